Background: an optimization exercise with open tools, aiming at small area, a short achievable clock period and few clock cycles per item. Do not read the settings as production practice. At most, simulation tests tie the RTL to the original design; equivalence was not proved. Runs are listed by start time; runs that overlapped did not see each other's results, and the first one shown may already differ from the original design. The series may have gaps, and a smaller design here may also do less where the tests do not look. No functional check of the RTL was part of runs 2 to 4. Power is estimated from default activity; no workload was simulated.

<file path="design/flow/design.v">
package pheapPkg;
    typedef struct packed {
        logic [16-1:0] key;     
        logic [16-1:0] value;
    } kvT;
    typedef enum logic [1:0] {
        IDLE,
        ENQ,
        DEQ,
        REPLACE
    } heapOpT;
    typedef struct packed {
        kvT                       kv;
        logic                     active;     
        logic [5-1:0] capacity;   
    } entryT;
    typedef struct packed {
        entryT left;
        entryT right;
    } entryPairT;
    typedef struct packed {
        logic                     valid;
        heapOpT                   op;
        kvT                       kv;
        logic [5-1:0] pos;    
    } levelCmdT;
    localparam int STAT_CNTW = 27;
    typedef struct packed {
        logic [STAT_CNTW-1:0] count;
        logic                 underflow;
        logic                 overflow;
        logic                 busy;
        logic                 full;
        logic                 empty;      
    } pqStatusT;
endpackage
`timescale 1ns/100ps
module pheapTop
(
    input  logic        clk,
    input  logic        rstN,
    input  logic        cyc,
    input  logic        stb,
    input  logic        we,
    input  logic [2:0]  adr,
    input  logic [31:0] datW,
    output logic        ack,
    output logic [31:0] datR
);
    localparam int N  = (1 << 5) - 1;    
    localparam int KW = 16;
    localparam int W  = 16 + 16;
    logic [N-1:0][W-1:0] ent;       
    logic [N-1:0]        vld;       
    logic                overflow;
    logic                underflow;
    logic       acc;
    logic       empty;
    logic       full;
    logic       doPush;
    logic       doPop;
    logic       doRep;
    logic       statusRd;
    logic [N:0] gt;                 
    assign acc      = cyc && stb;
    assign ack      = acc;
    assign empty    = !vld[0];
    assign full     = vld[N-1];
    assign doPush   = acc && we && (adr == 3'd0) && !full;
    assign doPop    = acc && we && (adr == 3'd1) && !empty;
    assign doRep    = acc && we && (adr == 3'd2);
    assign statusRd = acc && !we && (adr == 3'd4);
    for (genvar i = 0; i < N; i++) begin : genCmp
        assign gt[i] = !vld[i] || (ent[i][W-1 -: KW] > datW[W-1 -: KW]);
    end
    assign gt[N] = 1'b1;
    for (genvar i = 0; i < N; i++) begin : genSlot
        logic [W-1:0] fromL;
        logic [W-1:0] fromR;
        logic         gtL;
        logic         gtHere;
        logic         takeL;
        logic         takeR;
        logic         takeN;
        if (i == 0) begin : genFirst
            assign fromL  = datW;
            assign gtL    = 1'b0;
            assign gtHere = 1'b0;               
        end else begin : genNext
            assign fromL  = ent[i-1];
            assign gtL    = gt[i-1];
            assign gtHere = gt[i];
        end
        if (i == N - 1) begin : genLast
            assign fromR = ent[i];
        end else begin : genPrev
            assign fromR = ent[i+1];
        end
        assign takeL = doPush && gt[i] && gtL;
        assign takeN = (doPush && gt[i] && !gtL) || (doRep && gt[i+1] && !gtHere);
        assign takeR = doPop || (doRep && !gt[i+1]);
        always_ff @(posedge clk) begin
            if (takeN) begin
                ent[i] <= datW;
            end else if (takeL) begin
                ent[i] <= fromL;
            end else if (takeR) begin
                ent[i] <= fromR;
            end
        end
    end
    always_ff @(posedge clk) begin
        if (!rstN) begin
            vld       <= '0;
            overflow  <= 1'b0;
            underflow <= 1'b0;
        end else begin
            if (doPush) begin
                vld <= {vld[N-2:0], 1'b1};
            end else if (doPop) begin
                vld <= {1'b0, vld[N-1:1]};
            end else if (doRep) begin
                vld[0] <= 1'b1;                    
            end
            overflow  <= (overflow && !statusRd) ||
                         (acc && we && (adr == 3'd0) && full);
            underflow <= (underflow && !statusRd) ||
                         (acc && we && (adr == 3'd1) && empty);
        end
    end
    logic [5-1:0] count;
    always_comb begin
        count = '0;
        for (int i = 0; i < N; i++) begin
            count = count + 5'(vld[i]);
        end
    end
    pheapPkg::pqStatusT status;
    always_comb begin
        status           = '0;
        status.count     = pheapPkg::STAT_CNTW'(count);
        status.underflow = underflow;
        status.overflow  = overflow;
        status.full      = full;
        status.empty     = empty;
    end
    always_comb begin
        case (adr)
            3'd3:   datR = ent[0];
            3'd4: datR = status;
            default:         datR = '0;
        endcase
    end
endmodule
</file>
<file path="design/flow/run.sh">
#!/bin/bash
# synth_recipe.tcl (not shown) runs the flow's synth.tcl, then flattens the netlist and writes it again
# the make line also repeats each setting of config.mk as NAME=value (left out here)
make -C /OpenROAD-flow-scripts/flow DESIGN_CONFIG=/design/flow/config.mk WORK_HOME=/design/flow/orfs CLKGATE_MAP_FILE= SYNTH_SCRIPT=/design/flow/synth_recipe.tcl finish
</file>
<file path="design/flow/config.mk">
export PLATFORM = sky130hd
export DESIGN_NAME = pheapTop
export DESIGN_NICKNAME = pheapTop
export VERILOG_FILES = /design/flow/design.v
export SDC_FILE = /design/flow/constraint.sdc
export NUM_CORES = 4
export LEC_CHECK = 0
export CAP_MARGIN = 20
export CORE_MARGIN = 2
export CORE_UTILIZATION = 45
export PLACE_DENSITY = 0.65
export SLEW_MARGIN = 20
</file>
<file path="design/flow/constraint.sdc">
create_clock -name core_clock -period 8.0 [get_ports {clk}]
set_input_delay 1.6000 -clock core_clock [delete_from_list [all_inputs] [get_ports {clk}]]
set_output_delay 1.6000 -clock core_clock [all_outputs]
set_load 0.01 [all_outputs]
</file>
==> flow_summary.json, run 1 <==
{
  "final_common_cell": "edfxtp_1",
  "clock_skew_ns": 0.0431,
  "synth_area_um2": 64500,
  "clock_sinks": 1025,
  "critPathCaptureType": "output pin",
  "syn_to_final_growth_pct": 10.4,
  "fin_nets": 6482,
  "portBuffers": 72,
  "grt_max_degree": 66,
  "finalWirelength_um": 202000,
  "crit_type": "reg -> out",
  "grt_usage": 0.269,
  "drtPass1Iterations": 5,
  "avgRoutedWirePerCell_um": 25.5,
  "layout_common_cells": "992 x edfxtp_1, 893 x mux2i_1, 696 x nand2_1, 633 x o21ai_0, 503 x ha_1",
  "period_needed_ns": 7.85,
  "die-area_um2": 146000,
  "comb_power_share": 0.058,
  "drive_gt1_frac": 0.0991,
  "hp-start": "vld[11]",
  "synth_top_area_share": 0.462,
  "seqPwrFrac": 0.489,
  "fin_ws_ns": 0.153,
  "synthCells": 5975,
  "clk_latency_ns": 0.78,
  "pre_cts_slack_ns": 0.601,
  "filler_cell_count": 12469,
  "clkPwrFrac": 0.453,
  "grt_antenna_before_repair": 5,
  "yosysWarnings": 1,
  "synth_ff_type": "edfxtp_1",
  "max_freq_ghz": 0.127,
  "cts_max_level": 3,
  "ys_seq_elements": 1025,
  "synthTopCellsByArea": "edfxtp_1 46%, mux2i_1 14%, ha_1 9.8%, o21ai_0 4.9%, nand2_1 4.1%",
  "status": "finished clean",
  "r2r-start": "ent[383]",
  "path_clk_slew_ns": 0.06,
  "start_kind": "register",
  "grt_first_pass_wirelength_um": 300000,
  "synth_edf_count": 992,
  "gr-total-overflow": 0,
  "drt_iter0_drc": 5561,
  "cts-root-buf": "clkbuf_16",
  "initial_core_util": 0.455,
  "min_path_type": "reg -> reg",
  "vias_per_cell": 6.13,
  "coreArea_um2": 142000,
  "fin_crit_sh": 0.981,
  "worst_slew_pin_slew_ns": 1.10,
  "finalHoldViolations": 0,
  "intPower_uw": 9160,
  "globalplace.congestion": 0.991,
  "synthesis.nets": 6541,
  "cellLeakagePower_uw": 0.0292,
  "slew_headroom": 0.268,
  "finalMaxSlewViolations": 0,
  "grt_pass1_vias": 46366,
  "required_ns": 6.40,
  "cts.path.max_buffers": 3,
  "rows": 138,
  "arrival_ns": 6.25,
  "drc": 0,
  "final_util": 0.502,
  "syn_area_per_cell_um2": 10.8,
  "dp_hpwl_um": 144000,
  "antenna_left": 0,
  "crit_fanout": 4,
  "dieHeight_um": 383,
  "die-width_um": 383,
  "ys_seq_area_frac": 0.472,
  "max-vdd-ir-drop_mv": 0.200,
  "ys_async_sr_fraction": 0,
  "cts_made_buffers": 117,
  "vias": 48468,
  "p_sw_frac": 0.239,
  "synth_cell_types": 83,
  "cap_viol_max_count": 0,
  "switchingPower_uw": 2880,
  "rsz0062_at_grt": "yes",
  "fin_setup_tns_ns": 0,
  "yosys.area.top_type": "edfxtp_1",
  "cts_tree": "done",
  "post_cts_buffers": 0,
  "power_density_nw_per_um2": 169,
  "setup_viol": 0,
  "cts_hold_buf": 0,
  "io_pins": 73,
  "startpoint": "vld[1]"
}
-- metal layers --
metal	global-route usage	part of all wire	up-vias	wire [um]
li1	-	-	22299	-
met1	0.367	0.42	23563	83800
met2	0.429	0.46	2188	92700
met3	0.0463	0.091	414	18300
met4	0.0986	0.035	4	7080
met5	0	0.00017	-	34
-- timing repair --
item,4_1_cts,5_1_grt
setup endpoints to repair,4,2
pin swaps,4,3
resized for setup,8,6
-- registers in the layout (all words and copies together) (netlist names) --
register	flops
vld	31
ent	992
underflow	1
overflow	1
-- critical path, stage by stage (launching register included) --
cell	delay, ns
dfxtp_1	0.35
inv_1	0.12
fa_2	0.60
fa_1	0.46
fa_1	0.48
fa_1	0.59
fa_1	0.47
fa_1	0.46
fa_2	0.36
fa_2	0.36
inv_1	0.06
a21o_1	0.10
a21oi_1	0.07
xor2_1	0.16
o21ai_0	0.16
buf_4	0.15
clkdlybuf4s50_1	0.53
-- area by class of cell --
cell class,count,area (um2),area share
Multi-Input combinational cell,4430,32300,0.453
Sequential cell,1025,30500,0.427
Clock buffer,139,3010,0.0422
Tap cell,1890,2360,0.0332
Timing Repair Buffer,233,1880,0.0264
Clock inverter,79,827,0.0116
Inverter,109,409,0.00574
Antenna cell,4,10.0,0.000140
-- kinds of logic (layout without fill, tap and decap cells) --
logic type / count (synthesis) / in the layout / synth area share
AND/OR/NAND/NOR: 1417 / 1417 / 0.0968
adder cells (fa/ha/maj): 526 / 526 / 0.105
AO/OA/AOI/OAI: 1449 / 1449 / 0.127
XOR/XNOR: 3 / 3 / 0.000407
buffers and inverters: 520 / 560 / 0.0356
other: 0 / 4 / 0
multiplexers: 1035 / 1035 / 0.164
flip-flops: 1025 / 1025 / 0.472
-- synth_stat cells (all sizes together) (33+ instances only) --
| cell | count |
|---|---|
| nand4 | 94 |
| a21oi | 496 |
| nand3 | 66 |
| buf | 186 |
| dfxtp | 33 |
| o21ai | 652 |
| edfxtp | 992 |
| o22ai | 35 |
| nor2b | 41 |
| nand2 | 699 |
| and2 | 35 |
| mux2i | 904 |
| inv | 109 |
| nor2 | 362 |
| clkbuf | 225 |
| ha | 503 |
| mux2 | 131 |
| o211ai | 42 |
| a21o | 45 |
-- power by group through the flow --
stage	logic [uW]	registers, uW	clock network [uW]
3_5_place_dp	678	6000	0
4_1_cts	681	5880	5520
5_1_grt	751	5880	5710
6_report	697	5880	5460
2_1_floorplan	412	5980	0
3_3_place_gp	653	6000	0
-- path summary, 6_finish.rpt --
path | end | slack [ns] | cells after the start
setup reg to reg | ent[395] | 3.75 | 9
setup / recovery | datR[9] | 0.15 | 16
hold reg to reg | vld[11] | 0.49 | 2
hold / removal | vld[11] | 0.49 | 2
-- stage by stage --
step                cells  total power [uW]  area, um2  hold slack [ns]
floorplan            5975              6390      64500            0.456
global placement     7686              6650      67400            0.469
detailed placement   7687              6670      67400            0.482
CTS                  7905             12100      71300            0.489
global route         7905             12300      71300            0.509
finish               7909             12000      71300            0.489
Testbench counts, summed over its fixed seeds: cycles 12,000, items 12,000.
==> run 2, diff against run 1 <==
--- a/design/flow/design.v
+++ b/design/flow/design.v
@@ -70,8 +70,21 @@
     assign doPop    = acc && we && (adr == 3'd1) && !empty;
     assign doRep    = acc && we && (adr == 3'd2);
     assign statusRd = acc && !we && (adr == 3'd4);
+    function automatic logic keyGt(input logic [KW-1:0] a, input logic [KW-1:0] b);
+        logic [KW-1:0] g;
+        logic [KW-1:0] l;
+        g = a & ~b;
+        l = ~a & b;
+        for (int w = 1; w < KW; w = w * 2) begin
+            for (int j = 0; j + w < KW; j += 2 * w) begin
+                g[j] = g[j + w] | (~l[j + w] & g[j]);
+                l[j] = l[j + w] | (~g[j + w] & l[j]);
+            end
+        end
+        keyGt = g[0];
+    endfunction
     for (genvar i = 0; i < N; i++) begin : genCmp
-        assign gt[i] = !vld[i] || (ent[i][W-1 -: KW] > datW[W-1 -: KW]);
+        assign gt[i] = !vld[i] || keyGt(ent[i][W-1 -: KW], datW[W-1 -: KW]);
     end
     assign gt[N] = 1'b1;
     for (genvar i = 0; i < N; i++) begin : genSlot
@@ -100,13 +113,10 @@
         assign takeN = (doPush && gt[i] && !gtL) || (doRep && gt[i+1] && !gtHere);
         assign takeR = doPop || (doRep && !gt[i+1]);
         always_ff @(posedge clk) begin
-            if (takeN) begin
-                ent[i] <= datW;
-            end else if (takeL) begin
-                ent[i] <= fromL;
-            end else if (takeR) begin
-                ent[i] <= fromR;
-            end
+            ent[i] <= ({W{takeN}} & datW) |
+                      ({W{takeL}} & fromL) |
+                      ({W{takeR}} & fromR) |
+                      ({W{!(takeN || takeL || takeR)}} & ent[i]);
         end
     end
     always_ff @(posedge clk) begin
@@ -130,9 +140,15 @@
     end
     logic [5-1:0] count;
     always_comb begin
-        count = '0;
-        for (int i = 0; i < N; i++) begin
-            count = count + 5'(vld[i]);
+        for (int b = 0; b < 5; b++) begin
+            count[b] = 1'b0;
+            for (int k = 1; k * (1 << b) - 1 < N; k += 2) begin
+                if ((k + 1) * (1 << b) - 1 < N) begin
+                    count[b] = count[b] | (vld[k * (1 << b) - 1] & !vld[(k + 1) * (1 << b) - 1]);
+                end else begin
+                    count[b] = count[b] | vld[k * (1 << b) - 1];
+                end
+            end
         end
     end
     pheapPkg::pqStatusT status;
--- a/design/flow/config.mk
+++ b/design/flow/config.mk
@@ -7,6 +7,7 @@
 export LEC_CHECK = 0
 export CAP_MARGIN = 20
 export CORE_MARGIN = 2
-export CORE_UTILIZATION = 45
-export PLACE_DENSITY = 0.65
+export CORE_UTILIZATION = 60
+export PLACE_DENSITY = 0.7
+export SETUP_SLACK_MARGIN = 4.4
 export SLEW_MARGIN = 20
==> flow_summary.json, run 2 <==
{
  "rows": 114,
  "gr-total-overflow": 280,
  "syn_area_per_cell_um2": 8.65,
  "cts_hold_buf": 0,
  "synth_cell_types": 93,
  "cts_max_level": 3,
  "die-width_um": 316,
  "yosysWarnings": 1,
  "cts.path.max_buffers": 3,
  "yosys.area.top_type": "dfxtp_1",
  "globalplace.congestion": 1.08,
  "synthesis.nets": 6809,
  "clock_sinks": 1025,
  "ys_top_cells_by_count": "1025 x dfxtp_1, 726 x a221o_1, 592 x nand2_1",
  "io_pins": 73,
  "cts_made_buffers": 110,
  "synthTopCellsByArea": "dfxtp_1 35%, a221o_1 12%, a222oi_1 4.7%, a22o_1 4.4%, maj3_1 4.2%",
  "dp_hpwl_um": 203000,
  "synth_top_area_share": 0.351,
  "synth_area_um2": 58500,
  "failed_stage": "global routing",
  "cts-root-buf": "clkbuf_16",
  "ys_seq_elements": 1025,
  "portBuffers": 72,
  "ys_seq_area_frac": 0.351,
  "grt_max_degree": 82,
  "placed_cell_area_um2": 61600,
  "initial_core_util": 0.605,
  "placed_cells": 7609,
  "synthCells": 6769,
  "grt_pass1_vias": 79974,
  "yosysMostFrequentCell": "dfxtp_1",
  "firstError": "[ERROR GRT-0116] Global routing finished with congestion. Check the congestion regions in the DRC Viewer.",
  "synth_edf_count": 0,
  "status": "stopped before the end",
  "synth_ff_type": "dfxtp_1",
  "dieHeight_um": 316,
  "grt_first_pass_wirelength_um": 622000,
  "ys_async_sr_fraction": 0,
  "grt_usage": 0.850
}
run 2: power groups by stage:
stage	combinational (uW)	sequential, uW	clock, uW
after floorplan	2110	6860	0
after global placement	2510	7460	0
after detailed placement	2600	7470	0
after CTS	3160	7390	5330
run 2: cells by family after synthesis:
logic type / share of synthesized area
adders and majority gates: 0.0465
buffers and inverters: 0.0827
DFF: 0.351
muxes: 0.0101
and+or+nand+nor: 0.134
AOI/OAI and AO/OA: 0.376
run 2: how the worst max path moves through the flow:
stage / end / cells after the start / startpoint / slack [ns]
CTS: datR[28] / 8 / adr[0] / 3.87
detailed placement: datR[14] / 4 / adr[2] / 1.93
global placement: ent[107] / 10 / datW[16] / 1.94
floorplan: ent[657] / 14 / datW[24] / 3.69
run 2: stage by stage:
step / hold WS [ns] / setup slack [ns] / util
after CTS: 0.468 / 3.87 / 0.841
after detailed placement: 0.450 / 1.93 / 0.637
after global placement: 0.444 / 1.94 / 0.636
after floorplan: 0.435 / 3.69 / -
run 2: repair_timing:
item                       in CTS
hold endpoints to repair        0
pin swaps                     586
resized for setup            1458
setup buffers                 599
setup endpoints to repair    1044
gates cloned                  255
run 2: per-layer routing:
| metal | overflow | track usage |
|---|---|---|
| met5 | 5 | 0.567 |
| met4 | 135 | 0.814 |
| met3 | 20 | 0.753 |
| met2 | 114 | 0.953 |
| met1 | 6 | 0.865 |
==> run 3, diff against run 2 <==
==> design/flow/design.v (replaced) <==
package pheapPkg;
    typedef struct packed {
        logic [16-1:0] key;     
        logic [16-1:0] value;
    } kvT;
    typedef enum logic [1:0] {
        IDLE,
        ENQ,
        DEQ,
        REPLACE
    } heapOpT;
    typedef struct packed {
        kvT                       kv;
        logic                     active;     
        logic [5-1:0] capacity;   
    } entryT;
    typedef struct packed {
        entryT left;
        entryT right;
    } entryPairT;
    typedef struct packed {
        logic                     valid;
        heapOpT                   op;
        kvT                       kv;
        logic [5-1:0] pos;    
    } levelCmdT;
    localparam int STAT_CNTW = 27;
    typedef struct packed {
        logic [STAT_CNTW-1:0] count;
        logic                 underflow;
        logic                 overflow;
        logic                 busy;
        logic                 full;
        logic                 empty;      
    } pqStatusT;
endpackage
module keyCmp
(
    input  logic [16-1:0] a,
    input  logic [16-1:0] b,
    output logic                   gt      
);
    always_comb begin : cmpTree
        logic [16-1:0] g;
        logic [16-1:0] t;
        g = a & ~b;
        t = a | ~b;
        for (int w = 1; w < 16; w = w * 2) begin
            for (int j = 0; j + w < 16; j += 2 * w) begin
                g[j] = g[j + w] | (t[j + w] & g[j]);
                t[j] = t[j + w] & t[j];
            end
        end
        gt = g[0];
    end
endmodule
`timescale 1ns/100ps
module pheapTop
(
    input  logic        clk,
    input  logic        rstN,
    input  logic        cyc,
    input  logic        stb,
    input  logic        we,
    input  logic [2:0]  adr,
    input  logic [31:0] datW,
    output logic        ack,
    output logic [31:0] datR
);
    localparam int N  = (1 << 5) - 1;    
    localparam int KW = 16;
    localparam int W  = 16 + 16;
    localparam int CW = 5;
    logic [N-1:0][W-1:0] ent;         
    logic [N-1:0]        vld;         
    logic                pPush;       
    logic                pPop;
    logic                pRep;
    logic [W-1:0]        pKv;
    logic [CW-1:0]       count;       
    logic [W-1:0]        head;        
    logic                overflow;
    logic                underflow;
    logic acc;
    logic empty;
    logic full;
    logic isPush;
    logic isPop;
    logic isRep;
    logic statusRd;
    logic nPush;
    logic nPop;
    logic nRep;
    assign acc      = cyc && stb;
    assign ack      = acc;
    assign empty    = (count == '0);
    assign full     = (count == CW'(N));
    assign isPush   = acc && we && (adr == 3'd0);
    assign isPop    = acc && we && (adr == 3'd1);
    assign isRep    = acc && we && (adr == 3'd2);
    assign statusRd = acc && !we && (adr == 3'd4);
    assign nPush    = (isPush && !full) || (isRep && empty);    
    assign nPop     = isPop && !empty;
    assign nRep     = isRep && !empty;
    always_ff @(posedge clk) begin
        pKv <= datW;
        if (!rstN) begin
            pPush     <= 1'b0;
            pPop      <= 1'b0;
            pRep      <= 1'b0;
            count     <= '0;
            overflow  <= 1'b0;
            underflow <= 1'b0;
        end else begin
            pPush     <= nPush;
            pPop      <= nPop;
            pRep      <= nRep;
            if (nPush) begin
                count <= count + 1'b1;
            end else if (nPop) begin
                count <= count - 1'b1;
            end
            overflow  <= (overflow && !statusRd) || (isPush && full);
            underflow <= (underflow && !statusRd) || (isPop && empty);
        end
    end
    logic [N:0]          gt;          
    logic [N-1:0][W-1:0] nxt;
    logic [N-1:0]        takeL;
    logic [N-1:0]        takeR;
    logic [N-1:0]        takeN;
    for (genvar i = 0; i < N; i++) begin : genCmp
        logic g;
        keyCmp uCmp (.a(ent[i][W-1 -: KW]), .b(pKv[W-1 -: KW]), .gt(g));
        assign gt[i] = !vld[i] || g;
    end
    assign gt[N] = 1'b1;
    for (genvar i = 0; i < N; i++) begin : genSlot
        logic [W-1:0] fromL;
        logic [W-1:0] fromR;
        logic         gtL;
        logic         gtHere;
        if (i == 0) begin : genFirst
            assign fromL  = pKv;
            assign gtL    = 1'b0;
            assign gtHere = 1'b0;               
        end else begin : genNext
            assign fromL  = ent[i-1];
            assign gtL    = gt[i-1];
            assign gtHere = gt[i];
        end
        if (i == N - 1) begin : genLast
            assign fromR = ent[i];
        end else begin : genPrev
            assign fromR = ent[i+1];
        end
        assign takeL[i] = pPush && gt[i] && gtL;
        assign takeN[i] = (pPush && gt[i] && !gtL) || (pRep && gt[i+1] && !gtHere);
        assign takeR[i] = pPop || (pRep && !gt[i+1]);
        assign nxt[i] = ({W{takeN[i]}} & pKv) |
                        ({W{takeL[i]}} & fromL) |
                        ({W{takeR[i]}} & fromR) |
                        ({W{!(takeN[i] || takeL[i] || takeR[i])}} & ent[i]);
    end
    always_ff @(posedge clk) begin
        ent <= nxt;
        if (!rstN) begin
            vld <= '0;
        end else if (pPush) begin
            vld <= {vld[N-2:0], 1'b1};
        end else if (pPop) begin
            vld <= {1'b0, vld[N-1:1]};
        end
    end
    logic gtHead;
    logic gtE0;
    logic gtE1;
    logic gtE2;
    logic gtP;
    logic gtSecond;
    keyCmp uCmpHead (.a(head[W-1 -: KW]),   .b(datW[W-1 -: KW]), .gt(gtHead));
    keyCmp uCmpE0   (.a(ent[0][W-1 -: KW]), .b(datW[W-1 -: KW]), .gt(gtE0));
    keyCmp uCmpE1   (.a(ent[1][W-1 -: KW]), .b(datW[W-1 -: KW]), .gt(gtE1));
    keyCmp uCmpE2   (.a(ent[2][W-1 -: KW]), .b(datW[W-1 -: KW]), .gt(gtE2));
    keyCmp uCmpP    (.a(pKv[W-1 -: KW]),    .b(datW[W-1 -: KW]), .gt(gtP));
    assign gtSecond = (count == CW'(1)) ||
                      (takeN[1] && gtP) || (takeL[1] && gtE0) || (takeR[1] && gtE2) ||
                      (!(takeN[1] || takeL[1] || takeR[1]) && gtE1);
    always_ff @(posedge clk) begin
        if (nPush) begin
            if (empty || gtHead) begin
                head <= datW;
            end
        end else if (nPop) begin
            head <= nxt[1];
        end else if (nRep) begin
            head <= gtSecond ? datW : nxt[1];
        end
    end
    pheapPkg::pqStatusT status;
    always_comb begin
        status           = '0;
        status.count     = pheapPkg::STAT_CNTW'(count);
        status.underflow = underflow;
        status.overflow  = overflow;
        status.full      = full;
        status.empty     = empty;
    end
    always_comb begin
        case (adr)
            3'd3:   datR = head;
            3'd4: datR = status;
            default:         datR = '0;
        endcase
    end
endmodule
--- a/design/flow/config.mk
+++ b/design/flow/config.mk
@@ -7,7 +7,9 @@
 export LEC_CHECK = 0
 export CAP_MARGIN = 20
 export CORE_MARGIN = 2
-export CORE_UTILIZATION = 60
-export PLACE_DENSITY = 0.7
-export SETUP_SLACK_MARGIN = 4.4
+export CORE_UTILIZATION = 50
+export PLACE_DENSITY = 0.65
+export SETUP_SLACK_MARGIN = 4.3
 export SLEW_MARGIN = 20
+export SYNTH_HIERARCHICAL = 1
+export TNS_END_PERCENT = 0
==> flow_summary.json, run 3 <==
{
  "status": "finished clean",
  "portBuffers": 72,
  "cts_max_level": 3,
  "die-area_um2": 115000,
  "final_common_cell": "nand2_1",
  "yosysWarnings": 8,
  "drt_iter0_drc": 10232,
  "synth_top_area_share": 0.381,
  "finalMaxSlewViolations": 0,
  "synth_cell_types": 64,
  "period_needed_ns": 3.95,
  "layout_common_cells": "1975 x nand2_1, 1032 x dfxtp_1, 964 x a222oi_1, 466 x inv_1, 141 x nand2b_1",
  "avgRoutedWirePerCell_um": 25.2,
  "antenna_left": 0,
  "rows": 122,
  "r2r_slack_ns": 4.13,
  "start_kind": "primary input",
  "fin_crit_sh": 0.494,
  "grt_antenna_before_repair": 4,
  "synth_edf_count": 32,
  "fin_nets": 6431,
  "io_pins": 73,
  "coreArea_um2": 111000,
  "min_path_type": "reg -> reg",
  "r2r_cells": 11,
  "path_clk_slew_ns": 0.06,
  "synth_area_um2": 56000,
  "gr-total-overflow": 0,
  "worst_slew_pin_slew_ns": 1.13,
  "cts_made_buffers": 117,
  "regMostFlops": "ent",
  "clock_skew_ns": 0.0344,
  "endpoint": "datR[0]",
  "syn_to_final_growth_pct": 11.9,
  "finalHoldViolations": 0,
  "synthTopCellsByArea": "dfxtp_1 38%, a222oi_1 17%, nand2_1 13%, clkbuf_1 3.4%, inv_1 3.1%",
  "ys_seq_elements": 1097,
  "rsz0062_at_grt": "yes",
  "syn_area_per_cell_um2": 8.53,
  "power_density_nw_per_um2": 192,
  "finalWirelength_um": 201000,
  "r2r-start": "pKv[29]",
  "setup_viol": 0,
  "ys_top_cells_by_count": "1977 x nand2_1, 1065 x dfxtp_1, 964 x a222oi_1",
  "cts-root-buf": "clkbuf_16",
  "initial_core_util": 0.505,
  "slew_headroom": 0.245,
  "dp_hpwl_um": 132000,
  "required_ns": 6.40,
  "grt_usage": 0.328,
  "crit_fanout": 7,
  "grt_pass1_vias": 50016,
  "ys_async_sr_fraction": 0,
  "cts_hold_buf": 0,
  "cap_viol_max_count": 0,
  "ys_seq_area_frac": 0.398,
  "grt_first_pass_wirelength_um": 305000,
  "cellLeakagePower_uw": 0.0262,
  "crit_type": "in -> out",
  "antennaDiodeCount": 0,
  "cts.path.max_buffers": 3,
  "largest_reg_flops": 992,
  "die-width_um": 339,
  "synthesis.nets": 6610,
  "max_freq_ghz": 0.253,
  "clock_sinks": 1097,
  "synthCells": 6565,
  "drtPass1Iterations": 15,
  "globalplace.congestion": 0.927,
  "reg2reg_to": "ent[451]",
  "vias": 53707,
  "grt_max_degree": 96,
  "drc": 0,
  "fin_setup_tns_ns": 0,
  "yosysMostFrequentCell": "nand2_1",
  "power_uw": 12100,
  "yosys.area.top_type": "dfxtp_1",
  "arrival_ns": 2.35,
  "dieHeight_um": 339,
  "drive_gt1_frac": 0.130,
  "startpoint": "adr[1]",
  "max-vdd-ir-drop_mv": 0.206,
  "vias_per_cell": 6.74,
  "clk_latency_ns": 0.75,
  "cts_tree": "done",
  "synth_ff_type": "dfxtp_1",
  "reg_top3": "ent (992), head (32), pKv (32)",
  "critPathCaptureType": "output pin"
}
[run 3: cell count changes after synthesis, sizes merged, moves of 85 or more]
cell,change
maj3,-125
nor2,-117
o21ai,-169
a22oi,-85
nand2,+1385
a22o,-253
inv,+104
buf,-254
nor3,-209
a222oi,+692
o211ai,-181
a221o,-694
nand3,-123
a21oi,-111
[run 3: cell families after synthesis]
kind of cell             count (synthesis)  share of synthesized area
buffers and inverters                 1061                     0.0717
multiplexers                            63                     0.0140
flip-flops                            1097                      0.398
AO/OA/AOI/OAI                         1735                      0.301
XOR/XNOR                                 3                   0.000470
adder cells (fa/ha/maj)                149                     0.0285
AND/OR/NAND/NOR                       2457                      0.186
[run 3: per-module statistics from Yosys, one instance, submodules excluded]
module,cell area [um2],copies in the design,flops+latches,cells
keyCmp,308,36,0,43
pheapTop,44900,1,1097,5017
[run 3: final cells by class]
class / count / area (um2)
Sequential cell: 1097 / 22400
Clock inverter: 37 / 420
Clock buffer: 178 / 3500
Fill cell: 9939 / 48200
Inverter: 539 / 2020
Tap cell: 1488 / 1860
Multi-Input combinational cell: 4409 / 30400
Timing Repair Buffer: 222 / 2070
[run 3: how the worst min path moves through the flow]
stage / slack (ns) / cells past startpoint / from / endpoint
floorplan: 0.42 / 2 / ent[0] / ent[0]
global placement: 0.43 / 2 / ent[11] / ent[11]
detailed placement: 0.43 / 2 / ent[13] / ent[13]
CTS: 0.44 / 2 / ent[13] / ent[13]
global route: 0.46 / 2 / ent[13] / ent[13]
finish: 0.44 / 2 / ent[6] / ent[6]
[run 3: through the flow]
step	setup slack, ns	area (um2)	hold slack [ns]	instances	util
after floorplan	4.16	56000	0.422	6565	-
after global placement	2.44	58200	0.429	7727	0.525
after detailed placement	2.40	58200	0.432	7727	0.525
after CTS	4.06	62400	0.443	7964	0.563
after global routing	4.02	62600	0.458	7970	0.565
final	4.05	62600	0.443	7970	0.565
[run 3: power breakdown]
group,switching [uW],internal (uW)
clock network,2380,3200
logic,421,293
registers,187,5570
[run 3: what timing repair did]
| action | in CTS | in global routing |
|---|---|---|
| setup endpoints to repair | 979 | 1020 |
| setup buffers | 18 | 5 |
| pin swaps | 8 | 6 |
| resized for setup | 205 | 41 |
| hold endpoints to repair | 0 | 0 |
| gates cloned | 4 | 1 |
[run 3: critical path, stage by stage]
cell and delay [ns]:
buf_12 0.11, nand2_8 0.08, nor2_4 0.05, buf_6 0.15, a22o_1 0.23, buf_2 0.14
[run 3: layer usage]
| metal | share of wire | up-vias | global-route usage |
|---|---|---|---|
| li1 | - | 24358 | - |
| met1 | 0.39 | 25898 | 0.417 |
| met2 | 0.47 | 2973 | 0.555 |
| met3 | 0.088 | 478 | 0.0423 |
| met4 | 0.046 | 0 | 0.148 |
| met5 | 0 | - | 0 |
==> run 4, diff against run 3 <==
--- a/design/flow/config.mk
+++ b/design/flow/config.mk
@@ -9,7 +9,7 @@
 export CORE_MARGIN = 2
 export CORE_UTILIZATION = 50
 export PLACE_DENSITY = 0.65
-export SETUP_SLACK_MARGIN = 4.3
+export SETUP_SLACK_MARGIN = 3.8
 export SLEW_MARGIN = 20
 export SYNTH_HIERARCHICAL = 1
 export TNS_END_PERCENT = 0
==> flow_summary.json, run 4 <==
{
  "cellLeakagePower_uw": 0.0258,
  "synth_cell_types": 64,
  "critPathTopFamily": "buffers and inverters",
  "yosysWarnings": 8,
  "cp.buffers_inverters": 3,
  "crit_chain": "clkdlybuf4s15_2 > nor2_4 > buf_4 > and2_1 > clkdlybuf4s50_1",
  "clock_skew_ns": 0.0292,
  "clk_latency_ns": 0.74,
  "regMostFlops": "ent",
  "fin_crit_sh": 0.555,
  "initial_core_util": 0.505,
  "setup_viol": 0,
  "finalWirelength_um": 199000,
  "drive_gt1_frac": 0.119,
  "min_path_cells": 2,
  "cts_max_level": 3,
  "avgRoutedWirePerCell_um": 25.1,
  "critPathSlowestCell": "clkdlybuf4s50_1",
  "grt_usage": 0.330,
  "slew_headroom": 0.262,
  "syn_to_final_growth_pct": 11.3,
  "ys_seq_area_frac": 0.398,
  "synth_top_area_share": 0.381,
  "rows": 122,
  "arrival_ns": 2.84,
  "largest_reg_flops": 992,
  "syn_area_per_cell_um2": 8.53,
  "synth_ff_type": "dfxtp_1",
  "io_pins": 73,
  "antennaDiodeCount": 0,
  "final_common_cell": "nand2_1",
  "hp-start": "ent[9]",
  "yosys.area.top_type": "dfxtp_1",
  "crit_type": "in -> out",
  "die-area_um2": 115000,
  "reg_top3": "ent (992), head (32), pKv (32)",
  "gr-total-overflow": 0,
  "synth_area_um2": 56000,
  "r2r_cells": 12,
  "regArea_um2": 22400,
  "crit_fanout": 7,
  "r2r_slack_ns": 3.61,
  "antenna_left": 0,
  "dieHeight_um": 339,
  "power_density_nw_per_um2": 193,
  "final_area_um2": 62300,
  "synthesis.nets": 6610,
  "finalMaxSlewViolations": 0,
  "fin_nets": 6405,
  "yosysMostFrequentCell": "nand2_1",
  "ys_async_sr_fraction": 0,
  "cts.path.max_buffers": 3,
  "portBuffers": 72,
  "cts_hold_buf": 0,
  "cts_made_buffers": 117,
  "worst_slew_pin_slew_ns": 1.11,
  "grt_pass1_vias": 50146,
  "min_path_type": "reg -> reg",
  "placed_cell_area_um2": 58200,
  "ys_top_cells_by_count": "1977 x nand2_1, 1065 x dfxtp_1, 964 x a222oi_1",
  "grt_max_degree": 123,
  "layout_common_cells": "1975 x nand2_1, 1032 x dfxtp_1, 964 x a222oi_1, 466 x inv_1, 141 x nand2b_1",
  "cts_tree": "done",
  "synthCells": 6565,
  "dp_hpwl_um": 135000,
  "ys_seq_elements": 1097,
  "synth_edf_count": 32,
  "fin_setup_tns_ns": 0,
  "filler_cell_count": 9947,
  "drtPass1Iterations": 17,
  "final_util": 0.562,
  "critPathCaptureType": "output pin",
  "cpPeakStageDelay_ns": 0.54,
  "globalplace.congestion": 0.940,
  "multiInputGateArea_um2": 30300,
  "drt_iter0_drc": 11032,
  "status": "finished clean",
  "max-vdd-ir-drop_mv": 0.174,
  "synthTopCellsByArea": "dfxtp_1 38%, a222oi_1 17%, nand2_1 13%, clkbuf_1 3.4%, inv_1 3.1%",
  "die-width_um": 339,
  "max_freq_ghz": 0.225,
  "hold_path_end": "ent[9]",
  "path_clk_slew_ns": 0.06,
  "r2r-start": "pKv[19]",
  "rsz0062_at_grt": "yes",
  "period_needed_ns": 4.44,
  "cap_viol_max_count": 0,
  "grt_first_pass_wirelength_um": 307000,
  "required_ns": 6.40,
  "finalHoldViolations": 0,
  "start_kind": "primary input",
  "vias": 53498,
  "cts-root-buf": "clkbuf_16",
  "grt_antenna_before_repair": 3,
  "clock_sinks": 1097,
  "vias_per_cell": 6.73,
  "drc": 0,
  "reg2reg_to": "head[0]",
  "coreArea_um2": 111000
}
[run 4: where the power goes]
group	internal (uW)	switching (uW)	leakage [uW]
Combinational	277	388	0.0150
Sequential	5570	198	0.00890
Clock	3230	2370	0.00194
[run 4: worst min-delay path, stage by stage (launching register included)]
cell	delay, ns
dfxtp_1	0.31
nand2_1	0.05
nand2_1	0.04
[run 4: metrics by stage]
stage / cells / power (uW) / hold WS (ns) / setup slack (ns)
3_3_place_gp: 7720 / 6510 / 0.430 / 2.41
2_1_floorplan: 6565 / 6270 / 0.422 / 3.92
5_1_grt: 7944 / 12400 / 0.462 / 3.52
3_5_place_dp: 7720 / 6520 / 0.435 / 2.35
6_report: 7944 / 12000 / 0.444 / 3.56
4_1_cts: 7942 / 12100 / 0.445 / 3.56
[run 4: cell type report]
type | instances | area share
clock buffers | 176 | 0.0561
inverters | 539 | 0.0325
clock inverters | 39 | 0.00719
multi-input cells | 4408 | 0.487
flip-flops and latches | 1097 | 0.359
repair buffers | 197 | 0.0283
well taps | 1488 | 0.0299
[run 4: kinds of logic (layout without fill, tap and decap cells)]
family,after synthesis,in the layout,share of synthesized area
and+or+nand+nor,2457,2458,0.186
AOI/OAI and AO/OA,1735,1735,0.301
DFF,1097,1097,0.398
buffers and inverters,1061,951,0.0717
adders and majority gates,149,149,0.0285
muxes,63,63,0.0140
xor gates and xnor gates,3,3,0.000470
[run 4: how the worst max path moves through the flow]
stage	start	to	slack, ns	cells past startpoint
2_1_floorplan	pKv[18]	head[18]	3.92	12
3_3_place_gp	adr[1]	datR[3]	2.41	5
3_5_place_dp	adr[1]	datR[1]	2.35	5
4_1_cts	adr[2]	datR[28]	3.56	5
5_1_grt	adr[2]	datR[28]	3.52	5
6_report	adr[2]	datR[29]	3.56	5
[run 4: per-layer routing]
metal	vias to the layer above	GRT usage	share of wire
met2	2934	0.549	0.47
met1	25792	0.424	0.40
met4	0	0.145	0.043
met3	461	0.0520	0.091
li1	24311	-	-
met5	-	0	0
[run 4: repair_timing]
| action | CTS | global route |
|---|---|---|
| setup buffers | 6 | 0 |
| hold endpoints to repair | 0 | 0 |
| setup endpoints to repair | 396 | 821 |
| gates resized for setup | 23 | 12 |
| pin swaps | 2 | 1 |
| cloned | 1 | 0 |
[run 4: Yosys stat by module, one instance, submodules excluded]
module,area (um2),cells inside,copies in the design,flops+latches
pheapTop,44900,5017,1,1097
keyCmp,308,43,36,0
==> run 5, diff against run 4 <==
--- a/design/flow/design.v
+++ b/design/flow/design.v
@@ -34,11 +34,29 @@
         logic                 empty;      
     } pqStatusT;
 endpackage
+`timescale 1ns/100ps
+module readBitH
+(
+    input  logic [2:0] adr,
+    input  logic       hd,
+    output logic       q
+);
+    assign q = (adr == 3'd3) && hd;
+endmodule
+module readBitHS
+(
+    input  logic [2:0] adr,
+    input  logic       hd,
+    input  logic       st,
+    output logic       q
+);
+    assign q = ((adr == 3'd3) && hd) || ((adr == 3'd4) && st);
+endmodule
 module keyCmp
 (
     input  logic [16-1:0] a,
     input  logic [16-1:0] b,
-    output logic                   gt      
+    output logic                   gt
 );
     always_comb begin : cmpTree
         logic [16-1:0] g;
@@ -52,6 +70,49 @@
             end
         end
         gt = g[0];
+    end
+endmodule
+module keyMaj
+(
+    input  logic a,
+    input  logic b,
+    input  logic c,
+    output logic y
+);
+    assign y = (a & b) | (a & c) | (b & c);
+endmodule
+module keyCmp4
+(
+    input  logic [3:0] a,
+    input  logic [3:0] nb,      
+    output logic       g,
+    output logic       t
+);
+    logic [3:0] c;
+    assign c[0] = a[0] & nb[0];
+    for (genvar i = 1; i < 4; i++) begin : genCarry
+        keyMaj uMaj (.a(a[i]), .b(nb[i]), .c(c[i-1]), .y(c[i]));
+    end
+    assign g = c[3];
+    assign t = (a[3] | nb[3]) & (a[2] | nb[2]) & (a[1] | nb[1]) & (a[0] | nb[0]);
+endmodule
+module keyCmpSmall
+(
+    input  logic [16-1:0] a,
+    input  logic [16-1:0] nb,     
+    output logic                   gt
+);
+    localparam int NG = 16 / 4;
+    logic [NG-1:0] g;
+    logic [NG-1:0] t;
+    for (genvar k = 0; k < NG; k++) begin : genGroup
+        keyCmp4 uGrp (.a(a[4*k +: 4]), .nb(nb[4*k +: 4]), .g(g[k]), .t(t[k]));
+    end
+    always_comb begin
+        gt = g[0];
+        for (int k = 1; k < NG; k++) begin
+            gt = g[k] | (t[k] & gt);
+        end
     end
 endmodule
 `timescale 1ns/100ps
@@ -129,9 +190,15 @@
     logic [N-1:0]        takeL;
     logic [N-1:0]        takeR;
     logic [N-1:0]        takeN;
+    logic [KW-1:0] pKeyN;
+    assign pKeyN = ~pKv[W-1 -: KW];
     for (genvar i = 0; i < N; i++) begin : genCmp
         logic g;
-        keyCmp uCmp (.a(ent[i][W-1 -: KW]), .b(pKv[W-1 -: KW]), .gt(g));
+        if (i < 3) begin : genFast           
+            keyCmp uCmp (.a(ent[i][W-1 -: KW]), .b(pKv[W-1 -: KW]), .gt(g));
+        end else begin : genSmall
+            keyCmpSmall uCmp (.a(ent[i][W-1 -: KW]), .nb(pKeyN), .gt(g));
+        end
         assign gt[i] = !vld[i] || g;
     end
     assign gt[N] = 1'b1;
@@ -186,16 +253,14 @@
     assign gtSecond = (count == CW'(1)) ||
                       (takeN[1] && gtP) || (takeL[1] && gtE0) || (takeR[1] && gtE2) ||
                       (!(takeN[1] || takeL[1] || takeR[1]) && gtE1);
+    logic hdTakeD;        
+    logic hdTakeN;        
+    assign hdTakeD = (nPush && (empty || gtHead)) || (nRep && gtSecond);
+    assign hdTakeN = nPop || (nRep && !gtSecond);
     always_ff @(posedge clk) begin
-        if (nPush) begin
-            if (empty || gtHead) begin
-                head <= datW;
-            end
-        end else if (nPop) begin
-            head <= nxt[1];
-        end else if (nRep) begin
-            head <= gtSecond ? datW : nxt[1];
-        end
+        head <= ({W{hdTakeD}} & datW) |
+                ({W{hdTakeN}} & nxt[1]) |
+                ({W{!(hdTakeD || hdTakeN)}} & head);
     end
     pheapPkg::pqStatusT status;
     always_comb begin
@@ -206,11 +271,11 @@
         status.full      = full;
         status.empty     = empty;
     end
-    always_comb begin
-        case (adr)
-            3'd3:   datR = head;
-            3'd4: datR = status;
-            default:         datR = '0;
-        endcase
-    end
-endmodule
+    for (genvar b = 0; b < W; b++) begin : genRead
+        if (b < 5 + CW && b != 2) begin : genHS
+            readBitHS uBit (.adr, .hd(head[b]), .st(status[b]), .q(datR[b]));
+        end else begin : genH        
+            readBitH uBit (.adr, .hd(head[b]), .q(datR[b]));
+        end
+    end
+endmodule
--- a/design/flow/config.mk
+++ b/design/flow/config.mk
@@ -7,9 +7,9 @@
 export LEC_CHECK = 0
 export CAP_MARGIN = 20
 export CORE_MARGIN = 2
-export CORE_UTILIZATION = 50
-export PLACE_DENSITY = 0.65
-export SETUP_SLACK_MARGIN = 3.8
+export CORE_UTILIZATION = 45
+export PLACE_DENSITY = 0.6
+export SETUP_SLACK_MARGIN = 4.3
 export SLEW_MARGIN = 20
 export SYNTH_HIERARCHICAL = 1
 export TNS_END_PERCENT = 0
==> flow_summary.json, run 5 <==
{
  "met2_length_um": 103000,
  "rows": 127,
  "grt_usage": 0.337,
  "fin_crit_sh": 0.501,
  "cap_viol_max_count": 0,
  "coreArea_um2": 120000,
  "die-width_um": 351,
  "globalplace.congestion": 0.906,
  "start_kind": "primary input",
  "io_pins": 73,
  "crit_chain": "buf_16 > buf_16 > and4b_1 > clkdlybuf4s15_2",
  "portBuffers": 72,
  "critPathCaptureType": "output pin",
  "finalMaxSlewViolations": 0,
  "crit_type": "in -> out",
  "period_needed_ns": 4.00,
  "finalWirelength_um": 221000,
  "rsz0062_at_grt": "yes",
  "regMostFlops": "ent",
  "arrival_ns": 2.40,
  "reg2reg_to": "ent[952]",
  "crit_path_frequent_cell": "buf_16",
  "cts_max_level": 3,
  "syn_to_final_growth_pct": 15.5,
  "status": "finished clean",
  "synthesis.nets": 6269,
  "startpoint": "adr[2]",
  "syn_area_per_cell_um2": 8.70,
  "synthCells": 6224,
  "reg_top3": "ent (992), head (32), pKv (32)",
  "dieHeight_um": 351,
  "critPathTopFamily": "buffers and inverters",
  "final_common_cell": "nand2_1",
  "path_clk_slew_ns": 0.06,
  "max-vdd-ir-drop_mv": 0.196,
  "min_path_type": "reg -> reg",
  "finalHoldViolations": 0,
  "hold_path_end": "ent[15]",
  "hp-start": "ent[15]",
  "gr-total-overflow": 0,
  "avgRoutedWirePerCell_um": 28.2,
  "fin_nets": 6181,
  "vias_per_cell": 6.86,
  "cp.buffers_inverters": 3,
  "drt_iter0_drc": 10760,
  "required_ns": 6.40,
  "cellLeakagePower_uw": 0.0269,
  "yosysWarnings": 9,
  "drtPass1Iterations": 13,
  "synth_area_um2": 54100,
  "grt_max_degree": 64,
  "r2r-start": "pKv[28]",
  "drc": 0,
  "grt_first_pass_wirelength_um": 323000,
  "cpPeakStageDelay_ns": 0.26,
  "cts.path.max_buffers": 3,
  "met3_wirelength_um": 23300,
  "max_freq_ghz": 0.250,
  "min_path_cells": 2,
  "r2r_slack_ns": 4.05,
  "met1_length_um": 84500,
  "grt_antenna_before_repair": 3,
  "largest_reg_flops": 992,
  "critPathSlowestCell": "and4b_1",
  "cts_tree": "done",
  "clk_latency_ns": 0.77,
  "antenna_left": 0,
  "fin_setup_tns_ns": 0,
  "clock_skew_ns": 0.0480,
  "setup_viol": 0,
  "highest_layer": "met4",
  "initial_core_util": 0.452,
  "die-area_um2": 123000,
  "clock_sinks": 1097,
  "r2r_cells": 18,
  "dp_hpwl_um": 140000,
  "cts_made_buffers": 116,
  "cts-root-buf": "clkbuf_16",
  "crit_fanout": 21,
  "vias": 53827,
  "layout_common_cells": "1953 x nand2_1, 1062 x dfxtp_1, 937 x a222oi_1, 352 x maj3_2, 176 x o22ai_1",
  "worst_slew_pin_slew_ns": 1.28,
  "slew_headroom": 0.143,
  "grt_pass1_vias": 49803,
  "fin_hold_ws_ns": 0.446,
  "drive_gt1_frac": 0.201,
  "power_density_nw_per_um2": 200
}
[run 5: cell types whose count changed in the layout (fill, tap and decap cells not counted), moves of 56 or more]
cell	delta
inv_1	-303
maj3_2	+280
o22ai_1	+140
nand2b_1	-100
and2_4	+75
nor2b_1	-71
o21ai_0	-60
buf_4	+56
maj3_1	-56
[run 5: how the worst max path moves through the flow]
stage	end	slack, ns	cells past startpoint
after floorplan	ent[459]	4.24	13
after global placement	ent[865]	2.45	15
after detailed placement	ent[679]	2.50	15
after CTS	datR[7]	4.03	5
after global routing	datR[29]	3.98	4
final	datR[29]	4.00	4
[run 5: timing repair]
action                     4_1_cts  5_1_grt
hold endpoints to repair         0        0
gates cloned                    13       15
hold buffers                     0        0
pin swaps                        9       23
setup endpoints to repair     1058     1057
setup buffers                   40       29
resized for setup              227      136
[run 5: layer usage]
metal / track usage / vias to the layer above
met4: 0.162 / 0
met2: 0.554 / 3242
li1: - / 23723
met3: 0.0669 / 611
met1: 0.421 / 26251
met5: 0 / -
[run 5: tightest hold or removal path, delay by kind of cell (launching register included)]
kind | cells | cell delay [ns]
flip-flops | 1 | 0.31
AND/OR/NAND/NOR | 2 | 0.09
[run 5: metrics by stage]
step,setup WS [ns],power (uW),utilization,std cells,instance area (um2)
final,4.00,12500,0.523,7851,62500
after global routing,3.98,12800,0.522,7847,62500
after CTS,4.03,12500,0.514,7802,61600
after detailed placement,2.50,6790,0.474,7532,56700
after global placement,2.45,6780,0.473,7530,56600
after floorplan,4.24,6410,-,6224,54700
[run 5: report_power, final]
part	total, uW	internal [uW]	switching, uW
Clock	5710	3270	2450
Combinational	892	334	558
Sequential	5900	5630	265
Total	12500	9230	3270
[run 5: cell type report]
class                   instances  area (um2)
fillers                     10956       57100
multi-input cells            4420       30700
flip-flops and latches       1097       22000
clock buffers                 173        3390
repair buffers                299        2870
well taps                    1612        2020
inverters                     197         787
clock inverters                44         644
repair inverters                5        32.5
diodes                          4        10.0
Testbench counts for the RTL of run 5, summed over its fixed seeds: cycles 12,000, items 12,000.
==> run 6, diff against run 5 <==
==> design/flow/flow/run.sh (new file) <==
#!/bin/bash
# The standard layout, with one change: right after global placement the
# port buffers that buffer_ports inserted (delay cells) become plain buffers,
# so that the paths from the inputs and to the outputs can be timed down.
set -euo pipefail
W=$(pwd)
bash standard.sh POST_GLOBAL_PLACE_TCL="$W/flow/fixports.tcl" finish > "$W/standard.log" 2>&1
==> design/flow/flow/fixports.tcl (new file) <==
# The port buffers that buffer_ports inserted are delay cells; make them plain buffers.
set n 0
set block [ord::get_db_block]
foreach bterm [$block getBTerms] {
  if {[$bterm getName] == "clk"} { continue }
  set net [$bterm getNet]
  if {$net == "NULL"} { continue }
  foreach iterm [$net getITerms] {
    set inst [$iterm getInst]
    set master [[$inst getMaster] getName]
    if {[string match "sky130_fd_sc_hd__clkdlybuf*" $master] || [string match "sky130_fd_sc_hd__dlygate*" $master]} {
      replace_cell [get_cells [$inst getName]] sky130_fd_sc_hd__buf_4
      incr n
    }
  }
}
puts "fixports: replaced $n port buffers"
==> design/flow/standard.sh (new file) <==
#!/bin/bash
# synth_recipe.tcl (not shown) runs the flow's synth.tcl, then flattens the netlist and writes it again
# the make line also repeats each setting of config.mk as NAME=value (left out here)
make -C /OpenROAD-flow-scripts/flow DESIGN_CONFIG=/design/flow/config.mk WORK_HOME=/design/flow/orfs CLKGATE_MAP_FILE= SYNTH_SCRIPT=/design/flow/synth_recipe.tcl "${@:-finish}"
--- a/design/flow/config.mk
+++ b/design/flow/config.mk
@@ -8,6 +8,9 @@
 export CAP_MARGIN = 20
 export CORE_MARGIN = 2
 export CORE_UTILIZATION = 45
+export CTS_BUF_LIST = sky130_fd_sc_hd__clkbuf_16
+export CTS_CLUSTER_DIAMETER = 70
+export CTS_CLUSTER_SIZE = 24
 export PLACE_DENSITY = 0.6
 export SETUP_SLACK_MARGIN = 4.3
 export SLEW_MARGIN = 20
removed: design/flow/run.sh
==> flow_summary.json, run 6 <==
{
  "rsz0062_at_grt": "yes",
  "status": "finished clean",
  "synth_area_um2": 54100,
  "final_common_cell": "nand2_1",
  "power_density_nw_per_um2": 181,
  "r2r_cells": 17,
  "antenna_left": 0,
  "clkPwrFrac": 0.384,
  "switchingPower_uw": 3080,
  "min_path_type": "reg -> reg",
  "cts_max_level": 3,
  "drtPass1Iterations": 15,
  "final_util": 0.508,
  "crit_type": "in -> out",
  "r2r-start": "pKv[20]",
  "cts_made_buffers": 72,
  "largest_reg_flops": 992,
  "period_needed_ns": 3.98,
  "drt_iter0_drc": 11112,
  "syn_area_per_cell_um2": 8.70,
  "dieHeight_um": 351,
  "die-area_um2": 123000,
  "avgRoutedWirePerCell_um": 28.4,
  "vias_per_cell": 6.89,
  "cts_tree": "done",
  "dp_hpwl_um": 140000,
  "slew_headroom": 0.126,
  "start_kind": "primary input",
  "io_pins": 73,
  "regArea_um2": 22000,
  "fin_nets": 6120,
  "worst_slew_pin_slew_ns": 1.30,
  "cellLeakagePower_uw": 0.0261,
  "drc": 0,
  "yosysWarnings": 9,
  "synthesis.nets": 6269,
  "max-vdd-ir-drop_mv": 0.158,
  "layout_common_cells": "1956 x nand2_1, 1062 x dfxtp_1, 937 x a222oi_1, 352 x maj3_2, 222 x buf_4",
  "finalMaxSlewViolations": 0,
  "finalHoldViolations": 0,
  "cts-root-buf": "clkbuf_16",
  "intPower_uw": 7920,
  "grt_max_degree": 64,
  "arrival_ns": 2.38,
  "reg_top3": "ent (992), head (32), pKv (32)",
  "fin_crit_sh": 0.498,
  "r2r_slack_ns": 4.05,
  "startpoint": "adr[2]",
  "fin_hold_ws_ns": 0.447,
  "portBuffers": 72,
  "endpoint": "datR[24]",
  "drive_gt1_frac": 0.195,
  "coreArea_um2": 120000,
  "p_sw_frac": 0.280,
  "max_freq_ghz": 0.251,
  "clock_sinks": 1097,
  "path_clk_slew_ns": 0.09,
  "seqPwrFrac": 0.536,
  "crit_fanout": 5,
  "synthCells": 6224,
  "syn_to_final_growth_pct": 12.2,
  "power_uw": 11000,
  "initial_core_util": 0.452,
  "finalWirelength_um": 220000,
  "grt_antenna_before_repair": 1,
  "regMostFlops": "ent",
  "cap_viol_max_count": 0,
  "clock_skew_ns": 0.0347,
  "clk_latency_ns": 0.70,
  "comb_power_share": 0.080,
  "grt_first_pass_wirelength_um": 321000,
  "critPathCaptureType": "output pin",
  "multiInputGateArea_um2": 30700,
  "fin_setup_tns_ns": 0,
  "grt_usage": 0.335,
  "rows": 127,
  "die-width_um": 351,
  "setup_viol": 0,
  "reg2reg_to": "ent[110]",
  "gr-total-overflow": 0,
  "filler_cell_count": 11060,
  "cts.path.max_buffers": 3,
  "required_ns": 6.40,
  "vias": 53341,
  "grt_pass1_vias": 49215
}
[run 6: through the flow]
stage / area, um2 / worst slack, ns / cells
finish: 60800 / 4.02 / 7740
global placement: 56600 / 2.45 / 7530
floorplan: 54700 / 4.24 / 6224
CTS: 60000 / 4.03 / 7710
global route: 60800 / 3.98 / 7739
detailed placement: 56500 / 2.52 / 7532
[run 6: power by group through the flow]
stage               sequential, uW  clock (uW)  combinational (uW)
floorplan                     5880           0                 531
global placement              6010           0                 769
detailed placement            6010           0                 775
CTS                           5880        4280                 837
global route                  5910        4460                 933
finish                        5890        4230                 882
[run 6: final cells by class]
class / count / share of cell area
antenna: 1 / 0.0000412
clock buffer: 76 / 0.0313
clock inverter: 50 / 0.00995
inverter: 197 / 0.0130
multi-input combinational: 4417 / 0.505
sequential: 1097 / 0.362
tap: 1612 / 0.0332
timing repair buffer: 285 / 0.0449
timing repair inverter: 5 / 0.000494
[run 6: how the worst min path moves through the flow]
stage / from / endpoint / slack [ns] / cells past startpoint
after floorplan: ent[0] / ent[0] / 0.42 / 2
after CTS: ent[4] / ent[4] / 0.45 / 2
final: ent[4] / ent[4] / 0.45 / 2
after global routing: ent[7] / ent[7] / 0.47 / 2
after global placement: ent[2] / ent[2] / 0.43 / 2
after detailed placement: ent[4] / ent[4] / 0.43 / 2
[run 6: metal layers]
layer	vias to the layer above	wire [um]	GRT usage	share of wire
met5	-	0	0	0
met4	0	11000	0.163	0.050
met3	612	23200	0.0592	0.11
met2	3312	102000	0.551	0.46
met1	25852	83600	0.423	0.38
li1	23565	-	-	-
[run 6: timing repair]
item / CTS / global route
setup buffers: 40 / 17
cloned: 12 / 12
hold buffers: 0 / 0
pin swaps: 9 / 23
hold endpoints to repair: 0 / 0
resized for setup: 91 / 102
setup endpoints to repair: 1056 / 1056
[run 6: worst max-delay path, stage by stage]
cell and delay [ns]:
buf_16 0.14, clkbuf_16 0.17, and4b_1 0.31, buf_4 0.14
==> run 7, diff against run 6 <==
--- a/design/flow/design.v
+++ b/design/flow/design.v
@@ -96,6 +96,19 @@
     assign g = c[3];
     assign t = (a[3] | nb[3]) & (a[2] | nb[2]) & (a[1] | nb[1]) & (a[0] | nb[0]);
 endmodule
+module keyCmp4Low
+(
+    input  logic [3:0] a,
+    input  logic [3:0] nb,      
+    output logic       g
+);
+    logic [3:0] c;
+    assign c[0] = a[0] & nb[0];
+    for (genvar i = 1; i < 4; i++) begin : genCarry
+        keyMaj uMaj (.a(a[i]), .b(nb[i]), .c(c[i-1]), .y(c[i]));
+    end
+    assign g = c[3];
+endmodule
 module keyCmpSmall
 (
     input  logic [16-1:0] a,
@@ -105,7 +118,9 @@
     localparam int NG = 16 / 4;
     logic [NG-1:0] g;
     logic [NG-1:0] t;
-    for (genvar k = 0; k < NG; k++) begin : genGroup
+    keyCmp4Low uLow (.a(a[3:0]), .nb(nb[3:0]), .g(g[0]));
+    assign t[0] = 1'b0;                      
+    for (genvar k = 1; k < NG; k++) begin : genGroup
         keyCmp4 uGrp (.a(a[4*k +: 4]), .nb(nb[4*k +: 4]), .g(g[k]), .t(t[k]));
     end
     always_comb begin
@@ -245,11 +260,12 @@
     logic gtE2;
     logic gtP;
     logic gtSecond;
-    keyCmp uCmpHead (.a(head[W-1 -: KW]),   .b(datW[W-1 -: KW]), .gt(gtHead));
     keyCmp uCmpE0   (.a(ent[0][W-1 -: KW]), .b(datW[W-1 -: KW]), .gt(gtE0));
     keyCmp uCmpE1   (.a(ent[1][W-1 -: KW]), .b(datW[W-1 -: KW]), .gt(gtE1));
     keyCmp uCmpE2   (.a(ent[2][W-1 -: KW]), .b(datW[W-1 -: KW]), .gt(gtE2));
     keyCmp uCmpP    (.a(pKv[W-1 -: KW]),    .b(datW[W-1 -: KW]), .gt(gtP));
+    assign gtHead   = (takeN[0] && gtP) || (takeR[0] && gtE1) ||
+                      (!(takeN[0] || takeR[0]) && gtE0);
     assign gtSecond = (count == CW'(1)) ||
                       (takeN[1] && gtP) || (takeL[1] && gtE0) || (takeR[1] && gtE2) ||
                       (!(takeN[1] || takeL[1] || takeR[1]) && gtE1);
--- a/design/flow/config.mk
+++ b/design/flow/config.mk
@@ -7,11 +7,11 @@
 export LEC_CHECK = 0
 export CAP_MARGIN = 20
 export CORE_MARGIN = 2
-export CORE_UTILIZATION = 45
+export CORE_UTILIZATION = 38
 export CTS_BUF_LIST = sky130_fd_sc_hd__clkbuf_16
 export CTS_CLUSTER_DIAMETER = 70
 export CTS_CLUSTER_SIZE = 24
-export PLACE_DENSITY = 0.6
+export PLACE_DENSITY = 0.55
 export SETUP_SLACK_MARGIN = 4.3
 export SLEW_MARGIN = 20
 export SYNTH_HIERARCHICAL = 1
==> flow_summary.json, run 7 <==
{
  "status": "finished clean",
  "grt.busiest_layer": "met2",
  "cts_made_buffers": 80,
  "reg2reg_to": "head[4]",
  "reg_top3": "ent (992), head (32), pKv (32)",
  "clock_skew_ns": 0.0307,
  "clk_latency_ns": 0.73,
  "required_ns": 8.61,
  "crit_type": "reg -> reg",
  "worst_slew_pin_slew_ns": 1.18,
  "regArea_um2": 22000,
  "antennaDiodeCount": 0,
  "seqPwrFrac": 0.523,
  "slew_headroom": 0.210,
  "final_util": 0.435,
  "met1_usage": 0.402,
  "min_path_cells": 2,
  "setup_viol": 0,
  "avgRoutedWirePerCell_um": 27.2,
  "max_freq_ghz": 0.251,
  "gr-total-overflow": 0,
  "portBuffers": 72,
  "finalNonFillerCells": 8008,
  "path_clk_slew_ns": 0.09,
  "fin_crit_sh": 0.499,
  "max-vdd-ir-drop_mv": 0.158,
  "min_path_type": "reg -> reg",
  "synth_ff_type": "dfxtp_1",
  "cts_max_level": 3,
  "cts_hold_buf": 0,
  "synthCells": 6176,
  "fin_ws_ns": 4.01,
  "yosysMostFrequentCell": "nand2_1",
  "finalWirelength_um": 218000,
  "r2r-start": "pKv[17]",
  "grt_max_degree": 63,
  "p_sw_frac": 0.287,
  "syn_area_per_cell_um2": 8.64,
  "synth_top_area_share": 0.412,
  "antenna_left": 0,
  "dp_hpwl_um": 139000,
  "crit_fanout": 36,
  "drt_iter0_drc": 10658,
  "ys_seq_area_frac": 0.412,
  "synth_edf_count": 0,
  "filler_cell_count": 13491,
  "coreArea_um2": 139000,
  "layout_common_cells": "1955 x nand2_1, 1060 x dfxtp_1, 935 x a222oi_1, 350 x maj3_2, 268 x buf_4",
  "clock_sinks": 1097,
  "pre_cts_slack_ns": 2.68,
  "io_pins": 73,
  "power_uw": 11200,
  "drtPass1Iterations": 14,
  "syn_to_final_growth_pct": 13.6,
  "yosysWarnings": 9,
  "cts-root-buf": "clkbuf_16",
  "intPower_uw": 7970,
  "drive_gt1_frac": 0.190,
  "vias": 52248,
  "hp-start": "ent[5]",
  "grt_pass1_vias": 47500,
  "cellLeakagePower_uw": 0.0260,
  "fin_setup_tns_ns": 0,
  "grt_usage": 0.289,
  "gr-usage-met3": 0.0478,
  "die-width_um": 379,
  "cts_tree": "done",
  "r2r_cells": 12,
  "die-area_um2": 143000,
  "power_density_nw_per_um2": 185,
  "start_kind": "register",
  "ys_async_sr_fraction": 0,
  "grt_antenna_before_repair": 1,
  "critPathCaptureType": "register",
  "synthesis.nets": 6221,
  "clkPwrFrac": 0.401,
  "initial_core_util": 0.383,
  "ys_top_cells_by_count": "1956 x nand2_1, 1097 x dfxtp_1, 935 x a222oi_1",
  "arrival_ns": 4.60,
  "final_common_cell": "nand2_1",
  "largest_reg_flops": 992,
  "multiInputGateArea_um2": 29800,
  "hold_path_end": "ent[5]",
  "synthTopCellsByArea": "dfxtp_1 41%, a222oi_1 18%, nand2_1 14%, maj3_2 7.4%, clkbuf_1 3.5%",
  "rsz0062_at_grt": "yes",
  "yosys.area.top_type": "dfxtp_1",
  "grt_first_pass_wirelength_um": 322000,
  "switchingPower_uw": 3220,
  "regMostFlops": "ent",
  "cts.path.max_buffers": 3,
  "fin_nets": 6112,
  "synth_cell_types": 64,
  "cap_viol_max_count": 0,
  "period_needed_ns": 3.99,
  "finalHoldViolations": 0,
  "synth_area_um2": 53400,
  "drc": 0,
  "finalMaxSlewViolations": 0,
  "dieHeight_um": 379,
  "r2r_slack_ns": 4.01,
  "comb_power_share": 0.076,
  "rows": 137,
  "vias_per_cell": 6.52,
  "grt_use_met2": 0.428,
  "placed_cells": 7774,
  "ys_seq_elements": 1097
}
run 7: worst max path at each step:
stage,startpoint,to,depth (start not counted)
after floorplan,datW[19],head[1],11
after global placement,pKv[29],ent[184],14
after detailed placement,pKv[29],ent[703],14
after CTS,adr[2],datR[7],5
after global routing,pKv[16],ent[922],15
final,pKv[17],head[4],12
run 7: power by group through the flow:
stage	sequential [uW]	combinational (uW)	clock [uW]
after floorplan	5860	484	0
after detailed placement	5980	748	0
after global placement	5980	745	0
after global routing	5870	902	4730
final	5850	851	4490
after CTS	5850	816	4550
run 7: area by class of cell:
type | count | area share
Sequential cell | 1097 | 0.364
Tap cell | 1876 | 0.0387
Clock buffer | 80 | 0.0330
Multi-Input combinational cell | 4376 | 0.491
Timing Repair Buffer | 326 | 0.0481
Clock inverter | 67 | 0.0127
Timing Repair inverter | 2 | 0.000248
Inverter | 184 | 0.0121
run 7: per-layer routing:
metal	part of all wire	wire length, um
met4	0.053	11500
met5	0	0
met1	0.41	90300
met3	0.11	22900
met2	0.43	92900
run 7: kinds of logic after synthesis:
| family | share of synthesized area |
|---|---|
| adders and majority gates | 0.0777 |
| buffers and inverters | 0.0501 |
| and+or+nand+nor | 0.188 |
| DFF | 0.412 |
| xor gates and xnor gates | 0.000493 |
| muxes | 0.00603 |
| AOI/OAI and AO/OA | 0.266 |
run 7: worst max-delay path, stage by stage (launching register included):
cell and delay (ns):
dfxtp_2 0.40, buf_4 0.64, o21bai_1 0.22, a221oi_2 0.09
o2111ai_1 0.29, o211ai_1 0.25, nor2b_4 0.36, o21ai_0 0.16
and2_1 0.16, buf_4 0.27, a221oi_4 0.53, nor2_1 0.18
a221o_1 0.28
run 7: what timing repair did:
action / 4_1_cts / 5_1_grt
resized for setup: 114 / 75
setup endpoints to repair: 1056 / 1038
gates cloned: 8 / 4
pin swaps: 11 / 17
setup buffers: 49 / 26
run 7: stage by stage:
stage	hold WS (ns)	instance area, um2
after floorplan	0.422	53700
after global placement	0.429	56400
after detailed placement	0.432	56300
after CTS	0.445	60100
after global routing	0.465	60600
final	0.443	60600
run 7: Yosys stat by module, one instance, submodules excluded:
module / area (um2) / cells inside / copies in the design / flops+latches
pheapTop: 44300 / 5013 / 1 / 1097
keyCmp: 308 / 43 / 7 / 0
readBitHS: 25.0 / 3 / 9 / 0
keyCmp4: 23.8 / 4 / 84 / 0
keyCmpSmall: 18.8 / 4 / 28 / 0
keyMaj: 11.3 / 1 / 336 / 0
readBitH: 10.0 / 1 / 23 / 0
keyCmp4Low: 6.26 / 1 / 28 / 0
Testbench counts for the RTL of run 7, summed over its fixed seeds: cycles 12,000, items 12,000.
==> run 8, diff against run 7 <==
==> design/flow/design.v (replaced) <==
package pheapPkg;
    typedef struct packed {
        logic [16-1:0] key;     
        logic [16-1:0] value;
    } kvT;
    typedef enum logic [1:0] {
        IDLE,
        ENQ,
        DEQ,
        REPLACE
    } heapOpT;
    typedef struct packed {
        kvT                       kv;
        logic                     active;     
        logic [5-1:0] capacity;   
    } entryT;
    typedef struct packed {
        entryT left;
        entryT right;
    } entryPairT;
    typedef struct packed {
        logic                     valid;
        heapOpT                   op;
        kvT                       kv;
        logic [5-1:0] pos;    
    } levelCmdT;
    localparam int STAT_CNTW = 27;
    typedef struct packed {
        logic [STAT_CNTW-1:0] count;
        logic                 underflow;
        logic                 overflow;
        logic                 busy;
        logic                 full;
        logic                 empty;      
    } pqStatusT;
endpackage
`timescale 1ns/100ps
module readAdr
(
    input  logic [2:0] adr,
    output logic [2:0] adrN
);
    assign adrN = ~adr;
endmodule
module readDec
(
    input  logic [2:0] adr,
    input  logic [2:0] adrN,    
    output logic       isHeadN,
    output logic       isStatusN
);
    assign isHeadN   = !(adrN[2] && adr[1] && adr[0]);      
    assign isStatusN = !(adr[2] && adrN[1] && adrN[0]);     
endmodule
module readBitH
(
    input  logic isHeadN,
    input  logic hdN,           
    output logic q
);
    assign q = !(isHeadN || hdN);
endmodule
module readBitHS
(
    input  logic isHeadN,
    input  logic isStatusN,
    input  logic hdN,           
    input  logic stN,           
    output logic q
);
    assign q = !((isHeadN || hdN) && (isStatusN || stN));
endmodule
module keyMaj
(
    input  logic a,
    input  logic b,
    input  logic c,
    output logic y
);
    assign y = (a & b) | (a & c) | (b & c);
endmodule
module keyCmp4
(
    input  logic [3:0] a,
    input  logic [3:0] nb,      
    output logic       g,
    output logic       t
);
    logic [3:0] c;
    assign c[0] = a[0] & nb[0];
    for (genvar i = 1; i < 4; i++) begin : genCarry
        keyMaj uMaj (.a(a[i]), .b(nb[i]), .c(c[i-1]), .y(c[i]));
    end
    assign g = c[3];
    assign t = (a[3] | nb[3]) & (a[2] | nb[2]) & (a[1] | nb[1]) & (a[0] | nb[0]);
endmodule
module keyCmp4Low
(
    input  logic [3:0] a,
    input  logic [3:0] nb,      
    output logic       g
);
    logic [3:0] c;
    assign c[0] = a[0] & nb[0];
    for (genvar i = 1; i < 4; i++) begin : genCarry
        keyMaj uMaj (.a(a[i]), .b(nb[i]), .c(c[i-1]), .y(c[i]));
    end
    assign g = c[3];
endmodule
module keyCmpSmall
(
    input  logic [16-1:0] a,
    input  logic [16-1:0] nb,     
    output logic                   gt
);
    localparam int NG = 16 / 4;
    logic [NG-1:0] g;
    logic [NG-1:0] t;
    keyCmp4Low uLow (.a(a[3:0]), .nb(nb[3:0]), .g(g[0]));
    assign t[0] = 1'b0;                      
    for (genvar k = 1; k < NG; k++) begin : genGroup
        keyCmp4 uGrp (.a(a[4*k +: 4]), .nb(nb[4*k +: 4]), .g(g[k]), .t(t[k]));
    end
    always_comb begin
        gt = g[0];
        for (int k = 1; k < NG; k++) begin
            gt = g[k] | (t[k] & gt);
        end
    end
endmodule
`timescale 1ns/100ps
module pheapTop
(
    input  logic        clk,
    input  logic        rstN,
    input  logic        cyc,
    input  logic        stb,
    input  logic        we,
    input  logic [2:0]  adr,
    input  logic [31:0] datW,
    output logic        ack,
    output logic [31:0] datR
);
    localparam int N  = (1 << 5) - 1;    
    localparam int KW = 16;
    localparam int W  = 16 + 16;
    localparam int CW = 5;
    localparam int NA = N - 1;                       
    logic [NA-1:0][W-1:0] ent;        
    logic [NA-1:0]        vld;        
    logic                 pPush;      
    logic                 pPop;
    logic                 pRep;
    logic [W-1:0]         pKv;
    logic [CW-1:0]        count;      
    logic [W-1:0]         head;       
    logic                 overflow;
    logic                 underflow;
    logic [NA:0]          gt;         
    logic [NA-1:0][W-1:0] nxt;
    logic [NA-1:0]        takeL;
    logic [NA-1:0]        takeR;
    logic [NA-1:0]        takeN;
    logic [KW-1:0] pKeyN;
    assign pKeyN = ~pKv[W-1 -: KW];
    for (genvar i = 0; i < NA; i++) begin : genCmp
        logic g;
        keyCmpSmall uCmp (.a(ent[i][W-1 -: KW]), .nb(pKeyN), .gt(g));
        assign gt[i] = !vld[i] || g;
    end
    assign gt[NA] = 1'b1;
    for (genvar i = 0; i < NA; i++) begin : genSlot
        logic [W-1:0] fromL;
        logic [W-1:0] fromR;
        logic         gtL;
        logic         gtHere;
        if (i == 0) begin : genFirst
            assign fromL  = pKv;
            assign gtL    = 1'b0;
            assign gtHere = 1'b0;               
        end else begin : genNext
            assign fromL  = ent[i-1];
            assign gtL    = gt[i-1];
            assign gtHere = gt[i];
        end
        if (i == NA - 1) begin : genLast
            assign fromR = ent[i];
        end else begin : genPrev
            assign fromR = ent[i+1];
        end
        assign takeL[i] = pPush && gt[i] && gtL;
        assign takeN[i] = (pPush && gt[i] && !gtL) || (pRep && gt[i+1] && !gtHere);
        assign takeR[i] = pPop || (pRep && !gt[i+1]);
        assign nxt[i] = ({W{takeN[i]}} & pKv) |
                        ({W{takeL[i]}} & fromL) |
                        ({W{takeR[i]}} & fromR) |
                        ({W{!(takeN[i] || takeL[i] || takeR[i])}} & ent[i]);
    end
    always_ff @(posedge clk) begin
        ent <= nxt;
        if (!rstN) begin
            vld <= '0;
        end else if (pPush) begin
            vld <= {vld[NA-2:0], 1'b1};
        end else if (pPop) begin
            vld <= {1'b0, vld[NA-1:1]};
        end
    end
    logic acc;
    logic empty;
    logic full;
    logic one;
    logic isPush;
    logic isPop;
    logic isRep;
    logic statusRd;
    logic gtHead;         
    logic gtSecond;       
    logic gtE0;
    logic gtE1;
    logic gtP;
    logic aPush;          
    logic aPop;
    logic aRep;
    assign acc      = cyc && stb;
    assign ack      = acc;
    assign empty    = (count == '0);
    assign one      = (count == CW'(1));
    assign full     = (count == CW'(N));
    assign isPush   = acc && we && (adr == 3'd0);
    assign isPop    = acc && we && (adr == 3'd1);
    assign isRep    = acc && we && (adr == 3'd2);
    assign statusRd = acc && !we && (adr == 3'd4);
    logic [KW-1:0] dKeyN;
    assign dKeyN = ~datW[W-1 -: KW];
    keyCmpSmall uCmpHead (.a(head[W-1 -: KW]),   .nb(dKeyN), .gt(gtHead));
    keyCmpSmall uCmpE0   (.a(ent[0][W-1 -: KW]), .nb(dKeyN), .gt(gtE0));
    keyCmpSmall uCmpE1   (.a(ent[1][W-1 -: KW]), .nb(dKeyN), .gt(gtE1));
    keyCmpSmall uCmpP    (.a(pKv[W-1 -: KW]),    .nb(dKeyN), .gt(gtP));
    assign gtSecond = (takeN[0] && gtP) || (takeR[0] && gtE1) ||
                      (!(takeN[0] || takeR[0]) && gtE0);
    assign aPush = isPush && !full && !empty;
    assign aPop  = isPop && !empty && !one;
    assign aRep  = isRep && !empty && !one && !gtSecond;
    always_ff @(posedge clk) begin
        pKv <= (isPush && gtHead) ? head : datW;
        if (!rstN) begin
            pPush     <= 1'b0;
            pPop      <= 1'b0;
            pRep      <= 1'b0;
            count     <= '0;
            overflow  <= 1'b0;
            underflow <= 1'b0;
        end else begin
            pPush     <= aPush;
            pPop      <= aPop;
            pRep      <= aRep;
            if ((isPush && !full) || (isRep && empty)) begin
                count <= count + 1'b1;
            end else if (isPop && !empty) begin
                count <= count - 1'b1;
            end
            overflow  <= (overflow && !statusRd) || (isPush && full);
            underflow <= (underflow && !statusRd) || (isPop && empty);
        end
    end
    logic hdTakeD;        
    logic hdTakeN;        
    assign hdTakeD = (isPush && !full && (empty || gtHead)) ||
                     (isRep && (empty || one || gtSecond));
    assign hdTakeN = (isPop && !empty) || (isRep && !empty && !one && !gtSecond);
    always_ff @(posedge clk) begin
        head <= ({W{hdTakeD}} & datW) |
                ({W{hdTakeN}} & nxt[0]) |
                ({W{!(hdTakeD || hdTakeN)}} & head);
    end
    pheapPkg::pqStatusT status;
    always_comb begin
        status           = '0;
        status.count     = pheapPkg::STAT_CNTW'(count);
        status.underflow = underflow;
        status.overflow  = overflow;
        status.full      = full;
        status.empty     = empty;
    end
    logic [W-1:0] headN;
    logic [W-1:0] statusN;
    assign headN   = ~head;
    assign statusN = ~status;
    logic [2:0] adrN;
    readAdr uAdr (.adr, .adrN);
    for (genvar g = 0; g < W / 8; g++) begin : genRead
        logic isHeadN;
        logic isStatusN;
        readDec uDec (.adr, .adrN, .isHeadN, .isStatusN);
        for (genvar j = 0; j < 8; j++) begin : genBit
            localparam int B = 8 * g + j;
            if (B < 5 + CW && B != 2) begin : genHS
                readBitHS uBit (.isHeadN, .isStatusN, .hdN(headN[B]), .stN(statusN[B]), .q(datR[B]));
            end else begin : genH    
                readBitH uBit (.isHeadN, .hdN(headN[B]), .q(datR[B]));
            end
        end
    end
endmodule
==> flow_summary.json, run 8 <==
{
  "critPathTopFamily": "simple AND/OR/NAND/NOR gates",
  "dieHeight_um": 372,
  "fin_crit_sh": 0.499,
  "crit_chain": "buf_12 > inv_4 > buf_6 > maj3_2 > maj3_2 > maj3_2 > a21oi_1 > o21ai_1 > nand2b_4 > nand2_1 > nor2_4 > a222oi_1 > nand2_1",
  "drt_iter0_drc": 10740,
  "die-width_um": 372,
  "cp.buffers_inverters": 3,
  "worst_slew_pin_slew_ns": 1.14,
  "grt_first_pass_wirelength_um": 310000,
  "period_needed_ns": 3.99,
  "synth_area_um2": 51500,
  "start_kind": "register",
  "vias_per_cell": 6.53,
  "crit_type": "reg -> reg",
  "clock_skew_ns": 0.0494,
  "crit_fanout": 46,
  "final_area_um2": 58900,
  "initial_core_util": 0.382,
  "gr-total-overflow": 0,
  "fin_nets": 5964,
  "cts_made_buffers": 89,
  "filler_cell_count": 13070,
  "slew_headroom": 0.237,
  "max-vdd-ir-drop_mv": 0.159,
  "synthesis.nets": 6096,
  "finalMaxSlewViolations": 0,
  "fin_setup_tns_ns": 0,
  "grt_antenna_before_repair": 1,
  "cpPeakStageDelay_ns": 0.49,
  "largest_reg_flops": 960,
  "critPathCaptureType": "register",
  "rows": 135,
  "syn_to_final_growth_pct": 14.3,
  "cellLeakagePower_uw": 0.0251,
  "grt_usage": 0.284,
  "placed_cells": 7519,
  "clock_sinks": 1064,
  "drtPass1Iterations": 14,
  "crit_path_frequent_cell": "maj3_2",
  "regMostFlops": "ent",
  "cap_viol_max_count": 0,
  "coreArea_um2": 135000,
  "cts-root-buf": "clkbuf_16",
  "cts_tree": "done",
  "status": "finished clean",
  "vias": 50752,
  "layout_common_cells": "1958 x nand2_1, 1029 x dfxtp_1, 960 x a222oi_1, 408 x maj3_2, 221 x buf_4",
  "required_ns": 8.62,
  "reg_top3": "ent (960), head (32), pKv (32)",
  "max_freq_ghz": 0.250,
  "drive_gt1_frac": 0.202,
  "path_clk_slew_ns": 0.08,
  "setup_viol": 0,
  "power_density_nw_per_um2": 185,
  "critPathSlowestCell": "nand2_1",
  "finalHoldViolations": 0,
  "io_pins": 73,
  "final_common_cell": "nand2_1",
  "portBuffers": 72,
  "grt_max_degree": 61,
  "avgRoutedWirePerCell_um": 26.6,
  "dp_hpwl_um": 128000,
  "finalWirelength_um": 207000,
  "cts_max_level": 3,
  "clk_latency_ns": 0.75,
  "finalNonFillerCells": 7777,
  "drc": 0,
  "rsz0062_at_grt": "yes",
  "syn_area_per_cell_um2": 8.52,
  "placed_cell_area_um2": 53900,
  "yosysWarnings": 8,
  "min_path_type": "reg -> reg",
  "antenna_left": 0,
  "die-area_um2": 139000,
  "synthCells": 6051,
  "grt_pass1_vias": 46910,
  "arrival_ns": 4.61,
  "cts.path.max_buffers": 3
}
[run 8: per-stage QoR]
stage / util / total power, uW / hold slack [ns] / worst slack (ns)
after global routing: 0.436 / 11200 / 0.480 / 3.96
after global placement: 0.401 / 6090 / 0.442 / 2.32
after CTS: 0.432 / 10900 / 0.463 / 4.04
after detailed placement: 0.400 / 6090 / 0.448 / 2.76
final: 0.436 / 10900 / 0.467 / 4.01
after floorplan: - / 5860 / 0.433 / 3.88
[run 8: final cells by class]
type | instances | area (um2) | share of cell area
Antenna cell | 1 | 2.50 | 0.0000425
Clock buffer | 90 | 2250 | 0.0382
Clock inverter | 77 | 897 | 0.0152
Inverter | 160 | 628 | 0.0107
Multi-Input combinational cell | 4333 | 29000 | 0.493
Sequential cell | 1064 | 21400 | 0.363
Tap cell | 1781 | 2230 | 0.0378
Timing Repair Buffer | 271 | 2480 | 0.0421
[run 8: worst register-to-register path: stages (launching register included)]
cell and delay, ns:
dfxtp_4 0.42, buf_12 0.20, inv_4 0.17, buf_6 0.22, maj3_2 0.53, maj3_2 0.31, maj3_2 0.30, a21oi_1 0.12
o21ai_1 0.13, nand2b_4 0.20, nand2_1 0.50, nor2_4 0.30, a222oi_1 0.39, nand2_1 0.07
[run 8: report_power, final]
part / internal, uW / total [uW] / leakage (uW) / switching [uW]
Combinational: 183 / 536 / 0.0149 / 353
Sequential: 5370 / 5490 / 0.00860 / 121
Clock: 2330 / 4850 / 0.00155 / 2520
[run 8: metal layers]
| metal | share of wire | GRT usage | up-vias |
|---|---|---|---|
| li1 | - | - | 22835 |
| met4 | 0.037 | 0.114 | 0 |
| met3 | 0.10 | 0.0493 | 344 |
| met1 | 0.41 | 0.380 | 24814 |
| met5 | 0 | 0 | - |
| met2 | 0.45 | 0.451 | 2759 |
[run 8: path summary, 6_finish.rpt]
check	startpoint	end	slack (ns)	depth (start not counted)
max reg2reg	pKv[25]	ent[919]	4.01	13
max	pKv[25]	ent[919]	4.01	13
min	ent[98]	ent[98]	0.47	2
min reg2reg	ent[98]	ent[98]	0.47	2
[run 8: repair_timing]
item,in CTS,in global routing
gates cloned,14,9
resized for setup,159,62
pin swaps,31,24
setup endpoints to repair,1029,1045
setup buffers,51,16
hold buffers,0,0
Testbench counts for the RTL of run 8, summed over its fixed seeds: cycles 12,000, items 12,000.
==> run 9, diff against run 8 <==
--- a/design/flow/design.v
+++ b/design/flow/design.v
@@ -46,11 +46,9 @@
 (
     input  logic [2:0] adr,
     input  logic [2:0] adrN,    
-    output logic       isHeadN,
-    output logic       isStatusN
+    output logic       isHeadN
 );
-    assign isHeadN   = !(adrN[2] && adr[1] && adr[0]);      
-    assign isStatusN = !(adr[2] && adrN[1] && adrN[0]);     
+    assign isHeadN = !(adrN[2] && adr[1] && adr[0]);        
 endmodule
 module readBitH
 (
@@ -62,13 +60,16 @@
 endmodule
 module readBitHS
 (
-    input  logic isHeadN,
-    input  logic isStatusN,
-    input  logic hdN,           
-    input  logic stN,           
-    output logic q
+    input  logic [2:0] adr,
+    input  logic       hd,
+    input  logic       stN,           
+    output logic       q
 );
-    assign q = !((isHeadN || hdN) && (isStatusN || stN));
+    logic forHead;
+    logic forStatus;
+    assign forHead   = adr[1] && adr[0] && hd;
+    assign forStatus = !(adr[1] || adr[0] || stN);
+    assign q         = adr[2] ? forStatus : forHead;
 endmodule
 module keyMaj
 (
@@ -291,12 +292,11 @@
     readAdr uAdr (.adr, .adrN);
     for (genvar g = 0; g < W / 8; g++) begin : genRead
         logic isHeadN;
-        logic isStatusN;
-        readDec uDec (.adr, .adrN, .isHeadN, .isStatusN);
+        readDec uDec (.adr, .adrN, .isHeadN);
         for (genvar j = 0; j < 8; j++) begin : genBit
             localparam int B = 8 * g + j;
             if (B < 5 + CW && B != 2) begin : genHS
-                readBitHS uBit (.isHeadN, .isStatusN, .hdN(headN[B]), .stN(statusN[B]), .q(datR[B]));
+                readBitHS uBit (.adr, .hd(head[B]), .stN(statusN[B]), .q(datR[B]));
             end else begin : genH    
                 readBitH uBit (.isHeadN, .hdN(headN[B]), .q(datR[B]));
             end
==> design/flow/flow/run.sh (replaced) <==
#!/bin/bash
# The standard layout, with two changes:
# - before the pins are placed, the bus control, address and read data pins
#   are kept together on one edge (flow/pins.tcl);
# - right after global placement the port buffers that buffer_ports inserted
#   (delay cells) become plain buffers (flow/fixports.tcl),
# so that the paths from the inputs to the outputs can be timed down.
set -euo pipefail
W=$(pwd)
bash standard.sh PRE_IO_PLACEMENT_TCL="$W/flow/pins.tcl" POST_GLOBAL_PLACE_TCL="$W/flow/fixports.tcl" finish > "$W/standard.log" 2>&1
==> design/flow/flow/pins.tcl (new file) <==
# Keep the bus control, address and read data pins together on one edge,
# so the address decode and the read data gates sit next to all of them.
set names {cyc stb we ack}
for {set i 0} {$i < 3} {incr i} { lappend names "adr\[$i\]" }
for {set i 0} {$i < 32} {incr i} { lappend names "datR\[$i\]" }
set die [[ord::get_db_block] getDieArea]
set ymid [expr {([$die yMin] + [$die yMax]) / 2000.0}]
set lo [expr {int($ymid - 40)}]
set hi [expr {int($ymid + 40)}]
set_io_pin_constraint -pin_names $names -region right:$lo-$hi
puts "pins: [llength $names] read pins on the right edge, $lo-$hi um"
==> flow_summary.json, run 9 <==
{
  "clock_skew_ns": 0.0653,
  "cpPeakStageDelay_ns": 0.73,
  "grt_pass1_vias": 47544,
  "start_kind": "register",
  "critPathCaptureType": "register",
  "vias": 51602,
  "worst_slew_pin_slew_ns": 1.21,
  "status": "finished clean",
  "cts-root-buf": "clkbuf_16",
  "cts_tree": "done",
  "slew_headroom": 0.193,
  "cap_viol_max_count": 0,
  "dp_hpwl_um": 134000,
  "cts_made_buffers": 80,
  "r2r-start": "pKv[18]",
  "syn_to_final_growth_pct": 14.0,
  "regArea_um2": 21400,
  "antenna_left": 0,
  "drc": 0,
  "fin_setup_tns_ns": 0,
  "max-vdd-ir-drop_mv": 0.153,
  "grt_antenna_before_repair": 3,
  "period_needed_ns": 3.96,
  "reg_top3": "ent (960), head (32), pKv (32)",
  "endpoint": "ent[797]",
  "required_ns": 8.68,
  "final_util": 0.436,
  "portBuffers": 72,
  "coreArea_um2": 135000,
  "gr-total-overflow": 0,
  "layout_common_cells": "1948 x nand2_1, 1028 x dfxtp_1, 960 x a222oi_1, 408 x maj3_2, 209 x buf_4",
  "rsz0062_at_grt": "yes",
  "final_common_cell": "nand2_1",
  "finalMaxSlewViolations": 0,
  "syn_area_per_cell_um2": 8.57,
  "drtPass1Iterations": 12,
  "clock_sinks": 1064,
  "intPower_uw": 7620,
  "crit_path_frequent_cell": "maj3_2",
  "crit_chain": "buf_8 > inv_2 > buf_4 > maj3_2 > maj3_2 > a21oi_2 > o21ai_1 > nand2b_4 > nand2_2 > nor2_4 > a222oi_1 > nand2_1",
  "seqPwrFrac": 0.519,
  "crit_fanout": 32,
  "crit_type": "reg -> reg",
  "switchingPower_uw": 2960,
  "setup_viol": 0,
  "drive_gt1_frac": 0.207,
  "cellLeakagePower_uw": 0.0250,
  "vias_per_cell": 6.66,
  "max_freq_ghz": 0.252,
  "synthesis.nets": 6085,
  "synth_area_um2": 51800,
  "arrival_ns": 4.64,
  "critPathSlowestCell": "nor2_4",
  "r2r_slack_ns": 4.04,
  "cts.path.max_buffers": 3,
  "clk_latency_ns": 0.75,
  "min_path_type": "reg -> reg",
  "critPathTopFamily": "simple AND/OR/NAND/NOR gates",
  "rows": 135,
  "fin_crit_sh": 0.495,
  "io_pins": 73,
  "multiInputGateArea_um2": 29500,
  "comb_power_share": 0.054,
  "yosysWarnings": 8,
  "finalWirelength_um": 218000,
  "grt_usage": 0.293,
  "cp.buffers_inverters": 3,
  "r2r_cells": 12,
  "fin_nets": 5948,
  "startpoint": "pKv[18]",
  "path_depth": 12,
  "grt_max_degree": 61,
  "largest_reg_flops": 960,
  "filler_cell_count": 13052,
  "p_sw_frac": 0.279,
  "avgRoutedWirePerCell_um": 28.1,
  "grt_first_pass_wirelength_um": 322000,
  "path_clk_slew_ns": 0.09,
  "dieHeight_um": 373,
  "clkPwrFrac": 0.427,
  "synthCells": 6040,
  "regMostFlops": "ent",
  "initial_core_util": 0.383,
  "drt_iter0_drc": 10489,
  "power_density_nw_per_um2": 179,
  "cts_max_level": 3,
  "die-area_um2": 139000,
  "antennaDiodeCount": 0,
  "finalHoldViolations": 0,
  "die-width_um": 373,
  "reg2reg_to": "ent[797]"
}
## run 9: power groups by stage
stage	logic (uW)	clock network [uW]	registers, uW
2_1_floorplan	323	0	5530
3_3_place_gp	513	0	5610
3_5_place_dp	510	0	5610
4_1_cts	548	4560	5490
5_1_grt	597	4760	5500
6_report	570	4510	5490
## run 9: cell type report
type,instances,share of cell area
clock buffer,80,0.0339
clock inverter,65,0.0146
inverter,149,0.0105
multi-input combinational,4344,0.499
sequential,1064,0.362
tap,1781,0.0378
timing repair buffer,264,0.0424
## run 9: stage by stage
step | std cells | setup WS, ns | cell area (um2) | hold slack, ns | power (uW)
3_5_place_dp | 7512 | 2.99 | 54300 | 0.447 | 6120
2_1_floorplan | 6040 | 3.84 | 51800 | 0.433 | 5850
3_3_place_gp | 7511 | 2.47 | 54400 | 0.444 | 6120
5_1_grt | 7747 | 4.06 | 59000 | 0.480 | 10900
6_report | 7747 | 4.04 | 59000 | 0.466 | 10600
4_1_cts | 7724 | 4.12 | 58600 | 0.465 | 10600
## run 9: worst reg2reg max path, delay by kind of cell, from the launching register on
kind	cells	cell delay [ns]
AO/OA/AOI/OAI	3	0.52
adder cells (fa/ha/maj)	2	0.53
buffers and inverters	3	1.07
flip-flops	1	0.33
AND/OR/NAND/NOR	4	1.48
## run 9: worst min path at each step
stage | from | to | slack, ns | depth (start not counted)
2_1_floorplan | head[10] | head[10] | 0.43 | 2
3_3_place_gp | head[10] | head[10] | 0.44 | 2
3_5_place_dp | head[10] | head[10] | 0.45 | 2
4_1_cts | ent[896] | ent[896] | 0.47 | 2
5_1_grt | ent[746] | ent[746] | 0.48 | 2
6_report | ent[910] | ent[910] | 0.47 | 2
## run 9: layer usage
layer	part of all wire	track usage
met1	0.40	0.385
met2	0.46	0.470
met3	0.10	0.0534
met4	0.042	0.126
met5	0	0
## run 9: what timing repair did
| action | CTS | global route |
|---|---|---|
| endpoints found under the setup margin | 1043 | 1049 |
| setup buffers | 44 | 15 |
| hold buffers | 0 | 0 |
| gates resized for setup | 179 | 56 |
| gates cloned | 23 | 8 |
| pin swaps | 36 | 23 |
Testbench counts for the RTL of run 9, summed over its fixed seeds: cycles 12,000, items 12,000.
==> run 10, diff against run 9 <==
--- a/design/flow/config.mk
+++ b/design/flow/config.mk
@@ -9,7 +9,7 @@
 export CORE_MARGIN = 2
 export CORE_UTILIZATION = 38
 export CTS_BUF_LIST = sky130_fd_sc_hd__clkbuf_16
-export CTS_CLUSTER_DIAMETER = 70
+export CTS_CLUSTER_DIAMETER = 80
 export CTS_CLUSTER_SIZE = 24
 export PLACE_DENSITY = 0.55
 export SETUP_SLACK_MARGIN = 4.3
==> flow_summary.json, run 10 <==
{
  "cpPeakStageDelay_ns": 0.36,
  "finalWirelength_um": 215000,
  "syn_area_per_cell_um2": 8.57,
  "min_path_cells": 2,
  "max_freq_ghz": 0.252,
  "regArea_um2": 21400,
  "slew_headroom": 0.196,
  "final_common_cell": "nand2_1",
  "crit_chain": "buf_4 > clkinvlp_4 > and2_2 > maj3_2 > maj3_2 > maj3_2 > a21oi_2 > o21ai_4 > a32oi_2 > buf_4 > a41oi_4 > nor2_4 > clkbuf_16 > o221ai_2",
  "p_sw_frac": 0.266,
  "cts_hold_buf": 0,
  "seqPwrFrac": 0.565,
  "drive_gt1_frac": 0.200,
  "met1_usage": 0.381,
  "drtPass1Iterations": 13,
  "r2r_cells": 12,
  "clk_latency_ns": 0.76,
  "crit_path_frequent_cell": "maj3_2",
  "io_pins": 73,
  "clock_skew_ns": 0.0742,
  "grt.busiest_layer": "met2",
  "gr-usage-met3": 0.0536,
  "cts.path.max_buffers": 3,
  "power_uw": 9720,
  "max-vdd-ir-drop_mv": 0.186,
  "clock_sinks": 1064,
  "rows": 135,
  "finalMaxSlewViolations": 0,
  "die-width_um": 373,
  "cts_tree": "done",
  "portBuffers": 72,
  "cts_max_level": 2,
  "regMostFlops": "ent",
  "switchingPower_uw": 2580,
  "dp_hpwl_um": 134000,
  "arrival_ns": 4.55,
  "setup_viol": 0,
  "worst_slew_pin_slew_ns": 1.21,
  "antenna_left": 0,
  "synth_area_um2": 51800,
  "filler_cell_count": 13177,
  "multiInputGateArea_um2": 29400,
  "fin_crit_sh": 0.495,
  "grt_max_degree": 61,
  "period_needed_ns": 3.96,
  "start_kind": "primary input",
  "vias_per_cell": 6.64,
  "drt_iter0_drc": 10639,
  "grt_usage": 0.288,
  "fin_nets": 5922,
  "cts_made_buffers": 59,
  "clkPwrFrac": 0.375,
  "coreArea_um2": 135000,
  "required_ns": 8.59,
  "reg_top3": "ent (960), head (32), pKv (32)",
  "avgRoutedWirePerCell_um": 28.0,
  "comb_power_share": 0.059,
  "crit_fanout": 7,
  "synthCells": 6040,
  "vias": 51063,
  "cts-root-buf": "clkbuf_16",
  "path_clk_slew_ns": 0.10,
  "grt_use_met2": 0.463,
  "grt_pass1_vias": 47091,
  "antennaDiodeCount": 0,
  "die-area_um2": 139000,
  "yosysWarnings": 8,
  "syn_to_final_growth_pct": 12.1,
  "synthesis.nets": 6085,
  "crit_type": "in -> reg",
  "cellLeakagePower_uw": 0.0246,
  "cap_viol_max_count": 0,
  "grt_first_pass_wirelength_um": 318000,
  "status": "finished clean",
  "drc": 0,
  "intPower_uw": 7140,
  "finalHoldViolations": 0,
  "fin_setup_tns_ns": 0,
  "gr-total-overflow": 0,
  "layout_common_cells": "1949 x nand2_1, 1027 x dfxtp_1, 960 x a222oi_1, 408 x maj3_2, 213 x buf_4",
  "final_util": 0.429,
  "power_density_nw_per_um2": 167,
  "rsz0062_at_grt": "yes",
  "largest_reg_flops": 960,
  "critPathCaptureType": "register",
  "min_path_type": "reg -> reg",
  "grt_antenna_before_repair": 2,
  "initial_core_util": 0.383,
  "dieHeight_um": 373,
  "critPathSlowestCell": "nor2_4"
}
## run 10: metrics by stage
| stage | cells | setup slack (ns) | hold WS (ns) | instance area, um2 |
|---|---|---|---|---|
| after global placement | 7511 | 2.47 | 0.444 | 54400 |
| after CTS | 7666 | 4.12 | 0.466 | 57500 |
| final | 7692 | 4.04 | 0.469 | 58000 |
| after global routing | 7692 | 4.02 | 0.482 | 58000 |
| after detailed placement | 7512 | 2.99 | 0.447 | 54300 |
| after floorplan | 6040 | 3.84 | 0.433 | 51800 |
## run 10: final timing paths
check	startpoint	endpoint	slack (ns)
min	ent[897]	ent[897]	0.47
min reg2reg	ent[897]	ent[897]	0.47
max reg2reg	pKv[23]	head[0]	4.11
max	datW[28]	head[23]	4.04
## run 10: cell type report
| class | count | area share |
|---|---|---|
| timing repair buffer | 263 | 0.0423 |
| inverter | 149 | 0.0107 |
| multi-input combinational | 4340 | 0.507 |
| sequential | 1064 | 0.368 |
| clock inverter | 35 | 0.00787 |
| tap | 1781 | 0.0384 |
| clock buffer | 60 | 0.0259 |
## run 10: metal layers
| metal | wire [um] | share of wire |
|---|---|---|
| met5 | 0 | 0 |
| met3 | 21800 | 0.10 |
| met4 | 8310 | 0.039 |
| met2 | 98400 | 0.46 |
| met1 | 87000 | 0.40 |
## run 10: power by group through the flow
stage / Clock (uW) / Combinational [uW] / Sequential (uW)
2_1_floorplan: 0 / 323 / 5530
3_3_place_gp: 0 / 513 / 5610
3_5_place_dp: 0 / 510 / 5610
4_1_cts: 3700 / 541 / 5490
5_1_grt: 3870 / 602 / 5500
6_report: 3650 / 576 / 5490
## run 10: worst max-delay path: cells and delay by family
kind,cells,cell delay [ns]
fa+ha+maj,3,0.97
compound gates,5,0.74
buf+inv,4,0.64
simple gates,2,0.57
## run 10: timing repair
action / in CTS / in global routing
gates resized for setup: 172 / 66
endpoints found under the setup margin: 1043 / 1052
gates cloned: 19 / 11
setup buffers: 40 / 15
pin swaps: 31 / 27
==> run 11, diff against run 10 <==
--- a/design/flow/design.v
+++ b/design/flow/design.v
@@ -58,6 +58,31 @@
 );
     assign q = !(isHeadN || hdN);
 endmodule
+module readPartH
+(
+    input  logic [1:0] adr,
+    input  logic       hd,
+    output logic       q
+);
+    assign q = adr[1] && adr[0] && hd;
+endmodule
+module readPartS
+(
+    input  logic [1:0] adr,
+    input  logic       stN,           
+    output logic       q
+);
+    assign q = !(adr[1] || adr[0] || stN);
+endmodule
+module readPick
+(
+    input  logic sel,
+    input  logic a,               
+    input  logic b,               
+    output logic q
+);
+    assign q = sel ? b : a;
+endmodule
 module readBitHS
 (
     input  logic [2:0] adr,
@@ -67,9 +92,29 @@
 );
     logic forHead;
     logic forStatus;
-    assign forHead   = adr[1] && adr[0] && hd;
-    assign forStatus = !(adr[1] || adr[0] || stN);
-    assign q         = adr[2] ? forStatus : forHead;
+    readPartH uH (.adr(adr[1:0]), .hd, .q(forHead));
+    readPartS uS (.adr(adr[1:0]), .stN, .q(forStatus));
+    readPick  uP (.sel(adr[2]), .a(forHead), .b(forStatus), .q);
+endmodule
+module keyCmp
+(
+    input  logic [16-1:0] a,
+    input  logic [16-1:0] b,
+    output logic                   gt
+);
+    always_comb begin : cmpTree
+        logic [16-1:0] g;
+        logic [16-1:0] t;
+        g = a & ~b;
+        t = a | ~b;
+        for (int w = 1; w < 16; w = w * 2) begin
+            for (int j = 0; j + w < 16; j += 2 * w) begin
+                g[j] = g[j + w] | (t[j + w] & g[j]);
+                t[j] = t[j + w] & t[j];
+            end
+        end
+        gt = g[0];
+    end
 endmodule
 module keyMaj
 (
@@ -162,8 +207,7 @@
     logic [NA-1:0]        takeL;
     logic [NA-1:0]        takeR;
     logic [NA-1:0]        takeN;
-    logic [KW-1:0] pKeyN;
-    assign pKeyN = ~pKv[W-1 -: KW];
+    logic [KW-1:0] pKeyN;             
     for (genvar i = 0; i < NA; i++) begin : genCmp
         logic g;
         keyCmpSmall uCmp (.a(ent[i][W-1 -: KW]), .nb(pKeyN), .gt(g));
@@ -232,19 +276,18 @@
     assign isPop    = acc && we && (adr == 3'd1);
     assign isRep    = acc && we && (adr == 3'd2);
     assign statusRd = acc && !we && (adr == 3'd4);
-    logic [KW-1:0] dKeyN;
-    assign dKeyN = ~datW[W-1 -: KW];
-    keyCmpSmall uCmpHead (.a(head[W-1 -: KW]),   .nb(dKeyN), .gt(gtHead));
-    keyCmpSmall uCmpE0   (.a(ent[0][W-1 -: KW]), .nb(dKeyN), .gt(gtE0));
-    keyCmpSmall uCmpE1   (.a(ent[1][W-1 -: KW]), .nb(dKeyN), .gt(gtE1));
-    keyCmpSmall uCmpP    (.a(pKv[W-1 -: KW]),    .nb(dKeyN), .gt(gtP));
+    keyCmp uCmpHead (.a(head[W-1 -: KW]),   .b(datW[W-1 -: KW]), .gt(gtHead));
+    keyCmp uCmpE0   (.a(ent[0][W-1 -: KW]), .b(datW[W-1 -: KW]), .gt(gtE0));
+    keyCmp uCmpE1   (.a(ent[1][W-1 -: KW]), .b(datW[W-1 -: KW]), .gt(gtE1));
+    keyCmp uCmpP    (.a(pKv[W-1 -: KW]),    .b(datW[W-1 -: KW]), .gt(gtP));
     assign gtSecond = (takeN[0] && gtP) || (takeR[0] && gtE1) ||
                       (!(takeN[0] || takeR[0]) && gtE0);
     assign aPush = isPush && !full && !empty;
     assign aPop  = isPop && !empty && !one;
     assign aRep  = isRep && !empty && !one && !gtSecond;
     always_ff @(posedge clk) begin
-        pKv <= (isPush && gtHead) ? head : datW;
+        pKv   <= (isPush && gtHead) ? head : datW;
+        pKeyN <= ~((isPush && gtHead) ? head[W-1 -: KW] : datW[W-1 -: KW]);
         if (!rstN) begin
             pPush     <= 1'b0;
             pPop      <= 1'b0;
==> flow_summary.json, run 11 <==
{
  "status": "finished clean",
  "cellLeakagePower_uw": 0.0248,
  "finalHoldViolations": 0,
  "grt_pass1_vias": 47074,
  "grt_antenna_before_repair": 3,
  "avgRoutedWirePerCell_um": 27.5,
  "finalNonFillerCells": 7776,
  "coreArea_um2": 138000,
  "die-area_um2": 142000,
  "start_kind": "primary input",
  "rsz0062_at_grt": "yes",
  "syn_area_per_cell_um2": 8.66,
  "synthesis.nets": 6162,
  "power_density_nw_per_um2": 168,
  "drive_gt1_frac": 0.192,
  "clock_skew_ns": 0.0585,
  "cts_tree": "done",
  "drc": 0,
  "crit_fanout": 7,
  "io_pins": 73,
  "yosysWarnings": 9,
  "final_area_um2": 58400,
  "fin_nets": 5993,
  "vias_per_cell": 6.57,
  "syn_to_final_growth_pct": 10.2,
  "max-vdd-ir-drop_mv": 0.174,
  "portBuffers": 72,
  "antenna_left": 0,
  "initial_core_util": 0.384,
  "met1_length_um": 86500,
  "grt_max_degree": 61,
  "highest_layer": "met4",
  "final_common_cell": "nand2_1",
  "gr-total-overflow": 0,
  "fin_hold_ws_ns": 0.466,
  "grt_usage": 0.284,
  "reg_top3": "ent (960), head (32), pKv (32)",
  "placed_cells": 7615,
  "multiInputGateArea_um2": 29400,
  "synth_area_um2": 53000,
  "cts-root-buf": "clkbuf_16",
  "clk_latency_ns": 0.74,
  "vias": 51061,
  "slew_headroom": 0.209,
  "die-width_um": 377,
  "crit_type": "in -> out",
  "worst_slew_pin_slew_ns": 1.19,
  "cts_max_level": 2,
  "fin_setup_tns_ns": 0,
  "dieHeight_um": 377,
  "drtPass1Iterations": 15,
  "layout_common_cells": "1941 x nand2_1, 1032 x dfxtp_1, 964 x a222oi_1, 368 x maj3_2, 225 x buf_4",
  "fin_crit_sh": 0.483,
  "max_freq_ghz": 0.259,
  "path_clk_slew_ns": 0.10,
  "cts.path.max_buffers": 3,
  "final_util": 0.424,
  "regArea_um2": 21700,
  "cts_made_buffers": 59,
  "grt_first_pass_wirelength_um": 316000,
  "critPathSlowestCell": "mux2_4",
  "required_ns": 6.40,
  "drt_iter0_drc": 9275,
  "finalWirelength_um": 214000,
  "setup_viol": 0,
  "met3_wirelength_um": 20000,
  "placed_cell_area_um2": 55200,
  "period_needed_ns": 3.86,
  "regMostFlops": "ent",
  "crit_chain": "buf_16 > and3_4 > mux2_4 > buf_6",
  "clock_sinks": 1080,
  "cpPeakStageDelay_ns": 0.27,
  "cap_viol_max_count": 0,
  "dp_hpwl_um": 137000,
  "min_path_type": "reg -> reg",
  "largest_reg_flops": 960,
  "met2_length_um": 96400,
  "arrival_ns": 2.26,
  "rows": 136,
  "finalMaxSlewViolations": 0,
  "filler_cell_count": 13523,
  "critPathCaptureType": "output pin",
  "synthCells": 6117
}
[run 11: layout make-up]
class | count | share of cell area
clock buffer | 60 | 0.0257
multi-input combinational | 4347 | 0.504
inverter | 189 | 0.0125
clock inverter | 33 | 0.00664
sequential | 1080 | 0.372
timing repair buffer | 271 | 0.0412
tap | 1794 | 0.0385
antenna | 2 | 0.0000857
[run 11: final timing paths]
path / start / endpoint / slack, ns / cells after the start
setup / recovery: adr[1] / datR[5] / 4.14 / 4
hold / removal: ent[424] / ent[424] / 0.47 / 2
setup reg to reg: pKeyN[12] / ent[580] / 4.19 / 14
hold reg to reg: ent[424] / ent[424] / 0.47 / 2
[run 11: metal layers]
layer	up-vias	track usage
li1	22935	-
met1	24936	0.368
met2	2690	0.457
met3	500	0.0500
met4	0	0.132
met5	-	0
[run 11: power breakdown]
group	switching [uW]	total, uW	internal (uW)
clock network	2070	3580	1510
registers	143	5600	5460
logic	431	645	214
[run 11: critical path: cells and delay by family]
kind                   cells  cell delay [ns]
AND/OR/NAND/NOR            1             0.15
buffers and inverters      2             0.23
multiplexers               1             0.27
[run 11: timing repair]
item / CTS / global route
setup buffers: 27 / 21
gates cloned: 10 / 7
setup endpoints to repair: 1020 / 1033
gates resized for setup: 86 / 93
pin swaps: 25 / 46
hold buffers: 0 / 0
[run 11: metrics by stage]
stage | total power, uW | worst slack [ns]
floorplan | 6000 | 4.32
global placement | 6310 | 2.50
detailed placement | 6310 | 3.41
CTS | 9860 | 4.14
global route | 10100 | 4.11
finish | 9830 | 4.14
Testbench counts for the RTL of run 11, summed over its fixed seeds: cycles 12,000, items 12,000.
==> run 12, diff against run 11 <==
--- a/design/flow/config.mk
+++ b/design/flow/config.mk
@@ -7,11 +7,11 @@
 export LEC_CHECK = 0
 export CAP_MARGIN = 20
 export CORE_MARGIN = 2
-export CORE_UTILIZATION = 38
+export CORE_UTILIZATION = 48
 export CTS_BUF_LIST = sky130_fd_sc_hd__clkbuf_16
 export CTS_CLUSTER_DIAMETER = 80
 export CTS_CLUSTER_SIZE = 24
-export PLACE_DENSITY = 0.55
+export PLACE_DENSITY = 0.62
 export SETUP_SLACK_MARGIN = 4.3
 export SLEW_MARGIN = 20
 export SYNTH_HIERARCHICAL = 1
==> flow_summary.json, run 12 <==
{
  "seqPwrFrac": 0.585,
  "filler_cell_count": 10054,
  "clock_skew_ns": 0.0549,
  "cpPeakStageDelay_ns": 0.28,
  "r2r_cells": 11,
  "cellLeakagePower_uw": 0.0245,
  "r2r_slack_ns": 4.18,
  "worst_slew_pin_slew_ns": 1.17,
  "clkPwrFrac": 0.360,
  "final_common_cell": "nand2_1",
  "largest_reg_flops": 960,
  "cts_made_buffers": 58,
  "synthesis.nets": 6162,
  "crit_chain": "buf_16 > and3_4 > mux2_4 > buf_6",
  "drtPass1Iterations": 14,
  "finalWirelength_um": 198000,
  "reg2reg_to": "ent[125]",
  "grt_first_pass_wirelength_um": 300000,
  "regMostFlops": "ent",
  "finalHoldViolations": 0,
  "initial_core_util": 0.485,
  "critPathTopFamily": "multiplexers",
  "hp-start": "ent[909]",
  "cts.path.max_buffers": 3,
  "cts-root-buf": "clkbuf_16",
  "avgRoutedWirePerCell_um": 26.8,
  "antenna_left": 0,
  "period_needed_ns": 3.87,
  "cp.buffers_inverters": 2,
  "die-area_um2": 113000,
  "r2r-start": "pKeyN[4]",
  "p_sw_frac": 0.263,
  "status": "finished clean",
  "drc": 0,
  "antennaDiodeCount": 0,
  "slew_headroom": 0.220,
  "synthCells": 6117,
  "coreArea_um2": 109000,
  "critPathSlowestCell": "mux2_4",
  "max_freq_ghz": 0.258,
  "comb_power_share": 0.055,
  "yosysWarnings": 9,
  "clk_latency_ns": 0.73,
  "synth_area_um2": 53000,
  "placed_cells": 7273,
  "arrival_ns": 2.27,
  "fin_nets": 5940,
  "crit_type": "in -> out",
  "cap_viol_max_count": 0,
  "power_density_nw_per_um2": 169,
  "grt_pass1_vias": 46658,
  "cts_tree": "done",
  "vias": 50894,
  "setup_viol": 0,
  "clock_sinks": 1080,
  "critPathCaptureType": "output pin",
  "path_clk_slew_ns": 0.09,
  "syn_to_final_growth_pct": 8.20,
  "path_depth": 4,
  "cts_max_level": 2,
  "io_pins": 73,
  "fin_setup_tns_ns": 0,
  "intPower_uw": 7140,
  "rsz0062_at_grt": "yes",
  "rows": 121,
  "grt_antenna_before_repair": 3,
  "fin_ws_ns": 4.13,
  "layout_common_cells": "1945 x nand2_1, 1030 x dfxtp_1, 964 x a222oi_1, 368 x maj3_2, 188 x buf_4",
  "required_ns": 6.40,
  "grt_usage": 0.333,
  "min_path_type": "reg -> reg",
  "die-width_um": 336,
  "drive_gt1_frac": 0.180,
  "start_kind": "primary input",
  "gr-total-overflow": 0,
  "fin_crit_sh": 0.484,
  "portBuffers": 72,
  "min_path_cells": 2,
  "switchingPower_uw": 2550,
  "pre_cts_slack_ns": 3.33,
  "cts_hold_buf": 0,
  "syn_area_per_cell_um2": 8.66,
  "crit_fanout": 7,
  "reg_top3": "ent (960), head (32), pKv (32)",
  "hold_path_end": "ent[909]",
  "vias_per_cell": 6.88,
  "dieHeight_um": 336,
  "grt_max_degree": 61,
  "dp_hpwl_um": 128000,
  "finalNonFillerCells": 7397,
  "finalMaxSlewViolations": 0,
  "max-vdd-ir-drop_mv": 0.191,
  "drt_iter0_drc": 10616
}
## run 12: stage by stage
step           hold WS, ns  cell area (um2)  power (uW)   util
2_1_floorplan        0.434            53000        6000      -
6_report             0.468            57300        9690  0.525
4_1_cts              0.467            56800        9700  0.521
3_5_place_dp         0.453            54600        6280  0.500
3_3_place_gp         0.444            54700        6280  0.501
5_1_grt              0.485            57300        9940  0.525
## run 12: worst max path at each step
stage               slack, ns       from  endpoint
floorplan                4.32     adr[2]  datR[16]
global placement         2.52     adr[0]  datR[22]
detailed placement       3.33   datW[19]  head[31]
CTS                      4.14     adr[1]   datR[0]
global route             4.12  pKeyN[12]  ent[845]
finish                   4.13     adr[0]   datR[0]
## run 12: repair_timing
action                     CTS  global route
setup endpoints to repair  960          1024
gates resized for setup     68            61
pin swaps                   15            24
setup buffers                9            17
cloned                       8             4
## run 12: layout make-up
type / count / area [um2] / area share
multi-input cells: 4343 / 29300 / 0.511
flip-flops and latches: 1080 / 21700 / 0.379
clock buffers: 59 / 1480 / 0.0258
clock inverters: 27 / 328 / 0.00572
well taps: 1476 / 1850 / 0.0322
inverters: 189 / 722 / 0.0126
repair buffers: 223 / 1970 / 0.0344
## run 12: power groups by stage
stage | sequential (uW) | combinational, uW | clock, uW
floorplan | 5680 | 319 | 0
global placement | 5780 | 496 | 0
detailed placement | 5780 | 496 | 0
CTS | 5660 | 515 | 3520
global route | 5680 | 569 | 3690
finish | 5670 | 533 | 3490
## run 12: worst min-delay path: stages, from the launching register on
cell and delay [ns]:
dfxtp_1 0.33, nand2_1 0.06, nand2_1 0.04
## run 12: layer usage
| metal | vias to the layer above | GRT usage | part of all wire |
|---|---|---|---|
| li1 | 22806 | - | - |
| met1 | 24737 | 0.464 | 0.41 |
| met2 | 2960 | 0.521 | 0.45 |
| met3 | 391 | 0.0456 | 0.10 |
| met4 | 0 | 0.128 | 0.038 |
| met5 | - | 0 | 0 |
==> run 13, diff against run 12 <==
--- a/design/flow/design.v
+++ b/design/flow/design.v
@@ -62,39 +62,47 @@
 (
     input  logic [1:0] adr,
     input  logic       hd,
-    output logic       q
+    output logic       qN
 );
-    assign q = adr[1] && adr[0] && hd;
+    assign qN = !(adr[1] && adr[0] && hd);
 endmodule
-module readPartS
+module readLowZero
 (
     input  logic [1:0] adr,
-    input  logic       stN,           
-    output logic       q
+    output logic       zero
+);
+    assign zero = !(adr[1] || adr[0]);
+endmodule
+module readPartS
+(
+    input  logic zero,            
+    input  logic st,
+    output logic qN
 );
-    assign q = !(adr[1] || adr[0] || stN);
+    assign qN = !(zero && st);
 endmodule
 module readPick
 (
     input  logic sel,
-    input  logic a,               
-    input  logic b,               
+    input  logic aN,              
+    input  logic bN,              
     output logic q
 );
-    assign q = sel ? b : a;
+    assign q = !(sel ? bN : aN);
 endmodule
 module readBitHS
 (
     input  logic [2:0] adr,
+    input  logic       zero,          
     input  logic       hd,
-    input  logic       stN,           
+    input  logic       st,
     output logic       q
 );
-    logic forHead;
-    logic forStatus;
-    readPartH uH (.adr(adr[1:0]), .hd, .q(forHead));
-    readPartS uS (.adr(adr[1:0]), .stN, .q(forStatus));
-    readPick  uP (.sel(adr[2]), .a(forHead), .b(forStatus), .q);
+    logic forHeadN;
+    logic forStatusN;
+    readPartH uH (.adr(adr[1:0]), .hd, .qN(forHeadN));
+    readPartS uS (.zero, .st, .qN(forStatusN));
+    readPick  uP (.sel(adr[2]), .aN(forHeadN), .bN(forStatusN), .q);
 endmodule
 module keyCmp
 (
@@ -328,18 +336,18 @@
         status.empty     = empty;
     end
     logic [W-1:0] headN;
-    logic [W-1:0] statusN;
-    assign headN   = ~head;
-    assign statusN = ~status;
+    assign headN = ~head;
     logic [2:0] adrN;
     readAdr uAdr (.adr, .adrN);
     for (genvar g = 0; g < W / 8; g++) begin : genRead
         logic isHeadN;
-        readDec uDec (.adr, .adrN, .isHeadN);
+        logic zero;
+        readDec     uDec (.adr, .adrN, .isHeadN);
+        readLowZero uZero (.adr(adr[1:0]), .zero);
         for (genvar j = 0; j < 8; j++) begin : genBit
             localparam int B = 8 * g + j;
             if (B < 5 + CW && B != 2) begin : genHS
-                readBitHS uBit (.adr, .hd(head[B]), .stN(statusN[B]), .q(datR[B]));
+                readBitHS uBit (.adr, .zero, .hd(head[B]), .st(status[B]), .q(datR[B]));
             end else begin : genH    
                 readBitH uBit (.isHeadN, .hdN(headN[B]), .q(datR[B]));
             end
==> flow_summary.json, run 13 <==
{
  "gr-total-overflow": 0,
  "grt_usage": 0.349,
  "synthesis.nets": 6158,
  "min_path_type": "reg -> reg",
  "critPathCaptureType": "output pin",
  "path_clk_slew_ns": 0.09,
  "avgRoutedWirePerCell_um": 27.7,
  "finalHoldViolations": 0,
  "drtPass1Iterations": 17,
  "synthCells": 6113,
  "regArea_um2": 21700,
  "vias_per_cell": 6.95,
  "dieHeight_um": 334,
  "io_pins": 73,
  "final_area_um2": 56800,
  "clock_sinks": 1080,
  "cap_viol_max_count": 0,
  "largest_reg_flops": 960,
  "setup_viol": 0,
  "syn_to_final_growth_pct": 8.50,
  "regMostFlops": "ent",
  "grt_antenna_before_repair": 6,
  "crit_fanout": 12,
  "grt_max_degree": 64,
  "antenna_left": 0,
  "finalWirelength_um": 204000,
  "arrival_ns": 2.32,
  "final_common_cell": "nand2_1",
  "multiInputGateArea_um2": 29000,
  "power_uw": 9530,
  "die-area_um2": 112000,
  "required_ns": 6.40,
  "reg_top3": "ent (960), head (32), pKv (32)",
  "synth_area_um2": 52400,
  "coreArea_um2": 109000,
  "cts_tree": "done",
  "finalMaxSlewViolations": 0,
  "rows": 121,
  "crit_type": "in -> out",
  "fin_crit_sh": 0.490,
  "drive_gt1_frac": 0.175,
  "grt_pass1_vias": 45111,
  "clk_latency_ns": 0.74,
  "rsz0062_at_grt": "yes",
  "vias": 51102,
  "final_util": 0.523,
  "syn_area_per_cell_um2": 8.57,
  "cts_made_buffers": 56,
  "slew_headroom": 0.175,
  "max_freq_ghz": 0.255,
  "status": "finished clean",
  "cts-root-buf": "clkbuf_16",
  "dp_hpwl_um": 134000,
  "cts.path.max_buffers": 3,
  "die-width_um": 334,
  "worst_slew_pin_slew_ns": 1.24,
  "fin_setup_tns_ns": 0,
  "cts_max_level": 2,
  "yosysWarnings": 9,
  "clock_skew_ns": 0.0496,
  "start_kind": "primary input",
  "filler_cell_count": 10065,
  "max-vdd-ir-drop_mv": 0.162,
  "placed_cell_area_um2": 54300,
  "cellLeakagePower_uw": 0.0243,
  "portBuffers": 72,
  "grt_first_pass_wirelength_um": 305000,
  "power_density_nw_per_um2": 168,
  "initial_core_util": 0.482,
  "layout_common_cells": "1952 x nand2_1, 1045 x dfxtp_1, 964 x a222oi_1, 368 x maj3_2, 231 x buf_4",
  "period_needed_ns": 3.92,
  "drt_iter0_drc": 11533,
  "drc": 0,
  "fin_nets": 5958,
  "antennaDiodeCount": 0
}
run 13: critical path: stages:
cell	delay [ns]
buf_4	0.18
inv_4	0.11
nand3_2	0.15
nor2_1	0.14
buf_4	0.13
run 13: final timing paths:
path                            startpoint        to  slack [ns]  depth (start not counted)
worst max-delay path                adr[2]  datR[10]        4.08                          5
worst min-delay path              ent[866]  ent[866]        0.47                          2
worst max register to register    pKeyN[4]  ent[196]        4.11                         11
worst min register to register    ent[866]  ent[866]        0.47                          2
run 13: final cells by class:
class,count,share of cell area
clock inverter,28,0.00524
sequential,1080,0.381
timing repair buffer,250,0.0358
tap,1414,0.0311
inverter,174,0.0116
clock buffer,56,0.0247
multi-input combinational,4351,0.510
run 13: stage by stage:
step	std cells	worst slack [ns]	hold WS, ns
final	7353	4.08	0.466
after global placement	7217	2.71	0.446
after CTS	7347	4.09	0.465
after detailed placement	7220	3.43	0.448
after floorplan	6113	4.28	0.433
after global routing	7353	4.03	0.479
run 13: repair_timing:
| action | in CTS | in global routing |
|---|---|---|
| endpoints found under the setup margin | 962 | 1022 |
| setup buffers | 41 | 5 |
| pin swaps | 30 | 5 |
| cloned | 2 | 0 |
| hold buffers | 0 | 0 |
| resized for setup | 65 | 32 |
run 13: where the power goes:
| part | switching, uW | internal [uW] | total [uW] |
|---|---|---|---|
| logic | 404 | 173 | 577 |
| registers | 145 | 5440 | 5580 |
| clock network | 1970 | 1400 | 3370 |
| total | 2520 | 7010 | 9530 |
run 13: metal layers:
layer / part of all wire / wire (um) / global-route usage
met1: 0.41 / 83900 / 0.505
met2: 0.41 / 83400 / 0.493
met3: 0.13 / 25900 / 0.0722
met4: 0.051 / 10500 / 0.161
met5: 0 / 0 / 0
Testbench counts for the RTL of run 13, summed over its fixed seeds: cycles 12,000, items 12,000.

[re-timing with driven ports]
The flow's constraints put no driver on any port. The routed layouts listed below were extracted and timed again, unchanged, in two steps.
Step 1 sets driving cells, clkbuf_16 on the clock port and buf_2 on the other inputs (assumed; they add their load-dependent delay and slew).
Step 2 times the ports against the registers' clock, not the clock port: input delays grow and output delays shrink by t, the midpoint of the rising clock arrivals with the driver on.
Three values: no drivers, after step 1, after step 2; two values: the first two.
run | shift t [ns] | slack for setup (ns) | hold WS [ns] | cell pins on the clock port's net
run 1 | 0.831 | 0.153 / 0.079 / 0.910 | 0.489 / 0.489 / 0.489 | 1
run 3 | 0.801 | 4.046 / 3.980 / 3.366 | 0.443 / 0.443 / 0.443 | 1
run 4 | 0.797 | 3.557 / 3.524 / 2.941 | 0.444 / 0.444 / 0.444 | 1
run 5 | 0.824 | 3.996 / 3.930 / 3.291 | 0.446 / 0.446 / 0.446 | 1
run 6 | 0.753 | 4.017 / 3.955 / 3.503 | 0.447 / 0.447 / 0.447 | 1
run 7 | 0.799 | 4.009 / 3.977 / 3.450 | 0.443 / 0.443 / 0.443 | 1
run 8 | 0.802 | 4.007 / 3.980 / 3.361 | 0.467 / 0.467 / 0.467 | 1
run 9 | 0.798 | 4.039 / 3.975 / 3.429 | 0.466 / 0.466 / 0.466 | 1
run 10 | 0.799 | 4.038 / 3.975 / 3.284 | 0.469 / 0.469 / 0.469 | 1
run 11 | 0.794 | 4.136 / 3.955 / 3.588 | 0.466 / 0.466 / 0.466 | 1
run 12 | 0.775 | 4.129 / 3.942 / 3.620 | 0.468 / 0.468 / 0.468 | 1
run 13 | 0.779 | 4.082 / 4.023 / 3.435 | 0.466 / 0.466 / 0.466 | 1
After both steps every run listed still meets setup and hold. The setup slack of run 10, which loses most, moves by -0.063 ns with the drivers and by -0.754 ns with both steps.
